Background: an optimization exercise with open tools, aiming at small area and a short achievable clock period. Do not read the settings as production practice.
Function was checked by simulation only, so behaviour that the tests miss may differ from the original.
Order is by start time. A run may have started before the one above it ended, and the first run may already hold edits.
Not every run is shown, and edits may drop behaviour that the tests do not exercise.

==> flow/design.v <==
package validator_pkg;
    localparam int W_DEF     = 128;
    localparam int LANES_DEF = 4;
    localparam int DEPTH_DEF = 8;
    localparam int DW_DEF    = 8;
    localparam int CNT_W     = 32;
    function automatic logic [CNT_W-1:0] sat_inc(input logic [CNT_W-1:0] v);
        if (v == {CNT_W{1'b1}}) begin
            sat_inc = v;
        end else begin
            sat_inc = v + 1'b1;
        end
    endfunction
endpackage
module sync_fifo
#(
    parameter int W     = validator_pkg::W_DEF,
    parameter int DEPTH = validator_pkg::DEPTH_DEF
) (
    input  logic         clk,
    input  logic         rst,
    input  logic         wr_en,
    input  logic [W-1:0] wr_data,
    input  logic         rd_en,
    output logic [W-1:0] rd_data,
    output logic         empty,
    output logic         full
);
    localparam int AW = $clog2(DEPTH);
    logic [W-1:0]  mem_q [DEPTH];
    logic [AW:0]   wr_ptr_q, wr_ptr_d;
    logic [AW:0]   rd_ptr_q, rd_ptr_d;
    logic          do_wr;
    logic          do_rd;
    always_comb begin
        empty    = (wr_ptr_q == rd_ptr_q);
        full     = (wr_ptr_q[AW] != rd_ptr_q[AW]) &&
                   (wr_ptr_q[AW-1:0] == rd_ptr_q[AW-1:0]);
        do_wr    = wr_en && !full;
        do_rd    = rd_en && !empty;
        wr_ptr_d = wr_ptr_q + {{AW{1'b0}}, do_wr};
        rd_ptr_d = rd_ptr_q + {{AW{1'b0}}, do_rd};
        rd_data  = mem_q[rd_ptr_q[AW-1:0]];
    end
    always_ff @(posedge clk) begin
        if (rst) begin
            wr_ptr_q <= '0;
            rd_ptr_q <= '0;
        end else begin
            wr_ptr_q <= wr_ptr_d;
            rd_ptr_q <= rd_ptr_d;
        end
    end
    always_ff @(posedge clk) begin
        if (do_wr) begin
            mem_q[wr_ptr_q[AW-1:0]] <= wr_data;
        end
    end
endmodule
module validator_array
#(
    parameter int W     = validator_pkg::W_DEF,
    parameter int LANES = validator_pkg::LANES_DEF,
    parameter int DEPTH = validator_pkg::DEPTH_DEF,
    parameter int DW    = validator_pkg::DW_DEF
) (
    input  logic               clk,
    input  logic               rst,
    input  logic               i_valid,
    input  logic [W-1:0]       i_transaction,
    output logic               i_ready,
    input  logic [DW-1:0]      i_difficulty,
    output logic [LANES-1:0]   lane_valid_o,
    output logic [LANES*W-1:0] lane_data_o,
    input  logic [LANES-1:0]   lane_ack_i,
    input  logic [LANES-1:0]   res_valid_i,
    input  logic [LANES*W-1:0] res_data_i,
    output logic [LANES-1:0]   res_ack_o,
    output logic               o_valid,
    output logic [W-1:0]       o_hash,
    input  logic               o_ready,
    output logic [validator_pkg::CNT_W-1:0]   o_pass_count,
    output logic [validator_pkg::CNT_W-1:0]   o_drop_count
);
    localparam int PW = (LANES > 1) ? $clog2(LANES) : 1;
    localparam logic [PW-1:0] LAST = PW'(LANES - 1);
    logic [LANES-1:0] fifo_empty;
    logic [LANES-1:0] fifo_full;
    logic [LANES-1:0] fifo_wr;
    logic [LANES-1:0] fifo_rd;
    logic [PW-1:0]    dptr_q, dptr_d;
    logic [PW-1:0]    cptr_q, cptr_d;
    logic             rdy_en_q;
    logic             o_valid_q, o_valid_d;
    logic [W-1:0]     o_hash_q, o_hash_d;
    logic [validator_pkg::CNT_W-1:0] pass_cnt_q, pass_cnt_d;
    logic [validator_pkg::CNT_W-1:0] drop_cnt_q, drop_cnt_d;
    logic             pass;
    logic             take;
    logic             res_take;
    always_comb begin
        pass = 1'b1;
        for (int i = 0; i < W; i++) begin
            if (($unsigned(i) < 32'(i_difficulty)) && i_transaction[W-1-i]) begin
                pass = 1'b0;
            end
        end
    end
    always_comb begin
        i_ready = rdy_en_q && !fifo_full[dptr_q];
        take    = i_valid && i_ready;
        fifo_wr = '0;
        fifo_wr[dptr_q] = take && pass;
        dptr_d  = dptr_q;
        if (take && pass) begin
            dptr_d = (dptr_q == LAST) ? '0 : dptr_q + 1'b1;
        end
        pass_cnt_d = (take && pass)  ? validator_pkg::sat_inc(pass_cnt_q) : pass_cnt_q;
        drop_cnt_d = (take && !pass) ? validator_pkg::sat_inc(drop_cnt_q) : drop_cnt_q;
    end
    always_comb begin
        lane_valid_o = ~fifo_empty;
        fifo_rd      = lane_ack_i & ~fifo_empty;
    end
    always_comb begin
        res_take  = res_valid_i[cptr_q] && (!o_valid_q || o_ready) && !rst;
        res_ack_o = '0;
        res_ack_o[cptr_q] = res_take;
        cptr_d    = cptr_q;
        o_valid_d = o_valid_q;
        o_hash_d  = o_hash_q;
        if (res_take) begin
            cptr_d    = (cptr_q == LAST) ? '0 : cptr_q + 1'b1;
            o_valid_d = 1'b1;
            o_hash_d  = res_data_i[cptr_q*W +: W];
        end else if (o_ready) begin
            o_valid_d = 1'b0;
        end
    end
    always_ff @(posedge clk) begin
        if (rst) begin
            dptr_q     <= '0;
            cptr_q     <= '0;
            rdy_en_q   <= 1'b0;
            o_valid_q  <= 1'b0;
            o_hash_q   <= '0;
            pass_cnt_q <= '0;
            drop_cnt_q <= '0;
        end else begin
            dptr_q     <= dptr_d;
            cptr_q     <= cptr_d;
            rdy_en_q   <= 1'b1;
            o_valid_q  <= o_valid_d;
            o_hash_q   <= o_hash_d;
            pass_cnt_q <= pass_cnt_d;
            drop_cnt_q <= drop_cnt_d;
        end
    end
    always_comb begin
        o_valid      = o_valid_q;
        o_hash       = o_hash_q;
        o_pass_count = pass_cnt_q;
        o_drop_count = drop_cnt_q;
    end
    for (genvar k = 0; k < LANES; k++) begin : g_lane
        sync_fifo #(
            .W     (W),
            .DEPTH (DEPTH)
        ) u_fifo (
            .clk     (clk),
            .rst     (rst),
            .wr_en   (fifo_wr[k]),
            .wr_data (i_transaction),
            .rd_en   (fifo_rd[k]),
            .rd_data (lane_data_o[k*W +: W]),
            .empty   (fifo_empty[k]),
            .full    (fifo_full[k])
        );
    end
endmodule
==> flow/run.sh <==
#!/bin/bash
# synth_recipe.tcl (not shown) runs the flow's synth.tcl, then flattens the netlist and writes it again
# the make line also repeats each setting of config.mk as NAME=value (left out here)
make -C /OpenROAD-flow-scripts/flow DESIGN_CONFIG=/design/flow/config.mk WORK_HOME=/design/flow/orfs CLKGATE_MAP_FILE= SYNTH_SCRIPT=/design/flow/synth_recipe.tcl finish
==> flow/config.mk <==
export PLATFORM = sky130hd
export DESIGN_NAME = validator_array
export DESIGN_NICKNAME = validator_array
export VERILOG_FILES = /design/flow/design.v
export SDC_FILE = /design/flow/constraint.sdc
export NUM_CORES = 4
export LEC_CHECK = 0
export CAP_MARGIN = 20
export CORE_MARGIN = 2
export CORE_UTILIZATION = 40
export SLEW_MARGIN = 20
==> flow/constraint.sdc <==
create_clock -name core_clock -period 5.5 [get_ports {clk}]
set_input_delay 1.1000 -clock core_clock [delete_from_list [all_inputs] [get_ports {clk}]]
set_output_delay 1.1000 -clock core_clock [all_outputs]
set_load 0.01 [all_outputs]
==> results of run 1 <==
critical path: stages, from the launching register on:
cell	delay [ps]
dfxtp_4	640
buf_12	310
buf_12	430
mux4_2	610
mux2_2	300
clkdlybuf4s50_1	520
placed cells by master (no fill, tap or decap), drive strengths merged, types with 9 or more instances in the layout:
cell type	instances
o22ai	9
a21oi	182
mux2	514
o21ai	88
edfxtp	4096
clkinvlp	32
dfxtp	230
mux4	1153
or4	10
nand4	27
and3	20
xor2	38
bufinv	63
clkinv	209
diode	335
buf	822
or3	24
nor3	27
nand3	46
clkbuf	492
nand2	315
nor2	97
nor2b	22
nor4	18
xnor2	23
inv	35
and2	13
clkdlybuf4s50	1348
ha	22
o211ai	13
per-stage QoR:
step / TNS [ps] / area, sq um / hold WS, ps / util (%)
CTS: 0 / 210000 / 412 / 50.3
global placement: -1040520 / 195000 / 442 / 46.8
global route: 0 / 210000 / 457 / 50.5
finish: 0 / 210000 / 460 / 50.5
floorplan: -7320530 / 167000 / 481 / -
detailed placement: -1212320 / 195000 / 449 / 46.8
area by class of cell:
class                   instances  area, sq um
well taps                    5497         6880
inverters                      23         86.3
fillers                     33309       206000
clock inverters               316         3620
diodes                        335          838
repair buffers               2171        22000
multi-input cells            2772        38100
flip-flops and latches       4326       128000
clock buffers                 491        11200
worst paths after layout:
kind / slack (ps) / cells after the start / to
worst max-delay path: 330 / 5 / lane_data_o[56]
worst min-delay path: 460 / 2 / o_hash_q[107]$_SDFFE_PP0P_
worst max register to register: 850 / 15 / g_lane[0].u_fifo.mem_q[0][53]$_DFFE_PP_
worst min register to register: 460 / 2 / o_hash_q[107]$_SDFFE_PP0P_
state kept, by name (all words and copies together) (netlist names):
register and flops:
g_lane.u_fifo.mem_q 4096, o_hash_q 128, drop_cnt_q 32, pass_cnt_q 32
g_lane.u_fifo.rd_ptr_q 16, g_lane.u_fifo.wr_ptr_q 16, cptr_q 2, dptr_q 2
o_valid_q 1, rdy_en_q 1
cells by family after synthesis:
| kind of cell | share of synthesized area, % |
|---|---|
| flip-flops | 76.4 |
| multiplexers | 19.0 |
| AND/OR/NAND/NOR | 1.85 |
| buffers and inverters | 1.01 |
| AO/OA/AOI/OAI | 1.24 |
| XOR/XNOR | 0.320 |
| adder cells (fa/ha/maj) | 0.195 |
metal layers:
layer | vias up | GRT usage, %
met5 | - | 0
met4 | 50 | 16.1
met3 | 1011 | 6.26
met2 | 4523 | 48.6
met1 | 48638 | 34.7
li1 | 36446 | -
==> results.yml, run 1 <==
logic_synthesis:
  synth_top_area_share_pct: 73.6
  syn_area_sq_mm: 0.167
  synth.largest_area_cell: "edfxtp_1"
  ys_top_cells_by_count: "edfxtp_1 (4096), mux4_2 (1153), mux2_2 (514)"
  syn_inst: 7547
  synthesis.area_per_instance_sq_um: 22.1
  synth_seq_cells: 4326
  ys.flop_type: "edfxtp_1"
  ys_types: 67
  ys_warn_count: 2
  synthTopCellsByArea: "edfxtp_1 (74%), mux4_2 (16%), mux2_2 (3.5%), dfxtp_1 (2.8%), nand2_1 (0.71%)"
  synth-edff-count: 4096
  async_reset_ff_share_pct: 0
  yosysMostFrequentCell: "edfxtp_1"
  yosysSeqAreaShare_pct: 76.4
placed_design:
  globalplace.congestion: 1.05
  dp_hpwl_um: 461000
  io_buffers: 1373
  place_inst: 14789
  place_ws_ps: -489
clocking:
  htreeDepth: 5
  cts-resized-gates: 0
  clk_pin_slew_worst_paths_ps: 70
  cts_inserted_buffers: 435
  cts_tree: "done"
  clock_sinks: 4326
  cts_setup_buffers: 0
  cts_hold_buf: 0
  cts_buffer_depth: 4
  cts_root_buffer: "clkbuf_16"
  clk_latency_ps: 1010
status:
  status: "timing/DRC/antenna clean"
finish:
  post_layout_nonfiller_instances: 15931
  drive_gt1_share_pct: 32.0
  syn_to_final_growth_pct: 25.9
  nets: 10411
sta:
  finalHoldViolCount: 0
  maxSlewViolCount: 0
  period_needed_ps: 5170
  fmax_ghz: 0.193
  final.period_utilization_pct: 94.0
  tightest_slew_ps: 1310
  setup_slack_ps: 330
  slew_headroom_pct: 12.6
  grt_setup_unrepaired: "no"
  fin_worst_skew_ps: 69.6
  setup_viol: 0
die:
  rows: 237
  die_area_sq_mm: 0.423
  placeableCoreArea_sq_mm: 0.416
  ios: 1374
  initial_core_util_pct: 40.1
  dieHeight_um: 650
  die_width_um: 650
global_route:
  grt_max_degree: 136
  grt_pass1_vias: 90885
  grt_usage_pct: 28.9
  antenna_found_initial: 237
  globalRouteOverflowTotal: 0
  grt_pass1_wl_um: 824000
route:
  vias_per_cell: 5.69
  vias: 90668
  wl_met2_um: 309000
  wl_per_cell_um: 39.1
  drt_iter0_drc: 10998
  drc: 0
  ant_nets: 0
  wl_met3_um: 50300
  wl_um: 623000
  wl_met1_um: 222000
  top_layer_used: "met5"
  firstDrtPassIters: 5
worst_setup_path:
  critPathCaptureType: "output port"
  critical_path_class: "flip-flop to output port"
  crit_fanout: 60
  arrival_ps: 4070
  r2r-start: "g_lane[3].u_fifo.wr_ptr_q[2]$_SDFF_PP0_"
  startpoint: "g_lane[0].u_fifo.rd_ptr_q[0]$_SDFF_PP0_"
  cp.required_ps: 4400
  cp-start-kind: "flip-flop"
min_path:
  hp-start: "o_hash_q[107]$_SDFFE_PP0P_"
  hold_path.class: "flip-flop to flip-flop"
job:
  cap_violations: 0
Power of run 1 is not shown: the default activity estimate is doubtful for this run.
==> inputs of run 2 (changes only) <==
==> flow/design.v (replaced) <==
package validator_pkg;
    localparam int W_DEF     = 128;
    localparam int LANES_DEF = 4;
    localparam int DEPTH_DEF = 8;
    localparam int DW_DEF    = 8;
    localparam int CNT_W     = 32;
    function automatic logic [CNT_W-1:0] sat_inc(input logic [CNT_W-1:0] v);
        if (v == {CNT_W{1'b1}}) begin
            sat_inc = v;
        end else begin
            sat_inc = v + 1'b1;
        end
    endfunction
endpackage
module sync_fifo
#(
    parameter int W     = validator_pkg::W_DEF,
    parameter int DEPTH = validator_pkg::DEPTH_DEF
) (
    input  logic         clk,
    input  logic         rst,
    input  logic [W-1:0] wr_data,
    input  logic         push,
    input  logic         rd_en,
    output logic [W-1:0] rd_data,
    output logic         empty,
    output logic         full
);
    localparam int CW = $clog2(DEPTH + 1);
    logic [DEPTH-1:0] wr_oh_q;
    logic [DEPTH-1:0] rd_oh_q;
    logic [CW-1:0]    cnt_q, cnt_d;
    logic             empty_q, full_q;
    logic             pop;
    logic [W-1:0]     mem_q [DEPTH];
    assign pop   = rd_en && !empty_q;
    assign empty = empty_q;
    assign full  = full_q;
    always_comb begin
        cnt_d = cnt_q;
        if (push && !pop) cnt_d = cnt_q + 1'b1;
        if (!push && pop) cnt_d = cnt_q - 1'b1;
    end
    always_ff @(posedge clk) begin
        if (rst) begin
            wr_oh_q <= DEPTH'(1);
            rd_oh_q <= DEPTH'(1);
            cnt_q   <= '0;
            empty_q <= 1'b1;
            full_q  <= 1'b0;
        end else begin
            if (push) wr_oh_q <= {wr_oh_q[DEPTH-2:0], wr_oh_q[DEPTH-1]};
            if (pop)  rd_oh_q <= {rd_oh_q[DEPTH-2:0], rd_oh_q[DEPTH-1]};
            cnt_q   <= cnt_d;
            empty_q <= (cnt_d == '0);
            full_q  <= (cnt_d == CW'(DEPTH));
        end
    end
    for (genvar j = 0; j < DEPTH; j++) begin : g_slot
        logic [W-1:0] q;
        always_ff @(posedge clk) begin
            if (wr_oh_q[j] && !full_q) q <= wr_data;
        end
        assign mem_q[j] = q;
    end
    always_comb begin
        rd_data = '0;
        for (int j = 0; j < DEPTH; j++) begin
            rd_data = rd_data | (mem_q[j] & {W{rd_oh_q[j]}});
        end
    end
endmodule
module validator_array
#(
    parameter int W     = validator_pkg::W_DEF,
    parameter int LANES = validator_pkg::LANES_DEF,
    parameter int DEPTH = validator_pkg::DEPTH_DEF,
    parameter int DW    = validator_pkg::DW_DEF
) (
    input  logic               clk,
    input  logic               rst,
    input  logic               i_valid,
    input  logic [W-1:0]       i_transaction,
    output logic               i_ready,
    input  logic [DW-1:0]      i_difficulty,
    output logic [LANES-1:0]   lane_valid_o,
    output logic [LANES*W-1:0] lane_data_o,
    input  logic [LANES-1:0]   lane_ack_i,
    input  logic [LANES-1:0]   res_valid_i,
    input  logic [LANES*W-1:0] res_data_i,
    output logic [LANES-1:0]   res_ack_o,
    output logic               o_valid,
    output logic [W-1:0]       o_hash,
    input  logic               o_ready,
    output logic [validator_pkg::CNT_W-1:0]   o_pass_count,
    output logic [validator_pkg::CNT_W-1:0]   o_drop_count
);
    logic [LANES-1:0] fifo_empty;
    logic [LANES-1:0] fifo_full;
    logic [LANES-1:0] fifo_wr;
    logic [LANES-1:0] dsel_q;       
    logic [LANES-1:0] csel_q;       
    logic             rdy_q;        
    logic             o_valid_q;
    logic [W-1:0]     o_hash_q, o_hash_d;
    logic [validator_pkg::CNT_W-1:0] pass_cnt_q;
    logic [validator_pkg::CNT_W-1:0] drop_cnt_q;
    logic             pass;
    logic             take;
    logic             take_pass;
    logic [LANES-1:0] dsel_nx;
    logic [LANES-1:0] stuck;        
    logic             rdy_stay, rdy_adv;
    logic             res_ok;
    logic             res_take;
    always_comb begin
        pass = 1'b1;
        for (int i = 0; i < W; i++) begin
            if (($unsigned(i) < 32'(i_difficulty)) && i_transaction[W-1-i]) begin
                pass = 1'b0;
            end
        end
    end
    assign take      = i_valid && rdy_q;
    assign take_pass = take && pass;
    assign fifo_wr   = dsel_q & {LANES{take_pass}};
    assign dsel_nx   = {dsel_q[LANES-2:0], dsel_q[LANES-1]};
    assign stuck     = fifo_full & ~lane_ack_i;
    assign rdy_stay  = ~|(dsel_q  & stuck);
    assign rdy_adv   = ~|(dsel_nx & stuck);
    always_comb begin
        lane_valid_o = ~fifo_empty;
        i_ready      = rdy_q;
    end
    always_comb begin
        res_ok    = (!o_valid_q || o_ready) && !rst;
        res_ack_o = res_valid_i & csel_q & {LANES{res_ok}};
        res_take  = |res_ack_o;
        o_hash_d  = '0;
        for (int k = 0; k < LANES; k++) begin
            o_hash_d = o_hash_d | (res_data_i[k*W +: W] & {W{csel_q[k]}});
        end
    end
    always_ff @(posedge clk) begin
        if (rst) begin
            dsel_q     <= LANES'(1);
            csel_q     <= LANES'(1);
            rdy_q      <= 1'b0;
            o_valid_q  <= 1'b0;
            pass_cnt_q <= '0;
            drop_cnt_q <= '0;
        end else begin
            if (take_pass) dsel_q <= dsel_nx;
            if (res_take)  csel_q <= {csel_q[LANES-2:0], csel_q[LANES-1]};
            rdy_q      <= take_pass ? rdy_adv : rdy_stay;
            o_valid_q  <= res_take || (o_valid_q && !o_ready);
            if (take_pass)         pass_cnt_q <= validator_pkg::sat_inc(pass_cnt_q);
            if (take && !pass)     drop_cnt_q <= validator_pkg::sat_inc(drop_cnt_q);
        end
    end
    always_ff @(posedge clk) begin
        if (!o_valid_q || o_ready) o_hash_q <= o_hash_d;
    end
    always_comb begin
        o_valid      = o_valid_q;
        o_hash       = o_hash_q;
        o_pass_count = pass_cnt_q;
        o_drop_count = drop_cnt_q;
    end
    for (genvar k = 0; k < LANES; k++) begin : g_lane
        sync_fifo #(
            .W     (W),
            .DEPTH (DEPTH)
        ) u_fifo (
            .clk     (clk),
            .rst     (rst),
            .wr_data (i_transaction),
            .push    (fifo_wr[k]),
            .rd_en   (lane_ack_i[k]),
            .rd_data (lane_data_o[k*W +: W]),
            .empty   (fifo_empty[k]),
            .full    (fifo_full[k])
        );
    end
endmodule
==> results.yml, run 2 <==
clocking:
  htreeDepth: 5
  clk_pin_slew_worst_paths_ps: 60
  cts_tree: "done"
  cts_inserted_buffers: 437
  cts_hold_buf: 0
  cts_root_buffer: "clkbuf_16"
  cts_setup_buffers: 0
  clock_sinks: 4386
  cts-resized-gates: 0
  cts_buffer_depth: 4
  clk_latency_ps: 1020
global_route:
  globalRouteOverflowTotal: 0
  grt_pass1_vias: 94328
  grt_usage_pct: 34.6
  grt_pass1_wl_um: 931000
  grt_max_degree: 129
  antenna_found_initial: 260
sta:
  fmax_ghz: 0.201
  grt_setup_unrepaired: "no"
  tightest_slew_ps: 1240
  fin_worst_skew_ps: 82.3
  maxSlewViolCount: 0
  period_needed_ps: 4970
  final.period_utilization_pct: 90.4
  slew_headroom_pct: 17.4
  setup_viol: 0
  finalHoldViolCount: 0
status:
  status: "timing/DRC/antenna clean"
logic_synthesis:
  ys_warn_count: 3
  synth-edff-count: 4224
  async_reset_ff_share_pct: 0
  ys_top_cells_by_count: "edfxtp_1 (4224), a22oi_1 (2313), clkbuf_1 (539)"
  synth.largest_area_cell: "edfxtp_1"
  yosysSeqAreaShare_pct: 81.7
  yosysMostFrequentCell: "edfxtp_1"
  syn_area_sq_mm: 0.159
  ys_types: 80
  synth_top_area_share_pct: 79.7
  synthTopCellsByArea: "edfxtp_1 (80%), a22oi_1 (11%), nand4_1 (2.1%), dfxtp_1 (2.0%), clkbuf_1 (1.3%)"
  syn_inst: 8862
  ys.flop_type: "edfxtp_1"
  synth_seq_cells: 4386
  synthesis.area_per_instance_sq_um: 18.0
finish:
  nets: 11172
  multiInputGateArea_sq_mm: 0.0269
  utilization_pct: 49.4
  stdcell_area_sq_mm: 0.196
  layout_commonest_cell: "edfxtp_1"
  drive_gt1_share_pct: 11.7
  nFillCells: 32555
  syn_to_final_growth_pct: 23.0
  largest_register_ffs: 4096
  final_cell_mix: "edfxtp_1 (4224), a22oi_1 (2313), clkdlybuf4s50_1 (1244), nand4_1 (536), clkbuf_16 (441)"
  register_area_sq_mm: 0.130
placed_design:
  globalplace.congestion: 1.23
  io_buffers: 1373
  place_area_sq_mm: 0.181
  dp_hpwl_um: 480000
min_path:
  hold_path.class: "primary input to flip-flop"
  hp-start: "i_transaction[2]"
route:
  vias_per_cell: 6.35
  wl_um: 720000
  wl_per_cell_um: 44.3
  firstDrtPassIters: 8
  drt_iter0_drc: 16867
  drc: 0
  ant_nets: 0
  vias: 103081
worst_setup_path:
  arrival_ps: 3870
  r2r-start: "pass_cnt_q[4]$_SDFFE_PP0P_"
  cp.required_ps: 4400
  crit_fanout: 55
  cp-start-kind: "flip-flop"
  startpoint: "g_lane[3].u_fifo.rd_oh_q[6]$_SDFFE_PP0P_"
  critPathCaptureType: "output port"
  critical_path_class: "flip-flop to output port"
die:
  ios: 1374
  initial_core_util_pct: 40.2
  rows: 231
  die_width_um: 635
  placeableCoreArea_sq_mm: 0.396
  dieHeight_um: 635
  die_area_sq_mm: 0.403
job:
  cap_violations: 0
==> run 2: changes by cell type after synthesis, moves of 65 or more <==
cell and delta:
nand4_1 +509, a22oi_1 +2312, nand2_1 -65, mux2_2 -513
mux4_2 -1153, a21oi_1 -116, buf_1 -114, dfxtp_1 -68
clkbuf_1 +254, edfxtp_1 +128
==> run 2: routing by layer <==
layer / track usage, % / share of wire (%)
met1: 46.9 / 38
met2: 51.8 / 44
met3: 10.7 / 13
met5: 0 / 0.078
met4: 14.5 / 4.9
==> run 2: layout make-up <==
class                   instances  area share [%]
clock inverters               268            1.40
repair buffers               1792            8.91
clock buffers                 538            5.86
well taps                    5242            3.35
diodes                        122           0.156
flip-flops and latches       4386            66.5
inverters                      29          0.0556
multi-input cells            3856            13.8
==> run 2: critical path, cell delays in order (launching register included) <==
cell and delay, ps:
dfxtp_4 1080, buf_4 550, a22oi_1 130, nand4_1 330, clkdlybuf4s50_1 610
==> run 2: cells by family after synthesis <==
family / synth area share [%]
flip-flops: 81.7
AO/OA/AOI/OAI: 12.0
AND/OR/NAND/NOR: 4.00
buffers and inverters: 1.52
XOR/XNOR: 0.393
multiplexers: 0.290
adder cells (fa/ha/maj): 0.123
==> run 2: worst paths after layout <==
check | cells past startpoint | slack, ps | endpoint
worst max-delay path | 4 | 530 | lane_data_o[484]
worst min-delay path | 1 | 490 | g_lane[3].u_fifo.g_slot[4].q[2]$_DFFE_PP_
worst max register to register | 11 | 2240 | pass_cnt_q[1]$_SDFFE_PP0P_
worst min register to register | 2 | 510 | g_lane[2].u_fifo.wr_oh_q[0]$_SDFFE_PP1P_
==> run 2: stage by stage <==
| stage | hold WS, ps | TNS [ps] | std cells | setup slack (ps) |
|---|---|---|---|---|
| 2_1_floorplan | 456 | -4667440 | 8862 | -1140 |
| 3_3_place_gp | 490 | -280 | 15304 | -44.8 |
| 3_5_place_dp | 503 | -612 | 15304 | -112 |
| 4_1_cts | 444 | 0 | 16110 | 604 |
| 5_1_grt | 467 | 0 | 16167 | 533 |
| 6_report | 492 | 0 | 16233 | 528 |
Power of run 2 is not shown: the default activity estimate is doubtful for this run.
==> inputs of run 3 (changes only) <==
--- a/flow/design.v
+++ b/flow/design.v
@@ -27,14 +27,25 @@
     output logic         full
 );
+    localparam int SD = DEPTH - 1;              
     localparam int CW = $clog2(DEPTH + 1);
-    logic [DEPTH-1:0] wr_oh_q;
-    logic [DEPTH-1:0] rd_oh_q;
-    logic [CW-1:0]    cnt_q, cnt_d;
-    logic             empty_q, full_q;
-    logic             pop;
-    logic [W-1:0]     mem_q [DEPTH];
-    assign pop   = rd_en && !empty_q;
-    assign empty = empty_q;
-    assign full  = full_q;
+    logic [SD-1:0] wr_oh_q;
+    logic [SD-1:0] rd_oh_q;
+    logic [CW-1:0] cnt_q, cnt_d;
+    logic          empty_q, full_q;
+    logic          one_q;                        
+    logic          multi_q;                      
+    logic          pop;
+    logic          head_en;
+    logic          to_store;                     
+    logic          store_rd;                     
+    logic [W-1:0]  head_q, head_d;
+    logic [W-1:0]  mem_q [SD];
+    assign pop      = rd_en && !empty_q;
+    assign empty    = empty_q;
+    assign full     = full_q;
+    assign rd_data  = head_q;
+    assign head_en  = empty_q || rd_en;
+    assign to_store = push && !empty_q && !(one_q && rd_en);
+    assign store_rd = multi_q && rd_en;
     always_comb begin
         cnt_d = cnt_q;
@@ -44,18 +55,22 @@
     always_ff @(posedge clk) begin
         if (rst) begin
-            wr_oh_q <= DEPTH'(1);
-            rd_oh_q <= DEPTH'(1);
+            wr_oh_q <= SD'(1);
+            rd_oh_q <= SD'(1);
             cnt_q   <= '0;
             empty_q <= 1'b1;
             full_q  <= 1'b0;
+            one_q   <= 1'b0;
+            multi_q <= 1'b0;
         end else begin
-            if (push) wr_oh_q <= {wr_oh_q[DEPTH-2:0], wr_oh_q[DEPTH-1]};
-            if (pop)  rd_oh_q <= {rd_oh_q[DEPTH-2:0], rd_oh_q[DEPTH-1]};
+            if (to_store) wr_oh_q <= {wr_oh_q[SD-2:0], wr_oh_q[SD-1]};
+            if (store_rd) rd_oh_q <= {rd_oh_q[SD-2:0], rd_oh_q[SD-1]};
             cnt_q   <= cnt_d;
             empty_q <= (cnt_d == '0);
             full_q  <= (cnt_d == CW'(DEPTH));
-        end
-    end
-    for (genvar j = 0; j < DEPTH; j++) begin : g_slot
+            one_q   <= (cnt_d == CW'(1));
+            multi_q <= (cnt_d > CW'(1));
+        end
+    end
+    for (genvar j = 0; j < SD; j++) begin : g_slot
         logic [W-1:0] q;
         always_ff @(posedge clk) begin
@@ -65,8 +80,11 @@
     end
     always_comb begin
-        rd_data = '0;
-        for (int j = 0; j < DEPTH; j++) begin
-            rd_data = rd_data | (mem_q[j] & {W{rd_oh_q[j]}});
-        end
+        head_d = multi_q ? '0 : wr_data;
+        for (int j = 0; j < SD; j++) begin
+            head_d = head_d | (mem_q[j] & {W{multi_q && rd_oh_q[j]}});
+        end
+    end
+    always_ff @(posedge clk) begin
+        if (head_en) head_q <= head_d;
     end
 endmodule
@@ -101,4 +119,8 @@
     logic [LANES-1:0] dsel_q;       
     logic [LANES-1:0] csel_q;       
+    logic [LANES-1:0] csel_d;
+    logic [LANES-1:0] ack_free_q;   
+    logic [LANES-1:0] ack_busy_q;   
+    logic             o_valid_d;
     logic             rdy_q;        
     logic             o_valid_q;
@@ -112,5 +134,4 @@
     logic [LANES-1:0] stuck;        
     logic             rdy_stay, rdy_adv;
-    logic             res_ok;
     logic             res_take;
     always_comb begin
@@ -134,7 +155,8 @@
     end
     always_comb begin
-        res_ok    = (!o_valid_q || o_ready) && !rst;
-        res_ack_o = res_valid_i & csel_q & {LANES{res_ok}};
+        res_ack_o = res_valid_i & {LANES{!rst}} & (ack_free_q | (ack_busy_q & {LANES{o_ready}}));
         res_take  = |res_ack_o;
+        csel_d    = res_take ? {csel_q[LANES-2:0], csel_q[LANES-1]} : csel_q;
+        o_valid_d = res_take || (o_valid_q && !o_ready);
         o_hash_d  = '0;
         for (int k = 0; k < LANES; k++) begin
@@ -146,4 +168,6 @@
             dsel_q     <= LANES'(1);
             csel_q     <= LANES'(1);
+            ack_free_q <= LANES'(1);
+            ack_busy_q <= '0;
             rdy_q      <= 1'b0;
             o_valid_q  <= 1'b0;
@@ -152,7 +176,9 @@
         end else begin
             if (take_pass) dsel_q <= dsel_nx;
-            if (res_take)  csel_q <= {csel_q[LANES-2:0], csel_q[LANES-1]};
+            csel_q     <= csel_d;
+            ack_free_q <= csel_d & {LANES{!o_valid_d}};
+            ack_busy_q <= csel_d & {LANES{o_valid_d}};
             rdy_q      <= take_pass ? rdy_adv : rdy_stay;
-            o_valid_q  <= res_take || (o_valid_q && !o_ready);
+            o_valid_q  <= o_valid_d;
             if (take_pass)         pass_cnt_q <= validator_pkg::sat_inc(pass_cnt_q);
             if (take && !pass)     drop_cnt_q <= validator_pkg::sat_inc(drop_cnt_q);
--- a/flow/config.mk
+++ b/flow/config.mk
@@ -6,6 +6,8 @@
 export NUM_CORES = 4
 export LEC_CHECK = 0
+export ABC_CLOCK_PERIOD_IN_PS = 2800
 export CAP_MARGIN = 20
 export CORE_MARGIN = 2
-export CORE_UTILIZATION = 40
+export CORE_UTILIZATION = 50
+export SETUP_SLACK_MARGIN = 2.5
 export SLEW_MARGIN = 20
==> results.yml, run 3 <==
sta:
  maxSlewViolCount: 0
  slew_headroom_pct: 14.8
  fin_worst_skew_ps: 106
  finalHoldViolCount: 0
  grt_setup_unrepaired: "yes"
  tightest_slew_ps: 1280
  setup_viol: 0
  tns_ps: 0
  period_needed_ps: 3890
  final.period_utilization_pct: 70.8
  fmax_ghz: 0.257
worst_setup_path:
  startpoint: "i_transaction[49]"
  cp.required_ps: 6280
  arrival_ps: 4680
  critPathCaptureType: "flip-flop"
  r2r-start: "pass_cnt_q[10]$_SDFFE_PP0P_"
  crit_slowest_cell: "clkdlybuf4s50_1"
  crit_chain: "clkdlybuf4s50_1, o21ai_2, nand4_1, or4b_1, a221o_1, nor4_4, buf_6, buf_12, nand4_4, buf_4, a211o_4, mux2i_1, nor2_1"
  critPathTopFamily: "buffers and inverters"
  crit_fanout: 7
  critical_path_buf_inv_count: 4
  critical_path_class: "primary input to flip-flop"
  cp-start-kind: "primary input"
  cpPeakStageDelay_ps: 800
route:
  vias_per_cell: 7.18
  vias: 111392
  ant_nets: 0
  drt_iter0_drc: 24842
  wl_per_cell_um: 49.3
  drc: 0
  firstDrtPassIters: 6
  wl_um: 766000
global_route:
  antenna_found_initial: 273
  grt_pass1_vias: 100482
  globalRouteOverflowTotal: 0
  grt_usage_pct: 45.7
  grt_max_degree: 110
  grt_pass1_wl_um: 977000
finish:
  stdcell_area_sq_mm: 0.197
  syn_to_final_growth_pct: 23.1
  utilization_pct: 62.0
  nets: 11369
  nFillCells: 21465
  largest_register_ffs: 3584
  drive_gt1_share_pct: 12.5
  final_cell_mix: "edfxtp_1 (4224), a22oi_1 (772), nand2_1 (732), clkdlybuf4s50_1 (724), dlygate4sd2_1 (557)"
  layout_commonest_cell: "edfxtp_1"
clocking:
  cts_hold_buf: 0
  cts_root_buffer: "clkbuf_16"
  cts_buffer_depth: 4
  clk_pin_slew_worst_paths_ps: 70
  clk_latency_ps: 1020
  clock_sinks: 4394
  cts_tree: "done"
  htreeDepth: 5
  cts_inserted_buffers: 419
logic_synthesis:
  synth-edff-count: 4224
  syn_inst: 8997
  ys.flop_type: "edfxtp_1"
  async_reset_ff_share_pct: 0
  synth_seq_cells: 4394
  synth.largest_area_cell: "edfxtp_1"
  synthesis.area_per_instance_sq_um: 17.8
  ys_types: 79
  yosysMostFrequentCell: "edfxtp_1"
  ys_top_cells_by_count: "edfxtp_1 (4224), a22oi_1 (774), nand2_1 (738)"
  syn_area_sq_mm: 0.160
  yosysSeqAreaShare_pct: 81.2
  ys_warn_count: 3
  synthTopCellsByArea: "edfxtp_1 (79%), a22oi_1 (3.6%), o2111ai_1 (2.8%), a221oi_1 (2.8%), a22o_1 (2.8%)"
  synth_top_area_share_pct: 79.1
die:
  initial_core_util_pct: 50.3
  placeableCoreArea_sq_mm: 0.319
  rows: 207
  die_area_sq_mm: 0.325
  ios: 1374
  die_width_um: 570
  dieHeight_um: 570
min_path:
  hold_path.class: "flip-flop to flip-flop"
  hp-start: "g_lane[3].u_fifo.rd_oh_q[6]$_SDFFE_PP0P_"
status:
  status: "timing/DRC/antenna clean"
placed_design:
  place_area_sq_mm: 0.182
  io_buffers: 1373
  dp_hpwl_um: 486000
  globalplace.congestion: 1.05
job:
  cap_violations: 0
==> run 3: cell types whose count changed after synthesis, moves of 123 or more <==
cell       before  now
a221oi_1        1  516
nand4_1       536   27
o2111ai_1       6  517
a22o_1          0  514
inv_1          29  152
nand2_1       250  738
a22oi_1      2313  774
==> run 3: final timing paths <==
| check | end | depth (start not counted) | slack, ps |
|---|---|---|---|
| setup / recovery | g_lane[2].u_fifo.wr_oh_q[5]$_SDFFE_PP0P_ | 13 | 1610 |
| hold / removal | g_lane[3].u_fifo.rd_oh_q[6]$_SDFFE_PP0P_ | 2 | 480 |
| setup reg to reg | pass_cnt_q[30]$_SDFFE_PP0P_ | 10 | 1910 |
| hold reg to reg | g_lane[3].u_fifo.rd_oh_q[6]$_SDFFE_PP0P_ | 2 | 480 |
==> run 3: area by class of cell <==
class	instances	area, sq um	area share, %
inverter	153	586	0.296
clock buffer	485	10800	5.45
clock inverter	295	2970	1.51
antenna	276	691	0.350
timing repair buffer	1846	18200	9.19
tap	4180	5230	2.65
sequential	4394	130000	66.0
multi-input combinational	3885	28800	14.6
==> run 3: cell families (layout without fill, tap and decap cells) <==
group                      Yosys count  after routing  synth area share [%]
adders and majority gates           11             11                0.0843
other                                0            276                     0
xor gates and xnor gates            72             72                 0.402
DFF                               4394           4394                  81.2
and+or+nand+nor                   1194           1209                  3.32
muxes                               48             48                 0.306
buffers and inverters              733           2779                  1.72
AOI/OAI and AO/OA                 2545           2545                  13.0
==> run 3: what timing repair did <==
item / CTS / global route
setup endpoints to repair: 823 / 170
gates resized for setup: 1009 / 104
gates cloned: 11 / 13
setup buffers: 41 / 25
pin swaps: 63 / 67
==> run 3: tightest hold or removal path, cell delays in order (launching register included) <==
cell     delay (ps)
dfxtp_1         330
nand2_1          60
a21oi_1          50
==> run 3: through the flow <==
stage | hold WS, ps | setup slack (ps) | cells
finish | 480 | 1610 | 15514
CTS | 434 | 1690 | 15197
global placement | 456 | -43.4 | 14363
floorplan | 445 | 1150 | 8997
detailed placement | 463 | -57.7 | 14365
global route | 480 | 1570 | 15421
==> run 3: routing by layer <==
metal / global-route usage, % / wire length (um) / share of wire [%] / vias to the layer above
met4: 30.1 / 64200 / 8.4 / 66
met1: 58.2 / 250000 / 33 / 54832
met3: 17.1 / 127000 / 17 / 2539
met5: 0 / 544 / 0.071 / -
li1: - / - / - / 41262
met2: 65.5 / 324000 / 42 / 12693
Power of run 3 is not shown: the default activity estimate is doubtful for this run.
==> inputs of run 4 (changes only) <==
--- a/flow/design.v
+++ b/flow/design.v
@@ -28,10 +28,7 @@
 );
     localparam int SD = DEPTH - 1;              
-    localparam int CW = $clog2(DEPTH + 1);
     logic [SD-1:0] wr_oh_q;
     logic [SD-1:0] rd_oh_q;
-    logic [CW-1:0] cnt_q, cnt_d;
-    logic          empty_q, full_q;
-    logic          one_q;                        
+    logic [DEPTH:0] occ_q, occ_d;                
     logic          multi_q;                      
     logic          pop;
@@ -41,15 +38,18 @@
     logic [W-1:0]  head_q, head_d;
     logic [W-1:0]  mem_q [SD];
-    assign pop      = rd_en && !empty_q;
-    assign empty    = empty_q;
-    assign full     = full_q;
+    assign pop      = rd_en && !occ_q[0];
+    assign empty    = occ_q[0];
+    assign full     = occ_q[DEPTH];
     assign rd_data  = head_q;
-    assign head_en  = empty_q || rd_en;
-    assign to_store = push && !empty_q && !(one_q && rd_en);
+    assign head_en  = occ_q[0] || rd_en;
+    assign to_store = push && !occ_q[0] && !(occ_q[1] && rd_en);
     assign store_rd = multi_q && rd_en;
     always_comb begin
-        cnt_d = cnt_q;
-        if (push && !pop) cnt_d = cnt_q + 1'b1;
-        if (!push && pop) cnt_d = cnt_q - 1'b1;
+        logic [DEPTH:0] if_push, if_hold;
+        for (int i = 0; i <= DEPTH; i++) begin
+            if_push[i] = pop ? occ_q[i] : ((i > 0) ? occ_q[i-1] : 1'b0);
+            if_hold[i] = pop ? ((i < DEPTH) ? occ_q[i+1] : 1'b0) : occ_q[i];
+        end
+        occ_d = push ? if_push : if_hold;
     end
     always_ff @(posedge clk) begin
@@ -57,17 +57,11 @@
             wr_oh_q <= SD'(1);
             rd_oh_q <= SD'(1);
-            cnt_q   <= '0;
-            empty_q <= 1'b1;
-            full_q  <= 1'b0;
-            one_q   <= 1'b0;
+            occ_q   <= (DEPTH+1)'(1);
             multi_q <= 1'b0;
         end else begin
             if (to_store) wr_oh_q <= {wr_oh_q[SD-2:0], wr_oh_q[SD-1]};
             if (store_rd) rd_oh_q <= {rd_oh_q[SD-2:0], rd_oh_q[SD-1]};
-            cnt_q   <= cnt_d;
-            empty_q <= (cnt_d == '0);
-            full_q  <= (cnt_d == CW'(DEPTH));
-            one_q   <= (cnt_d == CW'(1));
-            multi_q <= (cnt_d > CW'(1));
+            occ_q   <= occ_d;
+            multi_q <= !(occ_d[0] || occ_d[1]);
         end
     end
@@ -75,16 +69,39 @@
         logic [W-1:0] q;
         always_ff @(posedge clk) begin
-            if (wr_oh_q[j] && !full_q) q <= wr_data;
+            if (wr_oh_q[j] && !occ_q[DEPTH]) q <= wr_data;
         end
         assign mem_q[j] = q;
     end
-    always_comb begin
-        head_d = multi_q ? '0 : wr_data;
-        for (int j = 0; j < SD; j++) begin
-            head_d = head_d | (mem_q[j] & {W{multi_q && rd_oh_q[j]}});
-        end
-    end
+    logic [DEPTH-1:0]   head_sel;
+    logic [DEPTH*W-1:0] head_src;
+    always_comb begin
+        head_sel = {!multi_q, rd_oh_q & {SD{multi_q}}};
+        head_src[SD*W +: W] = wr_data;
+        for (int j = 0; j < SD; j++) head_src[j*W +: W] = mem_q[j];
+    end
+    onehot_mux #(
+        .W (W),
+        .N (DEPTH)
+    ) u_head_mux (
+        .sel (head_sel),
+        .src (head_src),
+        .y   (head_d)
+    );
     always_ff @(posedge clk) begin
         if (head_en) head_q <= head_d;
+    end
+endmodule
+module onehot_mux
+#(
+    parameter int W = validator_pkg::W_DEF,
+    parameter int N = validator_pkg::DEPTH_DEF
+) (
+    input  logic [N-1:0]   sel,
+    input  logic [N*W-1:0] src,
+    output logic [W-1:0]   y
+);
+    always_comb begin
+        y = '0;
+        for (int k = 0; k < N; k++) y = y | (src[k*W +: W] & {W{sel[k]}});
     end
 endmodule
@@ -135,12 +152,12 @@
     logic             rdy_stay, rdy_adv;
     logic             res_take;
-    always_comb begin
-        pass = 1'b1;
-        for (int i = 0; i < W; i++) begin
-            if (($unsigned(i) < 32'(i_difficulty)) && i_transaction[W-1-i]) begin
-                pass = 1'b0;
-            end
-        end
-    end
+    lz_screen #(
+        .W  (W),
+        .DW (DW)
+    ) u_screen (
+        .t    (i_transaction),
+        .d    (i_difficulty),
+        .pass (pass)
+    );
     assign take      = i_valid && rdy_q;
     assign take_pass = take && pass;
@@ -172,6 +189,4 @@
             rdy_q      <= 1'b0;
             o_valid_q  <= 1'b0;
-            pass_cnt_q <= '0;
-            drop_cnt_q <= '0;
         end else begin
             if (take_pass) dsel_q <= dsel_nx;
@@ -181,6 +196,4 @@
             rdy_q      <= take_pass ? rdy_adv : rdy_stay;
             o_valid_q  <= o_valid_d;
-            if (take_pass)         pass_cnt_q <= validator_pkg::sat_inc(pass_cnt_q);
-            if (take && !pass)     drop_cnt_q <= validator_pkg::sat_inc(drop_cnt_q);
         end
     end
@@ -188,4 +201,16 @@
         if (!o_valid_q || o_ready) o_hash_q <= o_hash_d;
     end
+    sat_counter #(.CW(validator_pkg::CNT_W)) u_pass_cnt (
+        .clk (clk),
+        .rst (rst),
+        .inc (take_pass),
+        .q   (pass_cnt_q)
+    );
+    sat_counter #(.CW(validator_pkg::CNT_W)) u_drop_cnt (
+        .clk (clk),
+        .rst (rst),
+        .inc (take && !pass),
+        .q   (drop_cnt_q)
+    );
     always_comb begin
         o_valid      = o_valid_q;
@@ -210,2 +235,57 @@
     end
 endmodule
+module lz_screen
+#(
+    parameter int W  = validator_pkg::W_DEF,
+    parameter int DW = validator_pkg::DW_DEF
+) (
+    input  logic [W-1:0]  t,
+    input  logic [DW-1:0] d,
+    output logic          pass
+);
+    localparam int G = W / 8;
+    logic [W-1:0] t_rev;
+    logic [7:0]   first;            
+    logic [G-1:0] whole, part;      
+    logic [G-1:0] hit;              
+    always_comb begin
+        for (int i = 0; i < W; i++) t_rev[i] = t[W-1-i];
+        for (int m = 0; m < 8; m++) first[m] = (3'(m) < d[2:0]);
+        for (int g = 0; g < G; g++) begin
+            whole[g] = (32'(d) >= 32'(8*g + 8));
+            part[g]  = (32'(d) >= 32'(8*g)) && (32'(d) < 32'(8*g + 8));
+        end
+    end
+    for (genvar g = 0; g < G; g++) begin : g_grp
+        lz_group u_grp (
+            .tg    (t_rev[8*g +: 8]),
+            .first (first),
+            .whole (whole[g]),
+            .part  (part[g]),
+            .hit   (hit[g])
+        );
+    end
+    assign pass = ~|hit;
+endmodule
+module lz_group (
+    input  logic [7:0] tg,
+    input  logic [7:0] first,
+    input  logic       whole,
+    input  logic       part,
+    output logic       hit
+);
+    assign hit = (whole && |tg) || (part && |(tg & first));
+endmodule
+module sat_counter
+#(
+    parameter int CW = validator_pkg::CNT_W
+) (
+    input  logic          clk,
+    input  logic          rst,
+    input  logic          inc,
+    output logic [CW-1:0] q
+);
+    always_ff @(posedge clk) begin
+        if (rst || inc) q <= rst ? '0 : validator_pkg::sat_inc(q);
+    end
+endmodule
==> flow/flow/run.sh (new file) <==
#!/bin/bash
export BUFFER_PORTS_ARGS="-buffer_cell sky130_fd_sc_hd__buf_1"
bash standard.sh > standard.log 2>&1
==> flow/standard.sh (new file) <==
#!/bin/bash
# synth_recipe.tcl (not shown) runs the flow's synth.tcl, then flattens the netlist and writes it again
# the make line also repeats each setting of config.mk as NAME=value (left out here)
make -C /OpenROAD-flow-scripts/flow DESIGN_CONFIG=/design/flow/config.mk WORK_HOME=/design/flow/orfs CLKGATE_MAP_FILE= SYNTH_SCRIPT=/design/flow/synth_recipe.tcl "${@:-finish}"
--- a/flow/config.mk
+++ b/flow/config.mk
@@ -9,5 +9,8 @@
 export CAP_MARGIN = 20
 export CORE_MARGIN = 2
-export CORE_UTILIZATION = 50
+export CORE_UTILIZATION = 45
+export CTS_CLUSTER_DIAMETER = 150
+export CTS_CLUSTER_SIZE = 20
 export SETUP_SLACK_MARGIN = 2.5
 export SLEW_MARGIN = 20
+export SYNTH_HIERARCHICAL = 1
removed: flow/run.sh
==> results.yml, run 4 <==
status:
  status: "timing/DRC/antenna clean"
worst_setup_path:
  cp.required_ps: 6430
  critical_path_class: "primary input to flip-flop"
  crit_slowest_cell: "or3_4"
  crit_chain: "clkbuf_16, or3_4, buf_12, buf_4, a22oi_1, nand4_1, a22o_1, nor4_2, and4_4, buf_6, nand3_4, inv_4, buf_4, and2_4, and2_4, mux2i_1"
  startpoint: "i_difficulty[2]"
  endpoint: "g_lane[3].u_fifo.wr_oh_q[4]$_SDFFE_PP0P_"
  arrival_ps: 4530
  cp-start-kind: "primary input"
  crit_fanout: 8
  r2r-start: "g_lane[2].u_fifo.multi_q$_SDFF_PP0_"
  critPathCaptureType: "flip-flop"
  r2r_cells: 4
  regToRegSetupSlack_ps: 2460
  cpPeakStageDelay_ps: 440
  r2r_end: "g_lane[2].u_fifo.head_q[96]$_DFFE_PP_"
logic_synthesis:
  ys_types: 65
  async_reset_ff_share_pct: 0
  synthTopCellsByArea: "edfxtp_1 (79%), a22oi_1 (11%), buf_6 (2.3%), nand4_1 (2.1%), dfxtp_1 (1.4%)"
  yosysSeqAreaShare_pct: 80.4
  syn_area_sq_mm: 0.163
  syn_inst: 8780
  synth_top_area_share_pct: 79.0
  ys_warn_count: 12
  synth.largest_area_cell: "edfxtp_1"
  ys_top_cells_by_count: "edfxtp_1 (4288), a22oi_1 (2372), nand4_1 (542)"
  synthesis.area_per_instance_sq_um: 18.6
  synth-edff-count: 4288
  ys.flop_type: "edfxtp_1"
  synth_seq_cells: 4402
  yosysMostFrequentCell: "edfxtp_1"
placed_design:
  io_buffers: 1373
  globalplace.congestion: 0.982
  dp_hpwl_um: 439000
  place_area_sq_mm: 0.173
sta:
  finalHoldViolCount: 0
  final.period_utilization_pct: 65.5
  period_needed_ps: 3600
  maxSlewViolCount: 0
  slew_headroom_pct: 7.17
  fin_worst_skew_ps: 107
  grt_setup_unrepaired: "yes"
  setup_viol: 0
  tightest_slew_ps: 1390
  fmax_ghz: 0.278
  tns_ps: 0
finish:
  final_cell_mix: "edfxtp_1 (4288), a22oi_1 (2361), buf_1 (1288), nand4_1 (542), buf_4 (293)"
  layout_commonest_cell: "edfxtp_1"
  drive_gt1_share_pct: 9.18
  largest_register_ffs: 3584
  nets: 10912
  stdcell_area_sq_mm: 0.181
  nFillCells: 29668
  syn_to_final_growth_pct: 11.4
global_route:
  grt_pass1_vias: 92061
  grt_max_degree: 99
  antenna_found_initial: 256
  globalRouteOverflowTotal: 0
  grt_pass1_wl_um: 886000
  grt_usage_pct: 36.3
die:
  die_width_um: 606
  placeableCoreArea_sq_mm: 0.360
  dieHeight_um: 606
  die_area_sq_mm: 0.367
  ios: 1374
  rows: 220
  initial_core_util_pct: 45.3
clocking:
  clock_sinks: 4402
  cts_tree: "done"
  clk_pin_slew_worst_paths_ps: 90
  clk_latency_ps: 1010
  cts_root_buffer: "clkbuf_16"
  cts_inserted_buffers: 242
  cts_hold_buf: 0
  htreeDepth: 4
  cts_buffer_depth: 4
min_path:
  hold_path_depth: 3
  hold_path.class: "primary input to flip-flop"
job:
  cap_violations: 0
route:
  wl_um: 683000
  firstDrtPassIters: 8
  ant_nets: 0
  drc: 0
  vias: 101566
  wl_per_cell_um: 44.2
  vias_per_cell: 6.57
  drt_iter0_drc: 16571
run 4: cell count changes after synthesis, moves of 498 or more:
cell,change
a22oi_1,+1598
nand2_1,-529
o2111ai_1,-517
a221oi_1,-516
nand4_1,+515
a22o_1,-498
run 4: how the worst min path moves through the flow:
stage | startpoint | to | slack [ps]
floorplan | g_lane[0].u_fifo.rd_oh_q[6]$_SDFFE_PP0P_ | g_lane[0].u_fifo.rd_oh_q[6]$_SDFFE_PP0P_ | 440
global placement | g_lane[2].u_fifo.rd_oh_q[6]$_SDFFE_PP0P_ | g_lane[2].u_fifo.rd_oh_q[6]$_SDFFE_PP0P_ | 450
detailed placement | g_lane[0].u_fifo.rd_oh_q[6]$_SDFFE_PP0P_ | g_lane[0].u_fifo.rd_oh_q[6]$_SDFFE_PP0P_ | 460
CTS | res_data_i[200] | o_hash_q[72]$_DFFE_PN_ | 340
global route | res_data_i[185] | o_hash_q[57]$_DFFE_PN_ | 390
finish | res_data_i[76] | o_hash_q[76]$_DFFE_PN_ | 410
run 4: modules after synthesis (local to each module, per instance), a selection:
module | cell area, sq um | flip-flops and latches | cells inside
lz_group | 73.8 | 0 | 9
validator_array | 7280 | 146 | 657
run 4: cell type report:
| class | count | area, sq um | area share, % |
|---|---|---|---|
| Antenna cell | 382 | 956 | 0.527 |
| Clock buffer | 281 | 6270 | 3.45 |
| Clock inverter | 10 | 176 | 0.0972 |
| Inverter | 22 | 123 | 0.0676 |
| Multi-Input combinational cell | 3811 | 27400 | 15.1 |
| Sequential cell | 4402 | 131000 | 72.2 |
| Tap cell | 4773 | 5970 | 3.29 |
| Timing Repair Buffer | 1769 | 9540 | 5.25 |
| Timing Repair inverter | 2 | 15.0 | 0.00827 |
run 4: critical path: cells and delay by family:
kind / cells / cell delay (ps)
AO/OA/AOI/OAI: 2 / 480
buffers and inverters: 6 / 830
multiplexers: 1 / 230
AND/OR/NAND/NOR: 7 / 1850
run 4: what timing repair did:
action                     in CTS  in global routing
resized for setup             126                 39
setup endpoints to repair     206                163
cloned                         13                  3
setup buffers                  24                  8
pin swaps                      37                 21
run 4: metrics by stage:
step | setup slack (ps) | hold WS (ps) | utilization [%] | cells
final | 1900 | 407 | 50.4 | 15452
after global routing | 1870 | 391 | 50.4 | 15390
after CTS | 1950 | 338 | 50.1 | 15053
after detailed placement | 22.2 | 461 | 48.1 | 14725
after global placement | 145 | 451 | 48.0 | 14724
after floorplan | 1150 | 440 | - | 8795
run 4: routing by layer:
| metal | wire, um | share of wire, % | GRT usage [%] | vias to the layer above |
|---|---|---|---|---|
| li1 | - | - | - | 40016 |
| met1 | 250000 | 37 | 47.4 | 53366 |
| met2 | 314000 | 46 | 54.8 | 7062 |
| met3 | 71200 | 10 | 8.39 | 1068 |
| met4 | 46700 | 6.8 | 23.7 | 54 |
| met5 | 364 | 0.053 | 0 | - |
run 4: kinds of logic (layout without fill, tap and decap cells):
group                      after synthesis  count (layout)  share of synthesized area, %
buffers and inverters                  589            2084                          3.27
muxes                                   58              58                         0.361
AOI/OAI and AO/OA                     2513            2513                          11.5
other                                    1             398                       0.00230
DFF                                   4402            4402                          80.4
xor gates and xnor gates                52              52                         0.279
adders and majority gates                2               2                        0.0154
and+or+nand+nor                       1163            1170                          4.18
Power of run 4 is not shown: the default activity estimate is doubtful for this run.
==> inputs of run 5 (changes only) <==
--- a/flow/design.v
+++ b/flow/design.v
@@ -55,14 +55,14 @@
     always_ff @(posedge clk) begin
         if (rst) begin
-            wr_oh_q <= SD'(1);
-            rd_oh_q <= SD'(1);
             occ_q   <= (DEPTH+1)'(1);
             multi_q <= 1'b0;
         end else begin
-            if (to_store) wr_oh_q <= {wr_oh_q[SD-2:0], wr_oh_q[SD-1]};
-            if (store_rd) rd_oh_q <= {rd_oh_q[SD-2:0], rd_oh_q[SD-1]};
             occ_q   <= occ_d;
             multi_q <= !(occ_d[0] || occ_d[1]);
         end
+    end
+    always_ff @(posedge clk) begin
+        if (rst || to_store) wr_oh_q <= rst ? SD'(1) : {wr_oh_q[SD-2:0], wr_oh_q[SD-1]};
+        if (rst || store_rd) rd_oh_q <= rst ? SD'(1) : {rd_oh_q[SD-2:0], rd_oh_q[SD-1]};
     end
     for (genvar j = 0; j < SD; j++) begin : g_slot
@@ -152,15 +152,26 @@
     logic             rdy_stay, rdy_adv;
     logic             res_take;
+    localparam int NG = W / 8;
+    logic [NG-1:0] hit;
+    logic          pass_r;      
+    logic          pass_f;      
+    logic          pass_p;      
+    logic          pass_d;      
     lz_screen #(
         .W  (W),
         .DW (DW)
     ) u_screen (
-        .t    (i_transaction),
-        .d    (i_difficulty),
-        .pass (pass)
+        .t   (i_transaction),
+        .d   (i_difficulty),
+        .hit (hit)
     );
+    lz_pass #(.G(NG)) u_pass_r (.hit(hit), .pass(pass_r));
+    lz_pass #(.G(NG)) u_pass_f (.hit(hit), .pass(pass_f));
+    lz_pass #(.G(NG)) u_pass_p (.hit(hit), .pass(pass_p));
+    lz_pass #(.G(NG)) u_pass_d (.hit(hit), .pass(pass_d));
+    assign pass = pass_r;
     assign take      = i_valid && rdy_q;
     assign take_pass = take && pass;
-    assign fifo_wr   = dsel_q & {LANES{take_pass}};
+    assign fifo_wr   = dsel_q & {LANES{take && pass_f}};
     assign dsel_nx   = {dsel_q[LANES-2:0], dsel_q[LANES-1]};
     assign stuck     = fifo_full & ~lane_ack_i;
@@ -183,5 +194,4 @@
     always_ff @(posedge clk) begin
         if (rst) begin
-            dsel_q     <= LANES'(1);
             csel_q     <= LANES'(1);
             ack_free_q <= LANES'(1);
@@ -190,5 +200,4 @@
             o_valid_q  <= 1'b0;
         end else begin
-            if (take_pass) dsel_q <= dsel_nx;
             csel_q     <= csel_d;
             ack_free_q <= csel_d & {LANES{!o_valid_d}};
@@ -199,4 +208,7 @@
     end
     always_ff @(posedge clk) begin
+        if (rst || take_pass) dsel_q <= rst ? LANES'(1) : dsel_nx;
+    end
+    always_ff @(posedge clk) begin
         if (!o_valid_q || o_ready) o_hash_q <= o_hash_d;
     end
@@ -204,5 +216,5 @@
         .clk (clk),
         .rst (rst),
-        .inc (take_pass),
+        .inc (take && pass_p),
         .q   (pass_cnt_q)
     );
@@ -210,5 +222,5 @@
         .clk (clk),
         .rst (rst),
-        .inc (take && !pass),
+        .inc (take && !pass_d),
         .q   (drop_cnt_q)
     );
@@ -240,40 +252,43 @@
     parameter int DW = validator_pkg::DW_DEF
 ) (
-    input  logic [W-1:0]  t,
+    input  logic [W-1:0]   t,
+    input  logic [DW-1:0]  d,
+    output logic [W/8-1:0] hit
+);
+    for (genvar g = 0; g < W / 8; g++) begin : g_grp
+        lz_group #(
+            .G  (g),
+            .DW (DW)
+        ) u_grp (
+            .tg  (t[W-1-8*g -: 8]),
+            .d   (d),
+            .hit (hit[g])
+        );
+    end
+endmodule
+module lz_group
+#(
+    parameter int G  = 0,
+    parameter int DW = validator_pkg::DW_DEF
+) (
+    input  logic [7:0]    tg,
     input  logic [DW-1:0] d,
-    output logic          pass
-);
-    localparam int G = W / 8;
-    logic [W-1:0] t_rev;
-    logic [7:0]   first;            
-    logic [G-1:0] whole, part;      
-    logic [G-1:0] hit;              
-    always_comb begin
-        for (int i = 0; i < W; i++) t_rev[i] = t[W-1-i];
-        for (int m = 0; m < 8; m++) first[m] = (3'(m) < d[2:0]);
-        for (int g = 0; g < G; g++) begin
-            whole[g] = (32'(d) >= 32'(8*g + 8));
-            part[g]  = (32'(d) >= 32'(8*g)) && (32'(d) < 32'(8*g + 8));
-        end
-    end
-    for (genvar g = 0; g < G; g++) begin : g_grp
-        lz_group u_grp (
-            .tg    (t_rev[8*g +: 8]),
-            .first (first),
-            .whole (whole[g]),
-            .part  (part[g]),
-            .hit   (hit[g])
-        );
-    end
+    output logic          hit
+);
+    logic [7:0] first;              
+    always_comb begin
+        for (int m = 0; m < 8; m++) first[m] = (32'(d) > 32'(8*G + m));
+        hit = 1'b0;
+        for (int m = 0; m < 8; m++) hit = hit | (tg[7-m] && first[m]);
+    end
+endmodule
+module lz_pass
+#(
+    parameter int G = validator_pkg::W_DEF / 8
+) (
+    input  logic [G-1:0] hit,
+    output logic         pass
+);
     assign pass = ~|hit;
-endmodule
-module lz_group (
-    input  logic [7:0] tg,
-    input  logic [7:0] first,
-    input  logic       whole,
-    input  logic       part,
-    output logic       hit
-);
-    assign hit = (whole && |tg) || (part && |(tg & first));
 endmodule
 module sat_counter
==> results.yml, run 5 <==
status:
  status: "timing/DRC/antenna clean"
placed_design:
  dp_hpwl_um: 462000
  place_area_sq_mm: 0.174
  place_inst: 14774
  io_buffers: 1373
  globalplace.congestion: 1.14
finish:
  layout_commonest_cell: "edfxtp_1"
  stdcell_area_sq_mm: 0.182
  post_layout_nonfiller_instances: 15261
  final_cell_mix: "edfxtp_1 (4348), a22oi_1 (2310), buf_1 (1272), nand4_1 (532), clkbuf_16 (253)"
  drive_gt1_share_pct: 9.37
  nFillCells: 29736
  syn_to_final_growth_pct: 11.4
  largest_register_ffs: 3584
  nets: 10927
worst_setup_path:
  cpPeakStageDelay_ps: 560
  arrival_ps: 4280
  crit_chain: "clkbuf_16, buf_12, or4_4, o22ai_2, a21oi_1, a221o_1, nor4_4, and4_4, buf_12, and3_1, a21o_1, buf_6, clkbuf_16"
  critPathCaptureType: "flip-flop"
  critical_path_class: "primary input to flip-flop"
  cp-start-kind: "primary input"
  crit_fanout: 27
  cp.required_ps: 6180
  crit_slowest_cell: "or4_4"
global_route:
  antenna_found_initial: 193
  globalRouteOverflowTotal: 0
  grtUsageMet1_pct: 52.3
  grt_use_met3_pct: 7.95
  grt_pass1_vias: 92801
  grt_max_degree: 97
  busiest_layer: "met2"
  grt_pass1_wl_um: 921000
  grt.met2_usage_pct: 57.9
  grt_usage_pct: 37.4
route:
  vias: 102784
  drt_iter0_drc: 17725
  firstDrtPassIters: 8
  wl_per_cell_um: 46.4
  wl_um: 708000
  drc: 0
  ant_nets: 0
  vias_per_cell: 6.74
sta:
  slew_headroom_pct: 11.7
  maxSlewViolCount: 0
  final.period_utilization_pct: 65.4
  tightest_slew_ps: 1320
  period_needed_ps: 3600
  grt_setup_unrepaired: "yes"
  whs_ps: 391
  fmax_ghz: 0.278
  setup_viol: 0
  finalHoldViolCount: 0
  fin_worst_skew_ps: 112
  tns_ps: 0
die:
  rows: 221
  dieHeight_um: 607
  placeableCoreArea_sq_mm: 0.362
  die_area_sq_mm: 0.369
  ios: 1374
  initial_core_util_pct: 45.2
  die_width_um: 607
logic_synthesis:
  synth_seq_cells: 4402
  synthSimpleGateAreaFrac_pct: 4.28
  synthMuxAreaShare_pct: 0.246
  syn_area_sq_mm: 0.164
  synth-edff-count: 4348
  synth_comb_area_leader: "compound AO/OA/AOI/OAI gates"
  async_reset_ff_share_pct: 0
  yosysMostFrequentCell: "edfxtp_1"
  synth_compound_area_share_pct: 11.6
  ys_warn_count: 27
  synthAdderAreaFrac_pct: 0.0153
  synthesis.area_per_instance_sq_um: 18.6
  synthTopCellsByArea: "edfxtp_1 (80%), a22oi_1 (11%), buf_6 (2.3%), nand4_1 (2.0%), dfxtp_1 (0.66%)"
  syn_inst: 8821
  ys_top_cells_by_count: "edfxtp_1 (4348), a22oi_1 (2310), nand4_1 (532)"
  synth-xor-area-share_pct: 0.278
  yosysSeqAreaShare_pct: 80.4
  ys_types: 95
  synth.largest_area_cell: "edfxtp_1"
  synth_top_area_share_pct: 79.7
  ys.flop_type: "edfxtp_1"
clocking:
  cts_root_buffer: "clkbuf_16"
  cts_tree: "done"
  clk_latency_ps: 1040
  clock_sinks: 4402
  cts_inserted_buffers: 244
  cts_buffer_depth: 4
  htreeDepth: 4
  clk_pin_slew_worst_paths_ps: 100
min_path:
  hold_path.class: "primary input to flip-flop"
job:
  cap_violations: 0
[run 5: cell types whose count changed in the layout (fill, tap and decap cells not counted), moves of 32 or more]
cell      previous run  this run
diode_2            382       129
dfxtp_1            107        42
edfxtp_1          4288      4348
a22oi_1           2361      2310
buf_4              293       245
nor2b_1             18        64
buf_12              80       112
[run 5: metal layers]
layer,routed length [um],up-vias
li1,-,39925
met1,274000,54087
met2,323000,7736
met3,78400,990
met4,32200,46
met5,292,-
[run 5: path summary, 6_finish.rpt]
kind,start,end,slack (ps),depth (start not counted)
max,i_difficulty[0],u_pass_cnt.q[15]$_SDFFCE_PP0P_,1900,13
min,i_transaction[70],g_lane[2].u_fifo.g_slot[5].q[70]$_DFFE_PP_,390,1
max reg2reg,g_lane[1].u_fifo.multi_q$_SDFF_PP0_,g_lane[1].u_fifo.head_q[44]$_DFFE_PP_,2750,4
min reg2reg,g_lane[2].u_fifo.g_slot[2].q[36]$_DFFE_PP_,g_lane[2].u_fifo.head_q[36]$_DFFE_PP_,490,2
[run 5: worst max-delay path: cells and delay by family]
kind | cells | cell delay [ps]
AND/OR/NAND/NOR | 4 | 1360
buffers and inverters | 5 | 820
AO/OA/AOI/OAI | 4 | 900
[run 5: timing repair]
| action | in CTS | in global routing |
|---|---|---|
| gates resized for setup | 224 | 51 |
| pin swaps | 40 | 22 |
| gates cloned | 3 | 5 |
| setup buffers | 23 | 6 |
| endpoints found under the setup margin | 195 | 149 |
| hold buffers | 0 | 0 |
[run 5: area by class of cell]
class	instances	area (sq um)	share of cell area, %
Sequential cell	4402	132000	72.2
Clock inverter	17	254	0.139
Inverter	33	144	0.0789
Clock buffer	302	6340	3.48
Tap cell	4794	6000	3.29
Multi-Input combinational cell	3832	27700	15.2
Antenna cell	129	323	0.177
Timing Repair Buffer	1752	10000	5.49
[run 5: cell families after synthesis]
kind of cell               after synthesis
DFF                                   4402
AOI/OAI and AO/OA                     2540
and+or+nand+nor                       1199
buffers and inverters                  587
xor gates and xnor gates                52
muxes                                   39
adders and majority gates                2
[run 5: stage by stage]
| step | utilization (%) | setup slack, ps |
|---|---|---|
| finish | 50.4 | 1900 |
| global route | 50.3 | 1920 |
| CTS | 50.2 | 2040 |
| detailed placement | 48.0 | 203 |
| global placement | 48.0 | 147 |
| floorplan | - | 1150 |
Power of run 5 is not shown: the default activity estimate is doubtful for this run.
==> inputs of run 6 (changes only) <==
--- a/flow/design.v
+++ b/flow/design.v
@@ -153,5 +153,5 @@
     logic             res_take;
     localparam int NG = W / 8;
-    logic [NG-1:0] hit;
+    logic [NG-1:0] nhit;
     logic          pass_r;      
     logic          pass_f;      
@@ -162,12 +162,12 @@
         .DW (DW)
     ) u_screen (
-        .t   (i_transaction),
-        .d   (i_difficulty),
-        .hit (hit)
+        .t    (i_transaction),
+        .d    (i_difficulty),
+        .nhit (nhit)
     );
-    lz_pass #(.G(NG)) u_pass_r (.hit(hit), .pass(pass_r));
-    lz_pass #(.G(NG)) u_pass_f (.hit(hit), .pass(pass_f));
-    lz_pass #(.G(NG)) u_pass_p (.hit(hit), .pass(pass_p));
-    lz_pass #(.G(NG)) u_pass_d (.hit(hit), .pass(pass_d));
+    lz_pass u_pass_r (.nhit(nhit), .pass(pass_r));
+    lz_pass u_pass_f (.nhit(nhit), .pass(pass_f));
+    lz_pass u_pass_p (.nhit(nhit), .pass(pass_p));
+    lz_pass u_pass_d (.nhit(nhit), .pass(pass_d));
     assign pass = pass_r;
     assign take      = i_valid && rdy_q;
@@ -254,41 +254,90 @@
     input  logic [W-1:0]   t,
     input  logic [DW-1:0]  d,
-    output logic [W/8-1:0] hit
+    output logic [W/8-1:0] nhit
 );
-    for (genvar g = 0; g < W / 8; g++) begin : g_grp
-        lz_group #(
-            .G  (g),
-            .DW (DW)
-        ) u_grp (
-            .tg  (t[W-1-8*g -: 8]),
-            .d   (d),
-            .hit (hit[g])
+    localparam int G = W / 8;
+    logic [G-1:0] whole, part;
+    logic [7:0]   lt;               
+    lz_decode #(
+        .G  (G),
+        .DW (DW)
+    ) u_dec (
+        .d     (d),
+        .whole (whole),
+        .part  (part),
+        .lt    (lt)
+    );
+    for (genvar g = 0; g < G; g++) begin : g_grp
+        logic [7:0] tg;             
+        for (genvar m = 0; m < 8; m++) begin : g_bit
+            assign tg[m] = t[W-1-8*g-m];
+        end
+        lz_group u_grp (
+            .tg    (tg),
+            .lt    (lt),
+            .whole (whole[g]),
+            .part  (part[g]),
+            .nhit  (nhit[g])
         );
     end
 endmodule
-module lz_group
+module lz_decode
 #(
-    parameter int G  = 0,
+    parameter int G  = validator_pkg::W_DEF / 8,
     parameter int DW = validator_pkg::DW_DEF
 ) (
-    input  logic [7:0]    tg,
     input  logic [DW-1:0] d,
-    output logic          hit
+    output logic [G-1:0]  whole,
+    output logic [G-1:0]  part,
+    output logic [7:0]    lt
 );
-    logic [7:0] first;              
     always_comb begin
-        for (int m = 0; m < 8; m++) first[m] = (32'(d) > 32'(8*G + m));
-        hit = 1'b0;
-        for (int m = 0; m < 8; m++) hit = hit | (tg[7-m] && first[m]);
+        for (int g = 0; g < G; g++) begin
+            whole[g] = (32'(d) >= 32'(8*g + 8));
+            part[g]  = (32'(d) >= 32'(8*g)) && (32'(d) < 32'(8*g + 8));
+        end
+        for (int m = 0; m < 8; m++) lt[m] = (3'(d) > 3'(m));
     end
 endmodule
-module lz_pass
-#(
-    parameter int G = validator_pkg::W_DEF / 8
-) (
-    input  logic [G-1:0] hit,
-    output logic         pass
+module lz_group (
+    input  logic [7:0] tg,
+    input  logic [7:0] lt,
+    input  logic       whole,
+    input  logic       part,
+    output logic       nhit
 );
-    assign pass = ~|hit;
+    logic [3:0] np;                 
+    logic [1:0] nz;                 
+    logic       partial, any;
+    for (genvar k = 0; k < 4; k++) begin : g_pair
+        g_a22oi u_p (.a0(tg[2*k]), .b0(lt[2*k]), .a1(tg[2*k+1]), .b1(lt[2*k+1]), .y(np[k]));
+    end
+    g_nand4 u_partial (.a(np[0]), .b(np[1]), .c(np[2]), .d(np[3]), .y(partial));
+    g_nor4  u_z0      (.a(tg[0]), .b(tg[1]), .c(tg[2]), .d(tg[3]), .y(nz[0]));
+    g_nor4  u_z1      (.a(tg[4]), .b(tg[5]), .c(tg[6]), .d(tg[7]), .y(nz[1]));
+    g_nand2 u_any     (.a(nz[0]), .b(nz[1]), .y(any));
+    g_a22oi u_hit     (.a0(whole), .b0(any), .a1(part), .b1(partial), .y(nhit));
+endmodule
+module lz_pass (
+    input  logic [15:0] nhit,
+    output logic        pass
+);
+    logic [3:0] h4;                 
+    for (genvar k = 0; k < 4; k++) begin : g_q
+        g_nand4 u_q (.a(nhit[4*k]), .b(nhit[4*k+1]), .c(nhit[4*k+2]), .d(nhit[4*k+3]), .y(h4[k]));
+    end
+    g_nor4 u_pass (.a(h4[0]), .b(h4[1]), .c(h4[2]), .d(h4[3]), .y(pass));
+endmodule
+module g_a22oi (input logic a0, b0, a1, b1, output logic y);
+    assign y = !((a0 && b0) || (a1 && b1));
+endmodule
+module g_nand4 (input logic a, b, c, d, output logic y);
+    assign y = !(a && b && c && d);
+endmodule
+module g_nor4 (input logic a, b, c, d, output logic y);
+    assign y = !(a || b || c || d);
+endmodule
+module g_nand2 (input logic a, b, output logic y);
+    assign y = !(a && b);
 endmodule
 module sat_counter
==> results.yml, run 6 <==
finish:
  nets: 10784
  drive_gt1_share_pct: 9.73
  nFillCells: 29790
  largest_register_ffs: 3584
  stdcell_area_sq_mm: 0.181
  layout_commonest_cell: "edfxtp_1"
  final_cell_mix: "edfxtp_1 (4348), a22oi_1 (2307), buf_1 (1283), nand4_1 (558), buf_4 (265)"
  syn_to_final_growth_pct: 10.9
sta:
  fmax_ghz: 0.296
  final.period_utilization_pct: 61.5
  slew_headroom_pct: -0.130
  period_needed_ps: 3380
  maxSlewViolCount: 3
  fin_worst_skew_ps: 85.0
  setup_slack_ps: 2120
  tns_ps: 0
  finalHoldViolCount: 0
  grt_setup_unrepaired: "yes"
  tightest_slew_ps: 1500
  setup_viol: 0
worst_setup_path:
  arrival_ps: 4070
  critPathCaptureType: "flip-flop"
  startpoint: "i_difficulty[0]"
  regToRegSetupSlack_ps: 2560
  r2r_end: "g_lane[1].u_fifo.head_q[84]$_DFFE_PP_"
  cp.required_ps: 6190
  cp-start-kind: "primary input"
  critical_path_class: "primary input to flip-flop"
  r2r-start: "g_lane[1].u_fifo.multi_q$_SDFF_PP0_"
  crit_fanout: 16
  r2r_cells: 4
logic_synthesis:
  yosysSeqAreaShare_pct: 80.5
  synth-xor-area-share_pct: 0.279
  synthAdderAreaFrac_pct: 0.0153
  synth-edff-count: 4348
  synthesis.area_per_instance_sq_um: 18.8
  ys_warn_count: 12
  async_reset_ff_share_pct: 0
  synth_compound_area_share_pct: 11.5
  synth_top_area_share_pct: 79.9
  ys.flop_type: "edfxtp_1"
  ys_top_cells_by_count: "edfxtp_1 (4348), a22oi_1 (2308), nand4_1 (558)"
  syn_inst: 8698
  synth_seq_cells: 4402
  ys_types: 55
  syn_area_sq_mm: 0.163
  synth.largest_area_cell: "edfxtp_1"
  synthSimpleGateAreaFrac_pct: 4.18
  synth_comb_area_leader: "compound AO/OA/AOI/OAI gates"
  yosysMostFrequentCell: "edfxtp_1"
  synthMuxAreaShare_pct: 0.240
  synthTopCellsByArea: "edfxtp_1 (80%), a22oi_1 (11%), buf_6 (2.3%), nand4_1 (2.1%), dfxtp_1 (0.66%)"
route:
  vias: 100939
  top_layer_used: "met5"
  vias_per_cell: 6.65
  drt_iter0_drc: 16676
  wl_met1_um: 248000
  firstDrtPassIters: 8
  drc: 0
  ant_nets: 0
  wl_per_cell_um: 44.3
  wl_um: 672000
  wl_met2_um: 304000
  wl_met3_um: 76300
die:
  die_width_um: 607
  dieHeight_um: 607
  die_area_sq_mm: 0.368
  placeableCoreArea_sq_mm: 0.362
  rows: 221
  initial_core_util_pct: 45.2
  ios: 1374
job:
  cap_violations: 0
placed_design:
  globalplace.congestion: 0.993
  place_area_sq_mm: 0.173
  io_buffers: 1373
  dp_hpwl_um: 422000
  place_ws_ps: 756
global_route:
  grt_max_degree: 142
  grt_usage_pct: 35.7
  grt_pass1_vias: 91273
  globalRouteOverflowTotal: 0
  antenna_found_initial: 197
  grt_pass1_wl_um: 874000
clocking:
  clk_pin_slew_worst_paths_ps: 110
  clk_latency_ps: 990
  htreeDepth: 4
  cts_tree: "done"
  cts_inserted_buffers: 242
  cts_root_buffer: "clkbuf_16"
  cts_buffer_depth: 4
  clock_sinks: 4402
status:
  status: "failed layout checks"
  violations: "max-slew violations"
min_path:
  hold_path_end: "o_hash_q[44]$_DFFE_PN_"
  hp-start: "res_data_i[172]"
  hold_path_depth: 3
  hold_path.class: "primary input to flip-flop"
-- run 6: through the flow --
stage	util, %	cells	hold WS, ps
global route	50.1	15108	407
global placement	47.8	14637	515
finish	50.1	15170	408
CTS	49.9	14957	343
floorplan	-	8698	482
detailed placement	47.9	14646	510
-- run 6: timing repair --
action | CTS | global route
hold buffers | 0 | 0
pin swaps | 23 | 41
endpoints found under the setup margin | 155 | 141
resized for setup | 120 | 43
gates cloned | 3 | 1
setup buffers | 14 | 4
-- run 6: metal layers --
layer | track usage (%) | vias up
li1 | - | 39470
met1 | 47.6 | 52923
met2 | 53.5 | 7347
met3 | 9.39 | 1149
met4 | 19.9 | 50
met5 | 0.640 | -
-- run 6: layout make-up --
cell class	count	area [sq um]	area share [%]
sequential	4402	132000	72.6
inverter	18	87.6	0.0483
timing repair buffer	1736	9350	5.16
multi-input combinational	3722	27300	15.0
clock buffer	283	6250	3.45
tap	4794	6000	3.31
antenna	204	510	0.282
clock inverter	11	185	0.102
-- run 6: worst max path at each step --
stage	cells after the start	end
6_report	13	u_pass_cnt.q[1]$_SDFFCE_PP0P_
5_1_grt	13	u_pass_cnt.q[0]$_SDFFCE_PP0P_
4_1_cts	13	u_pass_cnt.q[13]$_SDFFCE_PP0P_
3_5_place_dp	12	g_lane[0].u_fifo.wr_oh_q[5]$_SDFFCE_PP0P_
3_3_place_gp	12	g_lane[0].u_fifo.wr_oh_q[3]$_SDFFCE_PP0P_
2_1_floorplan	2	g_lane[0].u_fifo.g_slot[0].q[0]$_DFFE_PP_
-- run 6: logic make-up after synthesis --
| logic type | Yosys count |
|---|---|
| flops | 4402 |
| compound gates | 2477 |
| simple gates | 1152 |
| buf+inv | 574 |
| xor+xnor | 52 |
| mux | 38 |
| fa+ha+maj | 2 |
| other cells | 1 |
-- run 6: critical path, stage by stage --
cell and delay, ps:
buf_8 100, or3_4 420, buf_12 170, a22oi_2 150
nand4_1 410, buf_4 300, a22oi_2 170, nand4_1 190
nor4_2 330, and3_4 230, buf_12 130, a21o_4 160
buf_12 160
-- run 6: Yosys stat by module (local to each module, per instance), excerpt --
module / flip-flops and latches / cell area, sq um / cells / copies in the design
g_nand4: 0 / 6.26 / 1 / 32
g_nor4: 0 / 12.5 / 1 / 36
g_a22oi: 0 / 12.5 / 1 / 80
g_nand2: 0 / 3.75 / 1 / 16
validator_array: 146 / 7320 / 653 / 1
Power of run 6 is not shown: the default activity estimate is doubtful for this run.
==> inputs of run 7 (changes only) <==
--- a/flow/design.v
+++ b/flow/design.v
@@ -73,14 +73,17 @@
         assign mem_q[j] = q;
     end
-    logic [DEPTH-1:0]   head_sel;
-    logic [DEPTH*W-1:0] head_src;
+    logic [DEPTH:0]       head_sel;
+    logic [(DEPTH+1)*W-1:0] head_src;
     always_comb begin
-        head_sel = {!multi_q, rd_oh_q & {SD{multi_q}}};
-        head_src[SD*W +: W] = wr_data;
+        head_sel = {!occ_q[0] && !rd_en,
+                    !multi_q && head_en,
+                    rd_oh_q & {SD{multi_q && rd_en}}};
+        head_src[DEPTH*W +: W] = head_q;
+        head_src[SD*W +: W]    = wr_data;
         for (int j = 0; j < SD; j++) head_src[j*W +: W] = mem_q[j];
     end
     onehot_mux #(
         .W (W),
-        .N (DEPTH)
+        .N (DEPTH + 1)
     ) u_head_mux (
         .sel (head_sel),
@@ -89,5 +92,5 @@
     );
     always_ff @(posedge clk) begin
-        if (head_en) head_q <= head_d;
+        head_q <= head_d;
     end
 endmodule
@@ -187,8 +190,4 @@
         csel_d    = res_take ? {csel_q[LANES-2:0], csel_q[LANES-1]} : csel_q;
         o_valid_d = res_take || (o_valid_q && !o_ready);
-        o_hash_d  = '0;
-        for (int k = 0; k < LANES; k++) begin
-            o_hash_d = o_hash_d | (res_data_i[k*W +: W] & {W{csel_q[k]}});
-        end
     end
     always_ff @(posedge clk) begin
@@ -210,6 +209,20 @@
         if (rst || take_pass) dsel_q <= rst ? LANES'(1) : dsel_nx;
     end
+    logic [LANES:0]       hash_sel;
+    logic [(LANES+1)*W-1:0] hash_src;
+    always_comb begin
+        hash_sel = {o_valid_q && !o_ready, csel_q & {LANES{!o_valid_q || o_ready}}};
+        hash_src = {o_hash_q, res_data_i};
+    end
+    onehot_mux #(
+        .W (W),
+        .N (LANES + 1)
+    ) u_hash_mux (
+        .sel (hash_sel),
+        .src (hash_src),
+        .y   (o_hash_d)
+    );
     always_ff @(posedge clk) begin
-        if (!o_valid_q || o_ready) o_hash_q <= o_hash_d;
+        o_hash_q <= o_hash_d;
     end
     sat_counter #(.CW(validator_pkg::CNT_W)) u_pass_cnt (
==> results.yml, run 7 <==
logic_synthesis:
  syn_inst: 8775
  syn_area_sq_mm: 0.162
  synth.largest_area_cell: "edfxtp_1"
  yosysSeqAreaShare_pct: 77.5
  synthMuxAreaShare_pct: 0.240
  synth_seq_cells: 4402
  ys_warn_count: 13
  synth_comb_area_leader: "compound AO/OA/AOI/OAI gates"
  ys_top_cells_by_count: "edfxtp_1 (3708), dfxtp_1 (694), a22oi_1 (644)"
  yosysMostFrequentCell: "edfxtp_1"
  ys.flop_type: "edfxtp_1"
  synth_compound_area_share_pct: 15.6
  synthAdderAreaFrac_pct: 0.0155
  ys_types: 56
  async_reset_ff_share_pct: 0
  synth_top_area_share_pct: 68.9
  synthesis.area_per_instance_sq_um: 18.4
  synthTopCellsByArea: "edfxtp_1 (69%), dfxtp_1 (8.6%), a221oi_2 (4.4%), a222oi_1 (4.0%), a22oi_1 (3.0%)"
  synthSimpleGateAreaFrac_pct: 3.86
  synth-edff-count: 3708
  synth-xor-area-share_pct: 0.282
sta:
  final.period_utilization_pct: 68.5
  fin_worst_skew_ps: 111
  fmax_ghz: 0.265
  slew_headroom_pct: 14.8
  tns_ps: 0
  setup_viol: 0
  tightest_slew_ps: 1280
  grt_setup_unrepaired: "yes"
  period_needed_ps: 3770
  maxSlewViolCount: 0
  finalHoldViolCount: 0
global_route:
  grt_pass1_vias: 92965
  antenna_found_initial: 202
  grt_pass1_wl_um: 886000
  grt_usage_pct: 36.2
  grt_max_degree: 114
  globalRouteOverflowTotal: 0
clocking:
  cts_buffer_depth: 4
  clk_pin_slew_worst_paths_ps: 100
  htreeDepth: 4
  clock_sinks: 4402
  cts_root_buffer: "clkbuf_16"
  cts_tree: "done"
  clk_latency_ps: 1040
  cts_inserted_buffers: 244
  cts_hold_buf: 0
status:
  status: "timing/DRC/antenna clean"
worst_setup_path:
  r2r_cells: 3
  cp-start-kind: "primary input"
  crit_fanout: 8
  regToRegSetupSlack_ps: 2760
  arrival_ps: 4640
  r2r-start: "g_lane[3].u_fifo.occ_q[8]$_SDFFE_PP0P_"
  cp.required_ps: 6370
  critPathCaptureType: "flip-flop"
  r2r_end: "g_lane[3].u_fifo.g_slot[3].q[85]$_DFFE_PP_"
  critical_path_class: "primary input to flip-flop"
route:
  drc: 0
  firstDrtPassIters: 10
  wl_per_cell_um: 44.1
  ant_nets: 0
  wl_met1_um: 244000
  wl_um: 679000
  wl_met3_um: 79900
  drt_iter0_drc: 17179
  top_layer_used: "met5"
  vias_per_cell: 6.62
  vias: 101939
  wl_met2_um: 312000
die:
  die_width_um: 603
  rows: 219
  dieHeight_um: 603
  die_area_sq_mm: 0.364
  ios: 1374
  placeableCoreArea_sq_mm: 0.356
  initial_core_util_pct: 45.3
placed_design:
  dp_hpwl_um: 450000
  io_buffers: 1373
  globalplace.congestion: 1.06
min_path:
  hp-start: "res_data_i[333]"
  hold_path.class: "primary input to flip-flop"
  hold_path_end: "o_hash_q[77]$_DFF_P_"
  hold_path_depth: 3
job:
  cap_violations: 0
finish:
  largest_register_ffs: 3584
  nets: 10806
  drive_gt1_share_pct: 18.7
  syn_to_final_growth_pct: 12.8
  nFillCells: 29301
  final_cell_mix: "edfxtp_1 (3708), buf_1 (1223), dfxtp_1 (670), a22oi_1 (643), a222oi_1 (640)"
  layout_commonest_cell: "edfxtp_1"
-- run 7: critical path: stages --
cell	delay (ps)
clkbuf_2	140
or3_4	380
buf_12	190
buf_8	140
a22oi_2	180
nand4_1	380
buf_4	290
a22oi_2	200
nand4_1	200
nor4_4	410
buf_4	170
and3_4	250
and2_4	190
buf_6	130
or2_4	170
o22ai_2	90
-- run 7: layout make-up --
class,count,area (sq um),area share (%)
multi-input cells,3730,33100,18.1
clock inverters,16,300,0.165
clock buffers,439,6880,3.78
well taps,4751,5940,3.26
repair buffers,1751,9840,5.41
flip-flops and latches,4402,125000,68.8
diodes,292,731,0.401
inverters,15,61.3,0.0337
-- run 7: repair_timing --
item	4_1_cts	5_1_grt
gates resized for setup	169	33
cloned	3	1
setup buffers	9	6
pin swaps	43	18
setup endpoints to repair	219	153
-- run 7: how the worst max path moves through the flow --
stage,startpoint,endpoint,slack [ps],depth (start not counted)
finish,i_difficulty[0],g_lane[1].u_fifo.occ_q[3]$_SDFF_PP0_,1730,16
global route,i_difficulty[2],g_lane[2].u_fifo.occ_q[4]$_SDFF_PP0_,1790,16
CTS,i_difficulty[2],g_lane[1].u_fifo.occ_q[3]$_SDFF_PP0_,1910,15
detailed placement,i_difficulty[1],g_lane[1].u_fifo.occ_q[3]$_SDFF_PP0_,120,15
global placement,i_difficulty[0],g_lane[1].u_fifo.wr_oh_q[5]$_SDFFCE_PP0P_,160,13
floorplan,g_lane[0].u_fifo.occ_q[8]$_SDFFE_PP0P_,g_lane[0].u_fifo.g_slot[0].q[0]$_DFFE_PP_,1150,2
-- run 7: Yosys stat by module, one instance, submodules excluded, excerpt --
module / flip-flops and latches / copies in the design
g_nand4: 0 / 32
g_a22oi: 0 / 80
g_nor4: 0 / 36
validator_array: 146 / 1
g_nand2: 0 / 16
-- run 7: logic make-up (layout without fill, tap and decap cells) --
| group | after synthesis | in the layout |
|---|---|---|
| buffers and inverters | 643 | 2221 |
| DFF | 4402 | 4402 |
| other | 1 | 293 |
| adders and majority gates | 2 | 2 |
| and+or+nand+nor | 1160 | 1160 |
| AOI/OAI and AO/OA | 2477 | 2477 |
| xor gates and xnor gates | 52 | 52 |
| muxes | 38 | 38 |
-- run 7: metal layers --
metal	track usage (%)	up-vias
met4	19.9	64
met3	10.2	995
met5	0	-
met2	56.2	6760
met1	46.0	53545
li1	-	40575
-- run 7: through the flow --
step	util (%)	cell area [sq um]	hold WS, ps	setup slack, ps	instances
after detailed placement	48.6	173000	448	121	14629
after global routing	51.0	182000	282	1790	15340
final	51.1	182000	274	1730	15396
after floorplan	-	162000	438	1150	8775
after CTS	50.8	181000	201	1910	15096
after global placement	48.6	173000	442	158	14628
Power of run 7 is not shown: the default activity estimate is doubtful for this run.
==> inputs of run 8 (changes only) <==
--- a/flow/design.v
+++ b/flow/design.v
@@ -73,17 +73,14 @@
         assign mem_q[j] = q;
     end
-    logic [DEPTH:0]       head_sel;
-    logic [(DEPTH+1)*W-1:0] head_src;
+    logic [DEPTH-1:0]   head_sel;
+    logic [DEPTH*W-1:0] head_src;
     always_comb begin
-        head_sel = {!occ_q[0] && !rd_en,
-                    !multi_q && head_en,
-                    rd_oh_q & {SD{multi_q && rd_en}}};
-        head_src[DEPTH*W +: W] = head_q;
-        head_src[SD*W +: W]    = wr_data;
+        head_sel = {!multi_q, rd_oh_q & {SD{multi_q}}};
+        head_src[SD*W +: W] = wr_data;
         for (int j = 0; j < SD; j++) head_src[j*W +: W] = mem_q[j];
     end
     onehot_mux #(
         .W (W),
-        .N (DEPTH + 1)
+        .N (DEPTH)
     ) u_head_mux (
         .sel (head_sel),
@@ -92,5 +89,5 @@
     );
     always_ff @(posedge clk) begin
-        head_q <= head_d;
+        if (head_en) head_q <= head_d;
     end
 endmodule
@@ -190,4 +187,8 @@
         csel_d    = res_take ? {csel_q[LANES-2:0], csel_q[LANES-1]} : csel_q;
         o_valid_d = res_take || (o_valid_q && !o_ready);
+        o_hash_d  = '0;
+        for (int k = 0; k < LANES; k++) begin
+            o_hash_d = o_hash_d | (res_data_i[k*W +: W] & {W{csel_q[k]}});
+        end
     end
     always_ff @(posedge clk) begin
@@ -209,20 +210,6 @@
         if (rst || take_pass) dsel_q <= rst ? LANES'(1) : dsel_nx;
     end
-    logic [LANES:0]       hash_sel;
-    logic [(LANES+1)*W-1:0] hash_src;
-    always_comb begin
-        hash_sel = {o_valid_q && !o_ready, csel_q & {LANES{!o_valid_q || o_ready}}};
-        hash_src = {o_hash_q, res_data_i};
-    end
-    onehot_mux #(
-        .W (W),
-        .N (LANES + 1)
-    ) u_hash_mux (
-        .sel (hash_sel),
-        .src (hash_src),
-        .y   (o_hash_d)
-    );
     always_ff @(posedge clk) begin
-        o_hash_q <= o_hash_d;
+        if (!o_valid_q || o_ready) o_hash_q <= o_hash_d;
     end
     sat_counter #(.CW(validator_pkg::CNT_W)) u_pass_cnt (
--- a/flow/config.mk
+++ b/flow/config.mk
@@ -13,4 +13,4 @@
 export CTS_CLUSTER_SIZE = 20
 export SETUP_SLACK_MARGIN = 2.5
-export SLEW_MARGIN = 20
+export SLEW_MARGIN = 35
 export SYNTH_HIERARCHICAL = 1
==> results.yml, run 8 <==
status:
  status: "timing/DRC/antenna clean"
die:
  rows: 221
  initial_core_util_pct: 45.2
  die_width_um: 607
  placeableCoreArea_sq_mm: 0.362
  die_area_sq_mm: 0.368
  dieHeight_um: 607
  ios: 1374
placed_design:
  dp_hpwl_um: 426000
  globalplace.congestion: 0.993
  io_buffers: 1373
  place_area_sq_mm: 0.174
clocking:
  clk_latency_ps: 1040
  clock_sinks: 4402
  cts_hold_buf: 0
  cts_buffer_depth: 4
  cts_tree: "done"
  cts_inserted_buffers: 242
  htreeDepth: 4
  cts_root_buffer: "clkbuf_16"
  clk_pin_slew_worst_paths_ps: 80
global_route:
  grt_max_degree: 142
  grt_pass1_vias: 91536
  grt_usage_pct: 35.8
  globalRouteOverflowTotal: 0
  grt_pass1_wl_um: 876000
  antenna_found_initial: 210
worst_setup_path:
  cp.required_ps: 6160
  crit_fanout: 8
  arrival_ps: 3980
  critPathCaptureType: "flip-flop"
  cp-start-kind: "primary input"
  critical_path_class: "primary input to flip-flop"
  r2r_cells: 4
route:
  vias: 101844
  firstDrtPassIters: 7
  wl_um: 675000
  drt_iter0_drc: 16308
  vias_per_cell: 6.69
  wl_per_cell_um: 44.3
  ant_nets: 0
  drc: 0
logic_synthesis:
  ys_types: 55
  syn_area_sq_mm: 0.163
  yosysMostFrequentCell: "edfxtp_1"
  synthTopCellsByArea: "edfxtp_1 (80%), a22oi_1 (11%), buf_6 (2.3%), nand4_1 (2.1%), dfxtp_1 (0.66%)"
  ys.flop_type: "edfxtp_1"
  yosysSeqAreaShare_pct: 80.5
  ys_warn_count: 12
  synth.largest_area_cell: "edfxtp_1"
  ys_top_cells_by_count: "edfxtp_1 (4348), a22oi_1 (2308), nand4_1 (558)"
  synth-edff-count: 4348
  syn_inst: 8698
  async_reset_ff_share_pct: 0
  synth_seq_cells: 4402
  synthesis.area_per_instance_sq_um: 18.8
  synth_top_area_share_pct: 79.9
finish:
  stdcell_area_sq_mm: 0.182
  nets: 10834
  largest_register_ffs: 3584
  syn_to_final_growth_pct: 11.5
  layout_commonest_cell: "edfxtp_1"
  final_cell_mix: "edfxtp_1 (4348), a22oi_1 (2308), buf_1 (1263), nand4_1 (558), buf_4 (281)"
  drive_gt1_share_pct: 10.4
  nFillCells: 29767
sta:
  slew_headroom_pct: 13.1
  period_needed_ps: 3320
  tightest_slew_ps: 1300
  tns_ps: 0
  grt_setup_unrepaired: "yes"
  final.period_utilization_pct: 60.3
  setup_viol: 0
  fin_worst_skew_ps: 95.9
  finalHoldViolCount: 0
  maxSlewViolCount: 0
  fmax_ghz: 0.302
min_path:
  hold_path.class: "primary input to flip-flop"
  hold_path_depth: 1
job:
  cap_violations: 0
[run 8: cell count changes after synthesis, sizes merged, moves of 8 or more]
cell    before   now
nor2       107    97
and2         9    35
dfxtp      694    54
buf        441   433
clkbuf     187   123
a22o       512     0
a221oi     512     0
and3        33     5
edfxtp    3708  4348
a222oi     640     0
nand3      547    35
a22oi      724  2388
nand4       48   560
[run 8: per-stage QoR]
stage / hold slack (ps) / instances / utilization (%) / setup slack [ps]
after floorplan: 482 / 8698 / - / 1150
after global placement: 515 / 14637 / 47.8 / 790
after detailed placement: 510 / 14678 / 48.1 / 755
after CTS: 344 / 14982 / 50.1 / 2300
after global routing: 387 / 15169 / 50.3 / 2130
final: 400 / 15226 / 50.4 / 2180
[run 8: repair_timing]
item / 4_1_cts / 5_1_grt
setup buffers: 20 / 10
pin swaps: 39 / 26
cloned: 2 / 3
resized for setup: 126 / 37
setup endpoints to repair: 153 / 142
[run 8: worst paths after layout]
check / slack (ps) / start / end
max reg2reg: 2690 / g_lane[0].u_fifo.multi_q$_SDFF_PP0_ / g_lane[0].u_fifo.head_q[65]$_DFFE_PP_
min: 400 / i_transaction[74] / g_lane[0].u_fifo.g_slot[3].q[74]$_DFFE_PP_
min reg2reg: 510 / g_lane[2].u_fifo.g_slot[5].q[38]$_DFFE_PP_ / g_lane[2].u_fifo.head_q[38]$_DFFE_PP_
max: 2180 / i_difficulty[0] / g_lane[0].u_fifo.wr_oh_q[2]$_SDFFCE_PP0P_
[run 8: worst max-delay path, cell delays in order]
cell and delay [ps]:
buf_8 100, or3_4 410, buf_12 170, a22oi_2 160
nand4_1 360, buf_4 280, a22oi_2 170, buf_4 160
nand4_1 120, nor4_2 300, and3_4 260, and2_4 190
a21o_4 180
[run 8: layout make-up]
cell class / count / area (sq um) / area share [%]
clock inverters: 12 / 251 / 0.138
flip-flops and latches: 4402 / 132000 / 72.2
repair buffers: 1786 / 10200 / 5.60
diodes: 222 / 556 / 0.305
well taps: 4794 / 6000 / 3.29
inverters: 18 / 90.1 / 0.0494
clock buffers: 270 / 6220 / 3.42
multi-input cells: 3722 / 27300 / 15.0
[run 8: cells by family after synthesis]
kind of cell               after synthesis  share of synthesized area (%)
DFF                                   4402                           80.5
AOI/OAI and AO/OA                     2477                           11.5
and+or+nand+nor                       1152                           4.18
buffers and inverters                  574                           3.21
xor gates and xnor gates                52                          0.279
muxes                                   38                          0.240
adders and majority gates                2                         0.0153
other                                    1                        0.00229
[run 8: layer usage]
metal | share of wire, % | routed length, um | GRT usage [%] | up-vias
met4 | 6.4 | 42900 | 21.2 | 66
li1 | - | - | - | 39592
met5 | 0.063 | 427 | 0 | -
met1 | 37 | 249000 | 47.6 | 53520
met3 | 11 | 76800 | 9.78 | 1199
met2 | 45 | 306000 | 53.0 | 7467
[run 8: modules after synthesis (local to each module, per instance), excerpt]
module           flip-flops and latches  cells  times used  cell area, sq um
g_nand4                               0      1          32              6.26
validator_array                     146    653           1              7320
g_nor4                                0      1          36              12.5
g_nand2                               0      1          16              3.75
g_a22oi                               0      1          80              12.5
Power of run 8 is not shown: the default activity estimate is doubtful for this run.

==> afterwards: timing with drivers on the ports <==
The results above use ideal ports. As a check the final layouts listed here were re-extracted and re-timed, cells and wires unchanged. Step 1 sets driving cells, clkbuf_16 on the clock port and buf_2 on the other inputs (assumed; they add their load-dependent delay and slew). Step 2, shift: input delay + t, output delay - t, t = (earliest + latest rising clock arrival at the registers) / 2. This alone moves slack from input paths to output paths. Three values: ideal ports, drivers, drivers and shift; two values: the first two.
| run | t, ns | slack for setup (ns) | worst register clock-pin slew, ns |
|---|---|---|---|
| run 1 | 1.123 | 0.330 / 0.182 / -0.494 | 0.07 / 0.07 |
| run 2 | 1.102 | 0.528 / 0.402 / -0.198 | 0.07 / 0.07 |
| run 3 | 1.085 | 1.608 / 1.641 / 0.557 | 0.07 / 0.07 |
| run 4 | 1.073 | 1.898 / 1.903 / 0.829 | 0.11 / 0.11 |
| run 5 | 1.108 | 1.901 / 1.941 / 0.833 | 0.10 / 0.10 |
| run 6 | 1.077 | 2.117 / 2.139 / 1.062 | 0.11 / 0.11 |
| run 7 | 1.096 | 1.733 / 1.731 / 0.635 | 0.11 / 0.11 |
| run 8 | 1.083 | 2.185 / 2.191 / 1.108 | 0.11 / 0.11 |
Met with ideal ports but missed after step 2: setup timing in run 1 and run 2. For run 7, which loses most, drivers alone change the setup slack by -0.002 ns; drivers and shift together by -1.098 ns.
